Background: an optimization exercise with open tools, aiming at small area. Do not read the settings as production practice.
The RTL was checked by simulation tests, not by an equivalence proof against the original design.
The runs stand in the order in which they began. Some may have run side by side, so a run need not build on the results above it, and the first need not be the original design.
The series may have gaps, and a smaller design here may also do less where the tests do not look.
Power is estimated from default activity; no workload was simulated.

--- config.mk ---
export PLATFORM = sky130hd
export DESIGN_NAME = prog_instruction_memory
export DESIGN_NICKNAME = prog_instruction_memory
export VERILOG_FILES = /design/flow/design.v
export SDC_FILE = /design/flow/constraint.sdc
export NUM_CORES = 4
export LEC_CHECK = 0
export CAP_MARGIN = 20
export CORE_MARGIN = 2
export CORE_UTILIZATION = 40
export SLEW_MARGIN = 20
--- constraint.sdc ---
create_clock -name core_clock -period 5.0 [get_ports {clk}]
set_input_delay 1.0000 -clock core_clock [delete_from_list [all_inputs] [get_ports {clk}]]
set_output_delay 1.0000 -clock core_clock [all_outputs]
set_load 0.01 [all_outputs]
--- design.v ---
`default_nettype none
package prog_instruction_memory_pkg;
    localparam int IMEM_DATA_W = 32;    
    localparam int IMEM_DEPTH  = 64;    
    localparam int IMEM_ADDR_W = 10;    
    typedef enum logic [1:0] {
        ST_CLEAR = 2'd0,
        ST_IDLE  = 2'd1,
        ST_LOAD  = 2'd2,
        ST_DONE  = 2'd3
    } imem_state_e;
endpackage
`default_nettype wire
`default_nettype none
module imem_array
#(
    parameter int DATA_W = prog_instruction_memory_pkg::IMEM_DATA_W,
    parameter int DEPTH  = prog_instruction_memory_pkg::IMEM_DEPTH,
    parameter int AW     = $clog2(DEPTH)
) (
    input  wire logic              clk,
    input  wire logic              rst_n,
    input  wire logic              i_we,
    input  wire logic [AW-1:0]     i_waddr,
    input  wire logic [DATA_W-1:0] i_wdata,
    input  wire logic              i_re,
    input  wire logic [AW-1:0]     i_raddr,
    output logic      [DATA_W-1:0] o_rdata
);
    logic [DATA_W-1:0] r_mem [DEPTH];
    logic [DATA_W-1:0] r_rdata;
    always_ff @(posedge clk) begin
        if (i_we) begin
            r_mem[i_waddr] <= i_wdata;
        end
    end
    always_ff @(posedge clk or negedge rst_n) begin
        if (!rst_n) begin
            r_rdata <= '0;
        end else if (i_re) begin
            r_rdata <= r_mem[i_raddr];
        end
    end
    assign o_rdata = r_rdata;
endmodule
`default_nettype wire
`default_nettype none
module prog_instruction_memory
#(
    parameter int DATA_W = prog_instruction_memory_pkg::IMEM_DATA_W,
    parameter int DEPTH  = prog_instruction_memory_pkg::IMEM_DEPTH,
    parameter int ADDR_W = prog_instruction_memory_pkg::IMEM_ADDR_W
) (
    input  wire logic                  clk,
    input  wire logic                  rst_n,
    input  wire logic                  load_start,
    input  wire logic                  load_valid,
    input  wire logic [DATA_W-1:0]     load_data,
    input  wire logic                  load_last,
    output logic                       load_ready,
    output logic                       load_done,
    input  wire logic                  fetch_req,
    input  wire logic [ADDR_W-1:0]     fetch_addr,
    output logic                       fetch_valid,
    output logic      [DATA_W-1:0]     instruction,
    output logic                       fetch_err,
    output logic                       busy,
    output logic      [$clog2(DEPTH):0] word_count
);
    localparam int WORD_AW = $clog2(DEPTH);
    localparam logic [1:0] S_CLEAR = prog_instruction_memory_pkg::ST_CLEAR;
    localparam logic [1:0] S_IDLE  = prog_instruction_memory_pkg::ST_IDLE;
    localparam logic [1:0] S_LOAD  = prog_instruction_memory_pkg::ST_LOAD;
    localparam logic [1:0] S_DONE  = prog_instruction_memory_pkg::ST_DONE;
    localparam logic [WORD_AW-1:0] LAST_IDX = WORD_AW'(DEPTH - 1);
    logic [1:0]         r_state;
    logic [WORD_AW-1:0] r_clr_ptr;
    logic [WORD_AW-1:0] r_wr_ptr;
    logic [WORD_AW:0]   r_word_count;
    logic               r_fetch_valid;
    logic               r_fetch_err;
    logic               r_rsp_err;      
    logic               w_load_accept;
    logic               w_fetch_accept;
    logic               w_misaligned;
    logic               w_out_of_range;
    logic               w_addr_bad;
    logic               w_mem_we;
    logic [WORD_AW-1:0] w_mem_waddr;
    logic [DATA_W-1:0]  w_mem_wdata;
    logic               w_mem_re;
    logic [DATA_W-1:0]  w_mem_rdata;
    assign w_load_accept  = (r_state == S_LOAD) && load_valid;
    assign w_fetch_accept = fetch_req &&
                            ((r_state == S_IDLE) || (r_state == S_DONE));
    assign w_misaligned = |fetch_addr[1:0];
    if (ADDR_W > WORD_AW + 2) begin : g_range_chk
        assign w_out_of_range = |fetch_addr[ADDR_W-1:WORD_AW+2];
    end else begin : g_no_range_chk
        assign w_out_of_range = 1'b0;
    end
    assign w_addr_bad = w_misaligned || w_out_of_range;
    always_ff @(posedge clk or negedge rst_n) begin
        if (!rst_n) begin
            r_state      <= S_CLEAR;
            r_clr_ptr    <= '0;
            r_wr_ptr     <= '0;
            r_word_count <= '0;
        end else begin
            case (r_state)
                S_CLEAR: begin
                    r_clr_ptr <= r_clr_ptr + 1'b1;
                    if (r_clr_ptr == LAST_IDX) begin
                        r_state <= S_IDLE;
                    end
                end
                S_IDLE: begin
                    if (load_start) begin
                        r_state      <= S_LOAD;
                        r_wr_ptr     <= '0;
                        r_word_count <= '0;
                    end
                end
                S_LOAD: begin
                    if (w_load_accept) begin
                        r_wr_ptr     <= r_wr_ptr + 1'b1;
                        r_word_count <= r_word_count + 1'b1;
                        if (load_last || (r_wr_ptr == LAST_IDX)) begin
                            r_state <= S_DONE;
                        end
                    end
                end
                S_DONE: begin
                    r_state <= S_IDLE;
                end
                default: begin
                    r_state <= S_CLEAR;
                end
            endcase
        end
    end
    always_ff @(posedge clk or negedge rst_n) begin
        if (!rst_n) begin
            r_fetch_valid <= 1'b0;
            r_fetch_err   <= 1'b0;
            r_rsp_err     <= 1'b0;
        end else begin
            r_fetch_valid <= w_fetch_accept;
            r_fetch_err   <= w_fetch_accept && w_addr_bad;
            if (w_fetch_accept) begin
                r_rsp_err <= w_addr_bad;
            end
        end
    end
    always_comb begin
        w_mem_we    = 1'b0;
        w_mem_waddr = r_wr_ptr;
        w_mem_wdata = load_data;
        if (r_state == S_CLEAR) begin
            w_mem_we    = 1'b1;
            w_mem_waddr = r_clr_ptr;
            w_mem_wdata = '0;
        end else if (w_load_accept) begin
            w_mem_we    = 1'b1;
        end
    end
    assign w_mem_re = w_fetch_accept && !w_addr_bad;
    imem_array #(
        .DATA_W (DATA_W),
        .DEPTH  (DEPTH),
        .AW     (WORD_AW)
    ) u_imem_array (
        .clk     (clk),
        .rst_n   (rst_n),
        .i_we    (w_mem_we),
        .i_waddr (w_mem_waddr),
        .i_wdata (w_mem_wdata),
        .i_re    (w_mem_re),
        .i_raddr (fetch_addr[WORD_AW+1:2]),
        .o_rdata (w_mem_rdata)
    );
    assign load_ready  = (r_state == S_LOAD);
    assign load_done   = (r_state == S_DONE);
    assign busy        = (r_state == S_CLEAR) || (r_state == S_LOAD);
    assign word_count  = r_word_count;
    assign fetch_valid = r_fetch_valid;
    assign fetch_err   = r_fetch_err;
    assign instruction = r_rsp_err ? '0 : w_mem_rdata;
endmodule
`default_nettype wire
--- run.sh ---
#!/bin/bash
# synth_recipe.tcl (not shown) runs the flow's synth.tcl, then flattens the netlist and writes it again
# the make line also repeats each setting of config.mk as NAME=value (left out here)
make -C /OpenROAD-flow-scripts/flow DESIGN_CONFIG=/design/flow/config.mk WORK_HOME=/design/flow/orfs CLKGATE_MAP_FILE= SYNTH_SCRIPT=/design/flow/synth_recipe.tcl finish
==> results of run 1 <==
## stage by stage
step | worst slack (ns) | hold slack [ns] | cells | cell area [um2]
finish | 1.07 | 0.141 | 7426 | 94400
global route | 0.958 | 0.138 | 7419 | 94400
detailed placement | 0.656 | 0.514 | 7017 | 87700
floorplan | 1.32 | 0.479 | 4268 | 81800
CTS | 0.982 | 0.105 | 7410 | 94300
global placement | 0.613 | 0.511 | 7014 | 87700
## state kept, by name, indices dropped and copies added (netlist names)
register	flops
r_clr_ptr	6
r_fetch_err	1
r_fetch_valid	1
r_rsp_err	1
r_state	2
r_word_count	7
r_wr_ptr	6
u_imem_array.r_mem	2048
u_imem_array.r_rdata	32
## per-layer routing
layer	track usage [%]	part of all wire, %	up-vias
met5	0	0.016	-
met4	8.92	4.2	6
met1	30.7	40	22751
met2	35.7	47	1951
met3	3.89	7.9	388
li1	-	-	18001
## synth_stat cells, drive strengths merged, types with 8 or more instances
master | count | area (um2)
and4 | 32 | 280
mux2i | 645 | 6460
o221ai | 32 | 280
nor3 | 33 | 165
nand3 | 69 | 345
clkbuf | 88 | 330
mux4 | 192 | 4320
o21ai | 37 | 185
a22oi | 128 | 961
dfrtp | 56 | 1400
a211oi | 32 | 240
a221oi | 64 | 629
nand2 | 95 | 357
buf | 168 | 1090
nor2 | 175 | 657
xnor2 | 8 | 70.1
a21oi | 33 | 165
ha | 8 | 100
edfxtp | 2048 | 61500
nor2b | 101 | 632
o22ai | 96 | 601
a22o | 35 | 307
inv | 10 | 37.5
o32ai | 40 | 350
## cell type report
class	instances	area [um2]	area share, %
Tap cell	2672	3340	3.54
Timing Repair Buffer	335	3290	3.49
Clock buffer	281	5680	6.02
Sequential cell	2104	62900	66.6
Antenna cell	14	35.0	0.0371
Multi-Input combinational cell	1898	18200	19.3
Inverter	10	37.5	0.0398
Clock inverter	112	902	0.956
## path summary, 6_finish.rpt
| check | startpoint | endpoint | slack, ns | cells after the start |
|---|---|---|---|---|
| max | r_state[0]$_DFFE_PN0P_ | busy | 1.07 | 4 |
| min | rst_n | r_fetch_valid$_DFF_PN0_ | 0.14 | 1 |
| max reg2reg | r_state[0]$_DFFE_PN0P_ | u_imem_array.r_mem[60][13]$_DFFE_PP_ | 1.19 | 7 |
| min reg2reg | r_clr_ptr[4]$_DFFE_PN0P_ | r_clr_ptr[4]$_DFFE_PN0P_ | 0.53 | 1 |
| max in group asynchronous | rst_n | u_imem_array.r_rdata[0]$_DFFE_PN0P_ | 3.78 | 2 |
| min in group core_clock | r_clr_ptr[4]$_DFFE_PN0P_ | r_clr_ptr[4]$_DFFE_PN0P_ | 0.53 | 1 |
## power by group through the flow
stage | clock [mW] | sequential (mW) | combinational, mW
6_report | 15.1 | 21.3 | 4.61
3_5_place_dp | 0 | 21.7 | 4.59
4_1_cts | 15.3 | 21.3 | 4.59
5_1_grt | 16.0 | 21.3 | 4.81
2_1_floorplan | 0 | 21.4 | 2.09
3_3_place_gp | 0 | 21.7 | 4.47
## kinds of logic after synthesis
logic type,after synthesis
DFF,2104
muxes,839
and+or+nand+nor,537
AOI/OAI and AO/OA,500
buffers and inverters,266
xor gates and xnor gates,14
adders and majority gates,8
==> impl_metrics.csv, run 1 <==
group,metric,value,unit
finish,final_nets,4613,
routing,vias,43097,
clock_network,cts_resized,0,
finish,final_util,46.6,%
placed_design,dpl.hpwl,147,mm
clock_network,cts_sinks,2104,
run_status,outcome,"timing/DRC/antenna clean",
worst_hold_path,holdCritPathClass,"input port to asynchronous set/reset pin",
timing,period_share,78.6,%
worst_setup_path,path_max_fanout,39,
grt,grt_usage,22.4,%
pwr,switching_power,10.6,mW
finish,layout_common_cells,"edfxtp_1 (2048), mux2i_1 (645), clkbuf_16 (209)",
worst_setup_path,cp_num_buf_inv,2,
logic_synthesis,ys_ff_latch,2104,
logic_synthesis,ys_types,47,
worst_setup_path,cp.arrival,2.93,ns
routing,dr.pass1.iters,6,
finish,nFillCells,17002,
routing,via_per_inst,5.80,
timing,slew_headroom,21.7,%
pwr,combPwrFrac,11.2,%
pwr,p_total,41.0,mW
pwr,pwr-share-seq,51.9,%
timing,post-route-min-period,3.93,ns
logic_synthesis,synth_seq_area_share,76.9,%
grt,grt_max_degree,97,
logic_synthesis,synthArstFlopShare,2.66,%
logic_synthesis,synth_compound_area_share,4.57,%
logic_synthesis,synth_edf_count,2048,
worst_setup_path,cp_top_family,"adder cells",
logic_synthesis,synth_comb_area_leader,"multiplexers",
worst_setup_path,worstPathCellList,"inv_1 -> ha_4 -> or2_2 -> clkdlybuf4s50_1",
finish,layout_commonest_cell,"edfxtp_1",
floorplan,fp-row-count,165,
logic_synthesis,yosys_most_used_dff,"edfxtp_1",
worst_setup_path,cp_slowest_cell,"ha_4",
routing,drt_iter0_markers,5571,
floorplan,ios,92,
clock_network,clkLatencyLatePin,0.86,ns
worst_setup_path,cp-end-kind,"output port",
logic_synthesis,synthAdderAreaFrac,0.122,%
placed_design,port_buffers,91,
pwr,p_leak,31.2,nW
worst_setup_path,max_stage_delay,0.73,ns
worst_setup_path,worstPathRequired,4.00,ns
finish,area_growth,15.4,%
logic_synthesis,synth-xor-area-share,0.150,%
floorplan,die_area,208000,um2
grt,grt_pass1_wl,330,mm
floorplan,die_w,456,um
worst_setup_path,path_class,"flop to output port",
logic_synthesis,synth-simple-area-share,3.26,%
grt,grt_pass1_vias,41557,
clock_network,cts.htree.levels,4,
timing,fmax,254,MHz
clock_network,cts.reportedPaths.clkPinSlew,0.06,ns
clock_network,cts_tree,"built",
timing,hold_viol_final,0,
timing,setup_viol,0,
clock_network,cts_buffer_depth,3,
worst_setup_path,start_kind,"flop",
timing,worst_slew_pin_slew,1.17,ns
clock_network,post_cts_buffers,0,
grt,overflow,0,
logic_synthesis,synth_cells,4268,
logic_synthesis,synth_warnings,2,
grt,antenna_found_initial,26,
timing,fin_tns_setup,0,ns
placed_design,place.gp.congestion,0.884,
clock_network,cts_buffers,208,
logic_synthesis,synth_nets,4324,
routing,wl_per_cell,32.0,um
pwr,internal_power,30.4,mW
pwr,powerDensity,435,nW/um2
routing,postRouteAntennaNets,0,
floorplan,core_area,203000,um2
pwr,pwr-share-clk,36.8,%
logic_synthesis,syn_avg_cell_area,19.2,um2
timing,rsz0062_at_grt,"false",
pwr,vdd_ir_drop_max,0.000445,V
finish,drive_gt1_share,18.1,%
logic_synthesis,synth.cell_area,81800,um2
clock_network,cts-root-buf,"clkbuf_16",
routing,wirelength,237,mm
clock_network,ctsHoldBuffers,0,
pwr,swShare,25.9,%
timing,finClkSkew,0.0432,ns
timing,slew_violations,0,
logic_synthesis,synth.mux.area_fraction,13.2,%
floorplan,fp.dieH,456,um
routing,drc,0,
job,drv_cap,0,
floorplan,start_util,40.3,%
==> inputs of run 2 (changes only) <==
==> design.v (replaced) <==
`default_nettype none
package prog_instruction_memory_pkg;
    localparam int IMEM_DATA_W = 32;    
    localparam int IMEM_DEPTH  = 64;    
    localparam int IMEM_ADDR_W = 10;    
    typedef enum logic [1:0] {
        ST_CLEAR = 2'd0,
        ST_IDLE  = 2'd1,
        ST_LOAD  = 2'd2,
        ST_DONE  = 2'd3
    } imem_state_e;
endpackage
`default_nettype wire
`default_nettype none
module imem_rd3 (
    input  wire logic [2:0] i_d,
    input  wire logic [2:0] i_s,
    output logic            o_n
);
    assign o_n = !((i_d[0] & i_s[0]) | (i_d[1] & i_s[1]) | (i_d[2] & i_s[2]));
endmodule
module imem_rdcol (
    input  wire logic [63:0] i_d,
    input  wire logic [63:0] i_s,
    output logic             o_q
);
    logic [21:0] w_n;    
    for (genvar k = 0; k < 21; k++) begin : g_leaf
        imem_rd3 u_rd3 (.i_d(i_d[3*k +: 3]), .i_s(i_s[3*k +: 3]), .o_n(w_n[k]));
    end
    assign w_n[21] = !(i_d[63] & i_s[63]);
    assign o_q = !(&w_n);
endmodule
module imem_rdmux
#(
    parameter int DATA_W = prog_instruction_memory_pkg::IMEM_DATA_W,
    parameter int DEPTH  = prog_instruction_memory_pkg::IMEM_DEPTH
) (
    input  wire logic [DEPTH*DATA_W-1:0] i_words,   
    input  wire logic [DEPTH-1:0]        i_sel,
    output logic      [DATA_W-1:0]       o_data
);
    for (genvar b = 0; b < DATA_W; b++) begin : g_bit
        logic [DEPTH-1:0] w_col;
        for (genvar i = 0; i < DEPTH; i++) begin : g_word
            assign w_col[i] = i_words[i*DATA_W + b];
        end
        imem_rdcol u_col (.i_d(w_col), .i_s(i_sel), .o_q(o_data[b]));
    end
endmodule
`default_nettype wire
`default_nettype none
module prog_instruction_memory
#(
    parameter int DATA_W = prog_instruction_memory_pkg::IMEM_DATA_W,
    parameter int DEPTH  = prog_instruction_memory_pkg::IMEM_DEPTH,
    parameter int ADDR_W = prog_instruction_memory_pkg::IMEM_ADDR_W
) (
    input  wire logic                  clk,
    input  wire logic                  rst_n,
    input  wire logic                  load_start,
    input  wire logic                  load_valid,
    input  wire logic [DATA_W-1:0]     load_data,
    input  wire logic                  load_last,
    output logic                       load_ready,
    output logic                       load_done,
    input  wire logic                  fetch_req,
    input  wire logic [ADDR_W-1:0]     fetch_addr,
    output logic                       fetch_valid,
    output logic      [DATA_W-1:0]     instruction,
    output logic                       fetch_err,
    output logic                       busy,
    output logic      [$clog2(DEPTH):0] word_count
);
    localparam int WORD_AW = $clog2(DEPTH);
    localparam logic [1:0] S_CLEAR = 2'b00;
    localparam logic [1:0] S_LOAD  = 2'b01;
    localparam logic [1:0] S_IDLE  = 2'b10;
    localparam logic [1:0] S_DONE  = 2'b11;
    logic [1:0]         r_state;
    logic [WORD_AW:0]   r_cnt;
    logic               r_fetch_valid;
    logic               r_fetch_err;
    logic [DATA_W-1:0]  r_mem [DEPTH];
    logic [DATA_W-1:0]  r_rdata;
    logic st_clear, st_load, st_done;
    assign st_clear = (r_state == S_CLEAR);
    assign st_load  = (r_state == S_LOAD);
    assign st_done  = (r_state == S_DONE);
    logic w_load_accept, w_fetch_accept, w_addr_bad, w_ptr_last;
    assign w_load_accept  = st_load && load_valid;
    assign w_fetch_accept = fetch_req && r_state[1];
    assign w_addr_bad     = (|fetch_addr[1:0]) || (|fetch_addr[ADDR_W-1:WORD_AW+2]);
    assign w_ptr_last     = &r_cnt[WORD_AW-1:0];
    logic [WORD_AW:0] w_cnt_inc;
    assign w_cnt_inc = r_cnt + 1'b1;
    always_ff @(posedge clk or negedge rst_n) begin
        if (!rst_n) begin
            r_state <= S_CLEAR;
            r_cnt   <= '0;
        end else begin
            case (r_state)
                S_CLEAR: begin
                    r_cnt[WORD_AW-1:0] <= w_cnt_inc[WORD_AW-1:0];
                    if (w_ptr_last) r_state <= S_IDLE;
                end
                S_IDLE: begin
                    if (load_start) begin
                        r_state <= S_LOAD;
                        r_cnt   <= '0;
                    end
                end
                S_LOAD: begin
                    if (load_valid) begin
                        r_cnt <= w_cnt_inc;
                        if (load_last || w_ptr_last) r_state <= S_DONE;
                    end
                end
                default: begin
                    r_state <= S_IDLE;
                end
            endcase
        end
    end
    always_ff @(posedge clk or negedge rst_n) begin
        if (!rst_n) begin
            r_fetch_valid <= 1'b0;
            r_fetch_err   <= 1'b0;
        end else begin
            r_fetch_valid <= w_fetch_accept;
            r_fetch_err   <= w_fetch_accept && w_addr_bad;
        end
    end
    logic [DEPTH-1:0] w_hold, w_wr, w_rsel;
    always_comb begin
        for (int i = 0; i < DEPTH; i++) begin
            w_hold[i] = !((r_cnt[WORD_AW-1:0] == WORD_AW'(i)) && !r_state[1]);
            w_wr[i]   =  (r_cnt[WORD_AW-1:0] == WORD_AW'(i)) && w_load_accept;
            w_rsel[i] =  (fetch_addr[WORD_AW+1:2] == WORD_AW'(i)) && !w_addr_bad;
        end
    end
    always_ff @(posedge clk) begin
        for (int i = 0; i < DEPTH; i++) begin
            r_mem[i] <= (r_mem[i]  & {DATA_W{w_hold[i]}}) |
                        (load_data & {DATA_W{w_wr[i]}});
        end
    end
    logic [DEPTH*DATA_W-1:0] w_words;
    logic [DATA_W-1:0]       w_rdata;
    always_comb begin
        for (int i = 0; i < DEPTH; i++) begin
            w_words[i*DATA_W +: DATA_W] = r_mem[i];
        end
    end
    imem_rdmux #(
        .DATA_W (DATA_W),
        .DEPTH  (DEPTH)
    ) u_rdmux (
        .i_words (w_words),
        .i_sel   (w_rsel),
        .o_data  (w_rdata)
    );
    always_ff @(posedge clk) begin
        r_rdata <= w_rdata;
    end
    assign load_ready  = st_load;
    assign load_done   = st_done;
    assign busy        = !r_state[1];
    assign word_count  = st_clear ? '0 : r_cnt;
    assign fetch_valid = r_fetch_valid;
    assign fetch_err   = r_fetch_err;
    assign instruction = r_rdata;
endmodule
`default_nettype wire
--- a/config.mk
+++ b/config.mk
@@ -10,2 +10,4 @@
 export CORE_UTILIZATION = 40
 export SLEW_MARGIN = 20
+export SYNTH_HIERARCHICAL = 1
+export SYNTH_MINIMUM_KEEP_SIZE = 0
==> run 2 against run 1 <==
- flip-flop and latch count fell by 13
- largest power group unchanged
- worst setup slack worse by 0.55 ns
- final cell count increased by 19%
- clock-buffer cell count rose by 27
- die area down 10%
- critical endpoint is now r_rdata[1]$_DFF_P_
==> impl_metrics.csv, run 2 <==
group,metric,value,unit
run_status,outcome,"timing/DRC/antenna clean",
clock_network,cts.reportedPaths.clkPinSlew,0.06,ns
worst_setup_path,cp-end-kind,"flop",
pwr,p_total,43.9,mW
finish,layout_common_cells,"dfxtp_1 (2080), a22o_1 (2016), a222oi_1 (672)",
timing,period_share,89.6,%
grt,grt.met3_usage,11.2,%
grt,grt_usage,34.0,%
finish,drive_gt1_share,15.7,%
worst_setup_path,worstReg2RegStart,"r_cnt[0]$_DFFE_PN0P_",
floorplan,die_area,187000,um2
placed_design,port_buffers,91,
placed_design,dpl-instance-area,78400,um2
clock_network,cts_buffer_depth,3,
pwr,switching_power,12.6,mW
placed_design,dpl.hpwl,204,mm
worst_setup_path,worstPathRequired,5.76,ns
floorplan,fp-row-count,157,
floorplan,ios,92,
logic_synthesis,synthDominantCellAreaShare,56.7,%
pwr,internal_power,31.3,mW
finish,nFillCells,16318,
finish,final_nets,6317,
timing,worst_slew_pin_slew,1.33,ns
logic_synthesis,yosys_most_used_dff,"dfxtp_1",
clock_network,cts_buffers,212,
worst_setup_path,crit_start,"fetch_addr[5]",
clock_network,ctsHoldBuffers,0,
routing,drt_iter0_markers,13165,
logic_synthesis,synth_seq_area_share,57.1,%
floorplan,die_w,432,um
finish,fin_area,85900,um2
routing,vias,63777,
worst_setup_path,start_kind,"input port",
pwr,vdd_ir_drop_max,0.000440,V
grt,overflow,0,
clock_network,cts_tree,"built",
grt,grt_pass1_wl,464,mm
placed_design,place.gp.congestion,1.01,
worst_setup_path,cp.arrival,5.24,ns
logic_synthesis,yosys-top-cells-area,"dfxtp_1 (57%), a22o_1 (24%), a222oi_1 (9.2%)",
logic_synthesis,synth_edf_count,0,
finish,final_util,47.0,%
timing,setup_viol,0,
logic_synthesis,yosysMostFrequentCell,"dfxtp_1",
floorplan,start_util,40.2,%
placed_design,pre_cts_ws,-0.391,ns
finish,layout_commonest_cell,"dfxtp_1",
pwr,combPwrFrac,14.2,%
worst_hold_path,holdCritStartpoint,"r_mem[63][1]$_DFF_P_",
logic_synthesis,synth.cell_area,73400,um2
pwr,pwr-share-clk,38.1,%
job,drv_cap,0,
clock_network,cts_sinks,2091,
pwr,p_leak,32.3,nW
worst_setup_path,path_max_fanout,20,
timing,fmax,223,MHz
routing,wirelength,331,mm
pwr,swShare,28.8,%
pwr,pwr-share-seq,47.7,%
timing,setup_slack,0.520,ns
worst_setup_path,path_class,"input port to flop",
logic_synthesis,synth_common_cells,"dfxtp_1 (2080), a22o_1 (2016), a222oi_1 (672)",
grt,grt.busiest_layer,"met2",
grt,grt_pass1_vias,59545,
logic_synthesis,synth_cells,6131,
finish,multi_input_area,29100,um2
logic_synthesis,synthArstFlopShare,0.526,%
floorplan,core_area,183000,um2
logic_synthesis,syn_avg_cell_area,12.0,um2
finish,area_growth,17.1,%
routing,via_per_inst,7.21,
clock_network,cts_resized,0,
finish,seq_area,41900,um2
timing,finClkSkew,0.0693,ns
routing,wl_per_cell,37.4,um
clock_network,clkLatencyLatePin,0.91,ns
finish,fin_cells,8845,
grt,grt_max_degree,98,
clock_network,cts.htree.levels,4,
grt,antenna_found_initial,18,
routing,dr.pass1.iters,13,
clock_network,post_cts_buffers,0,
clock_network,cts-root-buf,"clkbuf_16",
timing,fin_tns_setup,0,ns
grt,grt_use_met1,45.0,%
timing,slew_violations,0,
timing,hold_viol_final,0,
floorplan,fp.dieH,432,um
placed_design,dp.cells,8424,
finish,largest_reg_flops,2048,
timing,holdWs,0.465,ns
logic_synthesis,synth_nets,6188,
worst_hold_path,holdCritPathClass,"flop to flop",
pwr,powerDensity,511,nW/um2
finish,reg.largest.list,"r_mem (2048), r_rdata (32), r_cnt (7)",
logic_synthesis,synth_top_cell_by_area,"dfxtp_1",
timing,post-route-min-period,4.48,ns
logic_synthesis,ys_ff_latch,2091,
routing,postRouteAntennaNets,0,
logic_synthesis,ys_types,47,
timing,slew_headroom,11.4,%
logic_synthesis,synth_warnings,8,
timing,rsz0062_at_grt,"false",
routing,drc,0,
finish,top_register,"r_mem",
grt,met2_usage,47.4,%
[run 2: power by group through the flow]
stage | registers [mW] | logic, mW | clock network, mW
floorplan | 20.7 | 4.12 | 0
global placement | 21.1 | 5.93 | 0
detailed placement | 21.1 | 6.08 | 0
CTS | 20.8 | 6.08 | 16.8
global route | 21.2 | 6.47 | 17.5
finish | 21.0 | 6.23 | 16.7
[run 2: final timing paths]
check                                           to  slack [ns]  cells past startpoint
min                           r_mem[63][1]$_DFF_P_        0.46                      1
min reg2reg                   r_mem[63][1]$_DFF_P_        0.46                      1
max reg2reg                  r_mem[40][31]$_DFF_P_        1.88                      6
max                             r_rdata[1]$_DFF_P_        0.52                     11
max in group asynchronous     r_cnt[4]$_DFFE_PN0P_        4.13                      1
min in group asynchronous  r_fetch_valid$_DFF_PN0_        0.50                      1
[run 2: critical path, cell delays in order]
cell and delay, ns:
clkdlybuf4s50_1 0.62, nor2_1 0.15, nand3_1 0.44, nor2_2 0.18, buf_12 0.21, buf_4 0.19
a222oi_1 0.97, nand4_1 0.65, nor4_1 0.51, buf_4 0.22, nand2_1 0.06
[run 2: kinds of logic (layout without fill, tap and decap cells)]
group	count (synthesis)	count (layout)	synth area share [%]
other	0	12	0
flip-flops	2091	2091	57.1
multiplexers	2	2	0.0290
AND/OR/NAND/NOR	634	634	4.76
adder cells (fa/ha/maj)	9	9	0.153
buffers and inverters	630	947	3.86
AO/OA/AOI/OAI	2765	2765	34.1
[run 2: per-module statistics from Yosys, one instance, submodules excluded, a selection]
module / cell area [um2] / flip-flops and latches / cells inside
imem_rd3: 10.0 / 0 / 1
imem_rdcol: 51.3 / 0 / 9
prog_instruction_memory: 65000 / 2091 / 5171
[run 2: final cells by class]
| type | count | share of cell area [%] |
|---|---|---|
| Clock inverter | 94 | 1.46 |
| Timing Repair Buffer | 537 | 5.24 |
| Sequential cell | 2091 | 48.8 |
| Inverter | 8 | 0.0349 |
| Clock buffer | 308 | 7.15 |
| Multi-Input combinational cell | 3410 | 33.8 |
| Tap cell | 2385 | 3.47 |
| Antenna cell | 12 | 0.0349 |
[run 2: layer usage]
layer	vias up	wire, um
met1	32097	128000
li1	25690	-
met2	5068	135000
met4	18	23200
met5	-	243
met3	904	44900
==> inputs of run 3 (changes only) <==
--- a/config.mk
+++ b/config.mk
@@ -6,8 +6,11 @@
 export NUM_CORES = 4
 export LEC_CHECK = 0
-export CAP_MARGIN = 20
+export CAP_MARGIN = 10
 export CORE_MARGIN = 2
 export CORE_UTILIZATION = 40
-export SLEW_MARGIN = 20
+export CTS_BUF_LIST = sky130_fd_sc_hd__clkbuf_16
+export CTS_CLUSTER_DIAMETER = 60
+export CTS_CLUSTER_SIZE = 30
+export SLEW_MARGIN = 10
 export SYNTH_HIERARCHICAL = 1
 export SYNTH_MINIMUM_KEEP_SIZE = 0
==> run 3 against run 2 <==
- the layout now fails its checks (max-slew violations)
- critical path depth down 1
- total power fell by 8.5%
- highest routed layer unchanged
- register-to-register slack got worse by 0.05 ns
- critical endpoint is now r_rdata[18]$_DFF_P_
==> impl_metrics.csv, run 3 <==
group,metric,value,unit
run_status,outcome,"complete, but fails checks",
run_status,so_faults,"max-slew violations",
timing,worst_slew_pin_slew,1.52,ns
logic_synthesis,synth-xor-area-share,0,%
timing,finClkSkew,0.0605,ns
timing,slew_headroom,-1.08,%
worst_setup_path,cp.arrival,5.45,ns
logic_synthesis,synth_warnings,8,
finish,final_util,45.7,%
clock_network,cts_tree,"built",
logic_synthesis,synthDominantCellAreaShare,56.7,%
logic_synthesis,synth_seq_area_share,57.1,%
pwr,powerDensity,481,nW/um2
logic_synthesis,synth.mux.area_fraction,0.0290,%
floorplan,core_area,183000,um2
worst_setup_path,crit_end,"r_rdata[18]$_DFF_P_",
finish,multi_input_area,29100,um2
worst_hold_path,holdCritPathClass,"flop to flop",
clock_network,ctsHoldBuffers,0,
worst_setup_path,rr_endpoint,"r_rdata[18]$_DFF_P_",
placed_design,pre_cts_ws,-0.449,ns
finish,reg.largest.list,"r_mem (2048), r_rdata (32), r_cnt (7)",
worst_setup_path,path_class,"input port to flop",
logic_synthesis,synth_edf_count,0,
placed_design,place.gp.congestion,1.01,
routing,drc,0,
clock_network,cts_sinks,2091,
finish,drive_gt1_share,14.2,%
worst_setup_path,rr_worst_depth,5,
floorplan,die_area,187000,um2
finish,layout_common_cells,"dfxtp_1 (2080), a22o_1 (2016), a222oi_1 (672)",
finish,nFillCells,16378,
finish,final_nets,6235,
worst_setup_path,r2r_slack,1.83,ns
routing,wirelength,328,mm
logic_synthesis,ys_types,47,
clock_network,cts.htree.levels,4,
placed_design,port_buffers,91,
logic_synthesis,synthAdderAreaFrac,0.153,%
clock_network,cts.reportedPaths.clkPinSlew,0.10,ns
timing,hold_viol_final,0,
worst_setup_path,start_kind,"input port",
pwr,p_leak,31.1,nW
grt,antenna_found_initial,23,
logic_synthesis,synth_nets,6188,
routing,via_per_inst,7.27,
logic_synthesis,yosys_most_used_dff,"dfxtp_1",
logic_synthesis,yosys-top-cells-area,"dfxtp_1 (57%), a22o_1 (24%), a222oi_1 (9.2%)",
logic_synthesis,synth.cell_area,73400,um2
timing,slew_violations,1,
grt,grt_max_degree,98,
job,drv_cap,0,
logic_synthesis,synth_cells,6131,
pwr,vdd_ir_drop_max,0.000479,V
worst_setup_path,cp-end-kind,"flop",
clock_network,cts-root-buf,"clkbuf_16",
finish,area_growth,13.8,%
timing,rsz0062_at_grt,"false",
floorplan,start_util,40.2,%
floorplan,fp-row-count,157,
worst_setup_path,worstReg2RegStart,"r_mem[3][18]$_DFF_P_",
clock_network,cts_buffers,139,
grt,overflow,0,
routing,postRouteAntennaNets,0,
floorplan,die_w,432,um
logic_synthesis,syn_avg_cell_area,12.0,um2
floorplan,fp.dieH,432,um
logic_synthesis,ys_ff_latch,2091,
timing,setup_viol,0,
clock_network,clkLatencyLatePin,0.85,ns
worst_setup_path,path_max_fanout,10,
routing,drt_iter0_markers,13485,
logic_synthesis,synth_common_cells,"dfxtp_1 (2080), a22o_1 (2016), a222oi_1 (672)",
clock_network,post_cts_buffers,0,
clock_network,cts_resized,0,
floorplan,ios,92,
worst_setup_path,worstPathRequired,5.69,ns
grt,grt_pass1_wl,457,mm
finish,fin_area,83500,um2
timing,setup_slack,0.248,ns
logic_synthesis,yosysMostFrequentCell,"dfxtp_1",
placed_design,dpl.hpwl,204,mm
logic_synthesis,synth_comb_area_leader,"compound AO/OA/AOI/OAI gates",
logic_synthesis,synth_compound_area_share,34.1,%
routing,dr.pass1.iters,14,
pwr,p_total,40.2,mW
finish,seq_area,41900,um2
finish,layout_commonest_cell,"dfxtp_1",
timing,period_share,95.0,%
grt,grt_usage,33.6,%
finish,fin_cells,8688,
timing,post-route-min-period,4.75,ns
timing,fmax,210,MHz
finish,top_register,"r_mem",
logic_synthesis,synth-simple-area-share,4.76,%
finish,largest_reg_flops,2048,
placed_design,dp.cells,8420,
logic_synthesis,synth_top_cell_by_area,"dfxtp_1",
routing,wl_per_cell,37.8,um
placed_design,dpl-instance-area,78400,um2
grt,grt_pass1_vias,58273,
clock_network,cts_buffer_depth,3,
routing,vias,63201,
logic_synthesis,synthArstFlopShare,0.526,%
worst_setup_path,crit_start,"fetch_addr[4]",
run 3: layout make-up:
cell class,count,share of cell area (%)
sequential,2091,50.2
clock inverter,115,1.76
timing repair buffer,528,5.29
tap,2385,3.57
clock buffer,143,4.29
antenna,8,0.0240
inverter,8,0.0360
multi-input combinational,3410,34.8
run 3: worst min path at each step:
stage / startpoint / to / slack, ns / cells past startpoint
after floorplan: r_mem[63][0]$_DFF_P_ / r_mem[63][0]$_DFF_P_ / 0.43 / 1
after global placement: r_mem[63][18]$_DFF_P_ / r_mem[63][18]$_DFF_P_ / 0.45 / 1
after detailed placement: r_mem[63][13]$_DFF_P_ / r_mem[63][13]$_DFF_P_ / 0.45 / 1
after CTS: r_mem[63][4]$_DFF_P_ / r_mem[63][4]$_DFF_P_ / 0.47 / 1
after global routing: r_mem[37][24]$_DFF_P_ / r_mem[37][24]$_DFF_P_ / 0.49 / 1
final: r_mem[63][2]$_DFF_P_ / r_mem[63][2]$_DFF_P_ / 0.47 / 1
run 3: kinds of logic after synthesis:
| kind of cell | count (synthesis) |
|---|---|
| compound gates | 2765 |
| fa+ha+maj | 9 |
| buf+inv | 630 |
| flops | 2091 |
| mux | 2 |
| simple gates | 634 |
run 3: critical path, stage by stage:
cell and delay, ns:
clkdlybuf4s50_1 0.56, nor2b_1 0.24, nand2_1 0.46, nor2_2 0.25
buf_4 0.26, a222oi_1 1.19, nand4_1 0.79, nor4_1 0.46
buf_4 0.17, nand2_1 0.05
run 3: Yosys stat by module (local to each module, per instance), a selection:
module | cell area, um2 | flops+latches | copies in the design | cells inside
prog_instruction_memory | 65000 | 2091 | 1 | 5171
imem_rdcol | 51.3 | 0 | 32 | 9
imem_rd3 | 10.0 | 0 | 672 | 1
run 3: metal layers:
| layer | vias up | track usage, % | wire length, um |
|---|---|---|---|
| li1 | 25485 | - | - |
| met1 | 31777 | 44.7 | 127000 |
| met2 | 5056 | 46.8 | 134000 |
| met3 | 867 | 10.4 | 43900 |
| met4 | 16 | 21.4 | 23200 |
| met5 | - | 0 | 115 |
run 3: stage by stage:
| step | hold slack (ns) | setup TNS (ns) |
|---|---|---|
| floorplan | 0.433 | 0 |
| detailed placement | 0.447 | -1.23 |
| finish | 0.472 | 0 |
| CTS | 0.471 | 0 |
| global route | 0.486 | 0 |
| global placement | 0.445 | -2.18 |
run 3: where the power goes:
part	total, mW	switching [mW]	internal (mW)
clock	13.0	6.92	6.12
sequential	20.9	1.62	19.3
combinational	6.22	3.80	2.42
==> inputs of run 4 (changes only) <==
==> flow/run.sh (new file) <==
#!/bin/bash
# Own layout flow: the standard ORFS flow (standard.sh), with three
# changes to how the layout is made:
#  - clock tree synthesis without dummy loads, clkbuf_16 sink clusters of
#    up to 30 flip-flops within 60 um;
#  - port buffers of the smallest buffer cell (repair_design resizes them
#    where a port needs more drive);
#  - power recovery after global routing, which downsizes gates that have
#    slack to spare.
# The full make/tool output goes to standard.log in the work folder; ORFS
# keeps each step's own log under orfs/logs/.
set -euo pipefail
CTS="-sink_clustering_enable -repair_clock_nets -dont_use_dummy_load"
CTS+=" -sink_clustering_size 30 -sink_clustering_max_diameter 60"
CTS+=" -buf_list sky130_fd_sc_hd__clkbuf_16"
bash standard.sh "CTS_ARGS=$CTS" \
    "BUFFER_PORTS_ARGS=-buffer_cell sky130_fd_sc_hd__buf_1" \
    RECOVER_POWER=100 \
    finish > standard.log 2>&1
==> standard.sh (new file) <==
#!/bin/bash
# synth_recipe.tcl (not shown) runs the flow's synth.tcl, then flattens the netlist and writes it again
# the make line also repeats each setting of config.mk as NAME=value (left out here)
make -C /OpenROAD-flow-scripts/flow DESIGN_CONFIG=/design/flow/config.mk WORK_HOME=/design/flow/orfs CLKGATE_MAP_FILE= SYNTH_SCRIPT=/design/flow/synth_recipe.tcl "${@:-finish}"
removed: run.sh
==> run 4 against run 3 <==
- first-iteration DRC count up 2.2%
- final cell count down 2.2%
- the layout fails its checks (max-capacitance violations, max-slew violations)
- clock-buffer cell count is 4 lower
- worst setup slack gained 0.099 ns
- maximum frequency is 2.1% higher
- core utilization shrank 1.8 points
- largest cell class unchanged
- flip-flop and latch count stayed put
- critical path depth stayed put
- hold slack got worse by 0.26 ns
- design area is 3.9% lower
- via count fell by 1.6%
==> impl_metrics.csv, run 4 <==
group,metric,value,unit
grt,grt_usage,33.7,%
finish,layout_common_cells,"dfxtp_1 (2080), a22o_1 (2016), a222oi_1 (672)",
clock_network,cts_buffers,139,
timing,fmax,215,MHz
finish,fin_cells,8500,
finish,final_nets,6165,
clock_network,cts.reportedPaths.clkPinSlew,0.07,ns
worst_setup_path,worstReg2RegStart,"r_state[1]$_DFFE_PN0P_",
routing,wl_per_cell,38.6,um
grt,grt_pass1_wl,457,mm
timing,hold_viol_final,0,
floorplan,fp-row-count,157,
finish,top_register,"r_mem",
finish,largest_reg_flops,2048,
run_status,outcome,"complete, but fails checks",
routing,wl_met3,43.6,mm
placed_design,dpl.hpwl,208,mm
logic_synthesis,synth_edf_count,0,
logic_synthesis,ys_ff_latch,2091,
worst_setup_path,path_max_fanout,13,
placed_design,place.gp.congestion,1.02,
job,drv_cap,97,
worst_setup_path,cp.arrival,5.39,ns
timing,worst_slew_pin_slew,2.62,ns
finish,multi_input_area,28700,um2
logic_synthesis,synth_cells,6131,
pwr,vdd_ir_drop_max,0.000327,V
timing,slew_headroom,-74.9,%
logic_synthesis,synth_nets,6188,
routing,drc,0,
logic_synthesis,synth_seq_area_share,57.1,%
grt,grt_pass1_vias,56893,
clock_network,cts_tree,"built",
routing,postRouteAntennaNets,0,
clock_network,cts.htree.levels,4,
logic_synthesis,synthArstFlopShare,0.526,%
floorplan,ios,92,
worst_setup_path,cp_top_family,"simple AND/OR/NAND/NOR gates",
worst_hold_path,holdCritPathClass,"input port to asynchronous set/reset pin",
worst_setup_path,worstPathRequired,5.73,ns
finish,nFillCells,16776,
routing,via_per_inst,7.31,
worst_setup_path,path_class,"input port to flop",
clock_network,cts_sinks,2091,
routing,wirelength,328,mm
floorplan,die_w,432,um
routing,wl_met2,133,mm
worst_setup_path,start_kind,"input port",
logic_synthesis,synth_comb_area_leader,"compound AO/OA/AOI/OAI gates",
routing,vias,62175,
placed_design,port_buffers,91,
clock_network,clkLatencyLatePin,0.84,ns
logic_synthesis,yosysMostFrequentCell,"dfxtp_1",
clock_network,cts_buffer_depth,3,
routing,met1_length,128,mm
grt,grt_max_degree,99,
floorplan,fp.dieH,432,um
routing,dr.pass1.iters,17,
timing,fin_tns_setup,0,ns
logic_synthesis,ys_types,47,
pwr,powerDensity,466,nW/um2
timing,setup_viol,0,
logic_synthesis,synthDominantCellAreaShare,56.7,%
run_status,so_faults,"max-capacitance violations, max-slew violations",
finish,reg.largest.list,"r_mem (2048), r_rdata (32), r_cnt (7)",
worst_setup_path,path_common_cell,"clkbuf_1",
timing,period_share,93.1,%
pwr,p_leak,29.5,nW
clock_network,ctsHoldBuffers,0,
worst_setup_path,max_stage_delay,0.85,ns
timing,rsz0062_at_grt,"false",
placed_design,dp.cells,8351,
floorplan,die_area,187000,um2
worst_setup_path,worstPathCellList,"buf_1 -> nor4_4 -> nand3b_1 -> clkbuf_1 -> nor2_1 -> clkbuf_1 -> a222oi_1 -> nand4_1 -> nor4_1 -> nand2_1",
clock_network,cts-root-buf,"clkbuf_16",
timing,slew_violations,2095,
finish,area_growth,9.36,%
logic_synthesis,yosys-top-cells-area,"dfxtp_1 (57%), a22o_1 (24%), a222oi_1 (9.2%)",
clock_network,post_cts_buffers,0,
timing,holdWs,0.211,ns
logic_synthesis,synth.mux.area_fraction,0.0290,%
floorplan,core_area,183000,um2
routing,routed.top_layer,"met5",
logic_synthesis,yosys_most_used_dff,"dfxtp_1",
finish,seq_area,41900,um2
grt,antenna_found_initial,28,
timing,finClkSkew,0.0946,ns
worst_setup_path,cp-end-kind,"flop",
timing,setup_slack,0.347,ns
clock_network,cts_resized,0,
logic_synthesis,synth-xor-area-share,0,%
worst_setup_path,crit_start,"fetch_addr[1]",
logic_synthesis,synth-simple-area-share,4.76,%
logic_synthesis,syn_avg_cell_area,12.0,um2
logic_synthesis,synthAdderAreaFrac,0.153,%
logic_synthesis,synth_warnings,8,
finish,drive_gt1_share,9.60,%
placed_design,pre_cts_ws,0.144,ns
grt,overflow,0,
floorplan,start_util,40.2,%
logic_synthesis,synth_compound_area_share,34.1,%
routing,drt_iter0_markers,13788,
finish,layout_commonest_cell,"dfxtp_1",
logic_synthesis,synth_top_cell_by_area,"dfxtp_1",
worst_setup_path,cp_slowest_cell,"nor2_1",
logic_synthesis,synth_common_cells,"dfxtp_1 (2080), a22o_1 (2016), a222oi_1 (672)",
worst_setup_path,cp_num_buf_inv,3,
logic_synthesis,synth.cell_area,73400,um2
timing,post-route-min-period,4.65,ns
run 4: cell types whose count changed in the layout (fill, tap and decap cells not counted), moves of 20 or more:
| cell | change |
|---|---|
| inv_6 | -20 |
| clkbuf_1 | +69 |
| nor2_4 | -33 |
| buf_1 | +89 |
| nor2_1 | +58 |
| clkinv_8 | -25 |
| buf_4 | -155 |
| clkdlybuf4s50_1 | -91 |
| nor2_2 | -25 |
run 4: per-module statistics from Yosys, one instance, submodules excluded, excerpt:
module	flip-flops and latches	copies in the design	cell area [um2]
prog_instruction_memory	2091	1	65000
imem_rdcol	0	32	51.3
imem_rd3	0	672	10.0
run 4: power breakdown:
| part | internal, mW | total [mW] | switching [mW] |
|---|---|---|---|
| combinational | 2.28 | 5.92 | 3.65 |
| clock | 4.93 | 10.6 | 5.70 |
| sequential | 19.3 | 20.9 | 1.57 |
| total | 26.5 | 37.4 | 10.9 |
run 4: final timing paths:
path	end	slack [ns]	cells past startpoint
worst min register to register	r_mem[42][15]$_DFF_P_	0.47	1
max in group asynchronous	r_cnt[3]$_DFFE_PN0P_	4.30	1
worst max register to register	r_mem[25][18]$_DFF_P_	0.41	7
worst max-delay path	r_rdata[4]$_DFF_P_	0.35	10
min in group core_clock	r_fetch_valid$_DFF_PN0_	0.44	2
worst min-delay path	r_fetch_valid$_DFF_PN0_	0.21	1
run 4: worst register-to-register path, delay by kind of cell, from the launching register on:
family / cells / cell delay, ns
simple gates: 3 / 2.52
flops: 1 / 0.58
buf+inv: 2 / 0.74
fa+ha+maj: 1 / 0.31
compound gates: 1 / 0.39
run 4: stage by stage:
stage               area, um2  util (%)  power (mW)
floorplan               73400         -        24.8
global placement        77300      42.3        26.9
detailed placement      77400      42.4        27.1
CTS                     80900      44.3        37.4
global route            80200      43.9        38.5
finish                  80300      43.9        37.4
run 4: final cells by class:
type / instances / share of cell area, %
diodes: 9 / 0.0281
clock buffers: 139 / 4.33
inverters: 8 / 0.0374
multi-input cells: 3410 / 35.8
flip-flops and latches: 2091 / 52.2
well taps: 2385 / 3.72
repair buffers: 458 / 3.90
run 4: cell families after synthesis:
kind of cell / after synthesis
DFF: 2091
AOI/OAI and AO/OA: 2765
buffers and inverters: 630
muxes: 2
adders and majority gates: 9
and+or+nand+nor: 634
run 4: routing by layer:
layer / vias to the layer above / GRT usage, %
met5: - / 0.208
met4: 22 / 21.0
met3: 801 / 10.8
met2: 4827 / 46.8
met1: 31319 / 44.9
li1: 25206 / -
==> inputs of run 5 (changes only) <==
==> flow/run.sh (replaced) <==
#!/bin/bash
# Own layout flow: the standard ORFS flow (standard.sh), with two
# changes to how the layout is made:
#  - clock tree synthesis without dummy loads, clkbuf_16 sink clusters of
#    up to 30 flip-flops within 60 um;
#  - port buffers of the smallest buffer cell (repair_design resizes or
#    buffers them where a port needs more drive).
# The full make/tool output goes to standard.log in the work folder; ORFS
# keeps each step's own log under orfs/logs/.
set -euo pipefail
CTS="-sink_clustering_enable -repair_clock_nets -dont_use_dummy_load"
CTS+=" -sink_clustering_size 30 -sink_clustering_max_diameter 60"
CTS+=" -buf_list sky130_fd_sc_hd__clkbuf_16"
bash standard.sh "CTS_ARGS=$CTS" \
    "BUFFER_PORTS_ARGS=-buffer_cell sky130_fd_sc_hd__buf_1" \
    finish > standard.log 2>&1
--- a/config.mk
+++ b/config.mk
@@ -6,5 +6,5 @@
 export NUM_CORES = 4
 export LEC_CHECK = 0
-export CAP_MARGIN = 10
+export CAP_MARGIN = 20
 export CORE_MARGIN = 2
 export CORE_UTILIZATION = 40
@@ -12,5 +12,5 @@
 export CTS_CLUSTER_DIAMETER = 60
 export CTS_CLUSTER_SIZE = 30
-export SLEW_MARGIN = 10
+export SLEW_MARGIN = 20
 export SYNTH_HIERARCHICAL = 1
 export SYNTH_MINIMUM_KEEP_SIZE = 0
==> run 5 against run 4 <==
- now clean on timing, DRC and antenna
- synthesized cell count did not move
- largest power group unchanged
- clock skew rose by 0.0026 ns
- wire length barely moved
==> impl_metrics.csv, run 5 <==
group,metric,value,unit
logic_synthesis,yosys-top-cells-area,"dfxtp_1 (57%), a22o_1 (24%), a222oi_1 (9.2%)",
logic_synthesis,syn_avg_cell_area,12.0,um2
logic_synthesis,ys_ff_latch,2091,
finish,layout_common_cells,"dfxtp_1 (2080), a22o_1 (2016), a222oi_1 (672)",
timing,worst_slew_pin_slew,1.27,ns
timing,finClkSkew,0.0972,ns
clock_network,cts_buffers,134,
clock_network,post_cts_buffers,0,
clock_network,cts_resized,0,
clock_network,cts_tree,"built",
finish,final_nets,6166,
placed_design,port_buffers,91,
run_status,outcome,"timing/DRC/antenna clean",
timing,slew_headroom,14.7,%
floorplan,core_area,183000,um2
floorplan,die_w,432,um
routing,wl_per_cell,38.6,um
routing,drc,0,
timing,setup_slack,0.831,ns
floorplan,fp.dieH,432,um
routing,wirelength,328,mm
grt,grt_usage,33.7,%
logic_synthesis,synthDominantCellAreaShare,56.7,%
job,drv_cap,0,
grt,antenna_found_initial,37,
timing,slew_violations,0,
logic_synthesis,yosys_most_used_dff,"dfxtp_1",
floorplan,start_util,40.2,%
finish,fin_cells,8502,
finish,drive_gt1_share,11.9,%
routing,wl_met3,43.6,mm
timing,post-route-min-period,4.17,ns
finish,layout_commonest_cell,"dfxtp_1",
clock_network,cts-root-buf,"clkbuf_16",
floorplan,die_area,187000,um2
worst_setup_path,cp_slowest_cell,"a222oi_1",
grt,overflow,0,
routing,dr.pass1.iters,15,
routing,routed.top_layer,"met5",
pwr,powerDensity,463,nW/um2
worst_setup_path,cp-end-kind,"flop",
timing,rsz0062_at_grt,"false",
finish,reg.largest.list,"r_mem (2048), r_rdata (32), r_cnt (7)",
pwr,vdd_ir_drop_max,0.000293,V
clock_network,clkLatencyLatePin,0.86,ns
logic_synthesis,synthArstFlopShare,0.526,%
finish,area_growth,10.2,%
grt,grt_max_degree,99,
worst_setup_path,worstPathCellList,"buf_1 -> nor2b_1 -> nand2_1 -> nor2_2 -> buf_12 -> a222oi_1 -> nand4_1 -> nor4_1 -> nand2_1",
worst_setup_path,path_max_fanout,32,
placed_design,pre_cts_ws,0.0947,ns
finish,top_register,"r_mem",
worst_hold_path,holdCritPathClass,"input port to asynchronous set/reset pin",
pwr,p_leak,29.8,nW
grt,grt_pass1_wl,456,mm
routing,via_per_inst,7.33,
grt,grt_pass1_vias,56817,
timing,hold_viol_final,0,
worst_setup_path,path_common_cell,"nand2_1",
clock_network,cts.reportedPaths.clkPinSlew,0.08,ns
clock_network,ctsHoldBuffers,0,
routing,met1_length,127,mm
logic_synthesis,synth_seq_area_share,57.1,%
timing,period_share,83.4,%
floorplan,fp-row-count,157,
timing,fin_tns_setup,0,ns
logic_synthesis,synth_cells,6131,
worst_setup_path,cp.arrival,4.84,ns
worst_setup_path,start_kind,"input port",
routing,postRouteAntennaNets,0,
logic_synthesis,synth_warnings,8,
routing,wl_met2,135,mm
timing,setup_viol,0,
placed_design,dpl.hpwl,208,mm
worst_setup_path,max_stage_delay,0.88,ns
timing,fmax,240,MHz
logic_synthesis,synth.cell_area,73400,um2
floorplan,ios,92,
clock_network,cts_buffer_depth,3,
worst_setup_path,worstPathRequired,5.67,ns
finish,largest_reg_flops,2048,
logic_synthesis,ys_types,47,
logic_synthesis,yosysMostFrequentCell,"dfxtp_1",
placed_design,place.gp.congestion,1.02,
clock_network,cts_sinks,2091,
logic_synthesis,synth_common_cells,"dfxtp_1 (2080), a22o_1 (2016), a222oi_1 (672)",
routing,drt_iter0_markers,13540,
routing,vias,62322,
worst_setup_path,path_class,"input port to flop",
clock_network,cts.htree.levels,4,
logic_synthesis,synth_top_cell_by_area,"dfxtp_1",
logic_synthesis,synth_edf_count,0,
placed_design,dp.cells,8352,
logic_synthesis,synth_nets,6188,
[run 5: cell types whose count changed in the layout (fill, tap and decap cells not counted), moves of 6 or more]
| cell | change |
|---|---|
| nand2_2 | +6 |
| nor2_2 | +21 |
| clkbuf_1 | -69 |
| nor2_1 | -58 |
| buf_4 | +77 |
| and2_2 | -6 |
| nor2_4 | +37 |
| and2_4 | +6 |
| nand2_1 | -6 |
| clkbuf_2 | -11 |
[run 5: logic make-up after synthesis]
logic type	count (synthesis)	synth area share, %
compound gates	2765	34.1
mux	2	0.0290
fa+ha+maj	9	0.153
simple gates	634	4.76
buf+inv	630	3.86
flops	2091	57.1
[run 5: modules after synthesis, one instance, submodules excluded, excerpt]
| module | flip-flops and latches | cells inside | area [um2] | copies in the design |
|---|---|---|---|---|
| prog_instruction_memory | 2091 | 5171 | 65000 | 1 |
| imem_rdcol | 0 | 9 | 51.3 | 32 |
| imem_rd3 | 0 | 1 | 10.0 | 672 |
[run 5: metrics by stage]
step	hold WS, ns	instance area [um2]	total power, mW	utilization, %
6_report	0.233	80900	37.4	44.3
5_1_grt	0.266	80900	38.5	44.3
2_1_floorplan	0.433	73400	24.8	-
3_3_place_gp	0.445	77300	26.9	42.3
3_5_place_dp	0.447	77400	27.1	42.4
4_1_cts	0.211	80800	37.2	44.2
[run 5: critical path: cells and delay by family]
family                 cells  cell delay [ns]
AOI/OAI and AO/OA          1             0.88
and+or+nand+nor            6             2.45
buffers and inverters      2             0.44
[run 5: per-layer routing]
| layer | global-route usage (%) | vias up |
|---|---|---|
| met2 | 47.3 | 4940 |
| met3 | 10.7 | 800 |
| met1 | 44.8 | 31351 |
| met5 | 0 | - |
| met4 | 20.3 | 34 |
| li1 | - | 25197 |
[run 5: final cells by class]
cell class	instances	area, um2
diodes	10	25.0
clock buffers	134	3350
fillers	16580	102000
inverters	8	30.0
multi-input cells	3410	29100
flip-flops and latches	2091	41900
well taps	2385	2980
repair buffers	464	3480
[run 5: final timing paths]
kind | depth (start not counted) | start | slack (ns) | to
min in group core_clock | 2 | fetch_req | 0.46 | r_fetch_valid$_DFF_PN0_
max in group asynchronous | 1 | rst_n | 4.31 | r_cnt[1]$_DFFE_PN0P_
max | 9 | fetch_addr[4] | 0.83 | r_rdata[30]$_DFF_P_
min reg2reg | 1 | r_mem[21][11]$_DFF_P_ | 0.47 | r_mem[21][11]$_DFF_P_
max reg2reg | 8 | r_state[1]$_DFFE_PN0P_ | 1.07 | r_mem[36][2]$_DFF_P_
min | 1 | rst_n | 0.23 | r_cnt[0]$_DFFE_PN0P_
[run 5: report_power, final]
part | switching, mW | total (mW) | internal, mW
logic | 3.79 | 6.12 | 2.33
clock network | 5.67 | 10.4 | 4.76
registers | 1.58 | 20.9 | 19.3
==> inputs of run 6 (changes only) <==
--- a/config.mk
+++ b/config.mk
@@ -8,5 +8,5 @@
 export CAP_MARGIN = 20
 export CORE_MARGIN = 2
-export CORE_UTILIZATION = 40
+export CORE_UTILIZATION = 50
 export CTS_BUF_LIST = sky130_fd_sc_hd__clkbuf_16
 export CTS_CLUSTER_DIAMETER = 60
==> run 6 against run 5 <==
- via count increased by 0.13%
- design area decreased by 1.0%
- synthesized cell count unchanged
- wire length decreased by 2.9%
- hold slack got worse by 0.073 ns
- sequential power about the same
- area after synthesis unchanged
- combinational power decreased by 2%
- non-clock buffer count decreased by 52
- clock-buffer cell count increased by 5
- highest routed layer unchanged
==> impl_metrics.csv, run 6 <==
group,metric,value,unit
clock_network,cts_buffers,139,
logic_synthesis,synth_seq_area_share,57.1,%
grt,grt_max_degree,97,
logic_synthesis,synth.cell_area,73400,um2
placed_design,place.gp.congestion,1.01,
clock_network,cts_resized,0,
pwr,p_total,37.5,mW
logic_synthesis,synth_common_cells,"dfxtp_1 (2080), a22o_1 (2016), a222oi_1 (672)",
floorplan,ios,92,
run_status,outcome,"timing/DRC/antenna clean",
grt,grt_pass1_vias,56779,
timing,worst_slew_pin_slew,1.41,ns
finish,area_growth,9.14,%
routing,wirelength,319,mm
floorplan,fp.dieH,387,um
clock_network,cts.htree.levels,4,
timing,slew_violations,0,
worst_setup_path,cp-end-kind,"flop",
finish,layout_commonest_cell,"dfxtp_1",
floorplan,core_area,146000,um2
routing,postRouteAntennaNets,0,
worst_setup_path,start_kind,"input port",
finish,final_util,55.0,%
routing,vias,62406,
finish,multi_input_area,29100,um2
logic_synthesis,synth_top_cell_by_area,"dfxtp_1",
placed_design,port_buffers,91,
logic_synthesis,synth_nets,6188,
clock_network,cts_buffer_depth,3,
floorplan,die_area,150000,um2
logic_synthesis,yosys-top-cells-area,"dfxtp_1 (57%), a22o_1 (24%), a222oi_1 (9.2%)",
finish,reg.largest.list,"r_mem (2048), r_rdata (32), r_cnt (7)",
worst_setup_path,worstPathCellList,"buf_1 -> or3b_2 -> nor2_2 -> buf_4 -> a222oi_1 -> nand4_1 -> nor4_1 -> nand2_1",
finish,layout_common_cells,"dfxtp_1 (2080), a22o_1 (2016), a222oi_1 (672)",
clock_network,clkLatencyLatePin,0.81,ns
logic_synthesis,ys_types,47,
clock_network,cts.reportedPaths.clkPinSlew,0.09,ns
pwr,vdd_ir_drop_max,0.000432,V
worst_setup_path,cp_num_buf_inv,2,
logic_synthesis,synthDominantCellAreaShare,56.7,%
timing,post-route-min-period,4.32,ns
finish,drive_gt1_share,11.1,%
routing,wl_per_cell,39.9,um
logic_synthesis,synthArstFlopShare,0.526,%
grt,overflow,0,
timing,hold_viol_final,0,
clock_network,ctsHoldBuffers,0,
logic_synthesis,yosys_most_used_dff,"dfxtp_1",
clock_network,cts_sinks,2091,
grt,grt_pass1_wl,446,mm
grt,antenna_found_initial,22,
floorplan,fp-row-count,140,
routing,dr.pass1.iters,13,
pwr,powerDensity,468,nW/um2
timing,fmax,231,MHz
timing,period_share,86.4,%
pwr,p_leak,29.6,nW
routing,drt_iter0_markers,13630,
worst_hold_path,holdCritPathClass,"input port to asynchronous set/reset pin",
finish,top_register,"r_mem",
logic_synthesis,synth_edf_count,0,
logic_synthesis,synth_cells,6131,
worst_setup_path,max_stage_delay,1.05,ns
clock_network,post_cts_buffers,0,
timing,finClkSkew,0.106,ns
floorplan,die_w,387,um
finish,nFillCells,12203,
finish,seq_area,41900,um2
floorplan,start_util,50.4,%
finish,final_nets,6119,
clock_network,cts-root-buf,"clkbuf_16",
logic_synthesis,syn_avg_cell_area,12.0,um2
job,drv_cap,0,
timing,slew_headroom,6.18,%
routing,drc,0,
logic_synthesis,ys_ff_latch,2091,
logic_synthesis,yosysMostFrequentCell,"dfxtp_1",
worst_setup_path,cp_top_family,"simple AND/OR/NAND/NOR gates",
worst_setup_path,path_class,"input port to flop",
worst_setup_path,path_max_fanout,32,
worst_setup_path,crit_start,"fetch_addr[7]",
worst_setup_path,cp_slowest_cell,"a222oi_1",
worst_setup_path,cp.arrival,5.00,ns
timing,rsz0062_at_grt,"false",
routing,via_per_inst,7.81,
worst_setup_path,worstReg2RegStart,"r_state[1]$_DFFE_PN0P_",
grt,grt_usage,40.6,%
placed_design,dpl.hpwl,198,mm
worst_setup_path,worstPathRequired,5.68,ns
logic_synthesis,synth_warnings,8,
clock_network,cts_tree,"built",
finish,largest_reg_flops,2048,
timing,setup_viol,0,
-- run 6: cell count changes in the layout (fill, tap and decap cells not counted), moves of 5 or more --
cell	change
a211oi_1	+10
clkbuf_16	+5
nor4_1	-5
buf_4	-60
nor4_2	+5
a211oi_2	-9
-- run 6: cell families (layout without fill, tap and decap cells) --
kind of cell / Yosys count / in the layout / synth area share, %
AOI/OAI and AO/OA: 2765 / 2765 / 34.1
DFF: 2091 / 2091 / 57.1
and+or+nand+nor: 634 / 634 / 4.76
buffers and inverters: 630 / 559 / 3.86
adders and majority gates: 9 / 9 / 0.153
muxes: 2 / 2 / 0.0290
other: 0 / 12 / 0
-- run 6: layout make-up --
type,instances,share of cell area [%]
inverter,8,0.0375
timing repair buffer,412,3.95
tap,1917,2.99
sequential,2091,52.3
clock buffer,139,4.34
multi-input combinational,3410,36.3
antenna,12,0.0375
-- run 6: worst register-to-register path, cell delays in order (launching register included) --
cell and delay, ns:
dfrtp_1 0.69, inv_1 0.33, ha_1 0.29, and2_1 0.21, buf_4 0.50, nand2_1 0.52
nor2_2 1.04, a22o_1 0.31
-- run 6: per-stage QoR --
stage	area (um2)	cells	TNS (ns)	hold slack (ns)	setup WS, ns
global route	80100	7981	0	0.141	0.808
floorplan	73400	6131	0	0.433	1.37
detailed placement	76500	7831	0	0.447	0.0798
global placement	76300	7821	-0.531	0.446	-0.335
finish	80100	7989	0	0.160	0.679
CTS	80000	7970	0	0.356	0.873
-- run 6: path summary, 6_finish.rpt --
| kind | to | slack, ns | cells after the start |
|---|---|---|---|
| setup / recovery | r_rdata[14]$_DFF_P_ | 0.68 | 8 |
| hold / removal | r_state[0]$_DFFE_PN0P_ | 0.16 | 1 |
| setup reg to reg | r_mem[33][4]$_DFF_P_ | 1.03 | 7 |
| hold reg to reg | r_mem[63][11]$_DFF_P_ | 0.47 | 1 |
| max in group asynchronous | r_cnt[5]$_DFFE_PN0P_ | 4.43 | 1 |
| min in group core_clock | r_fetch_valid$_DFF_PN0_ | 0.41 | 2 |
-- run 6: report_power, final --
group,switching [mW],internal [mW],total (mW)
combinational,3.71,2.31,6.02
sequential,1.59,19.3,20.9
clock,5.67,4.93,10.6
total,11.0,26.5,37.5
-- run 6: routing by layer --
layer	vias up	share of wire, %	global-route usage [%]
li1	25104	-	-
met5	-	0.047	0.128
met4	24	7.2	25.5
met1	31200	39	55.2
met2	5221	39	54.4
met3	857	14	14.4
-- run 6: per-module statistics from Yosys, one instance, submodules excluded, excerpt --
module,times used,area (um2),cells inside,flops+latches
imem_rd3,672,10.0,1,0
prog_instruction_memory,1,65000,5171,2091
imem_rdcol,32,51.3,9,0
==> inputs of run 7 (changes only) <==
--- a/design.v
+++ b/design.v
@@ -48,4 +48,17 @@
         imem_rdcol u_col (.i_d(w_col), .i_s(i_sel), .o_q(o_data[b]));
     end
+endmodule
+module imem_wl (
+    input  wire logic [1:0] i_wsel,    
+    input  wire logic       i_clr,     
+    input  wire logic       i_we,      
+    input  wire logic [1:0] i_rsel,    
+    output logic            o_hold,
+    output logic            o_wr,
+    output logic            o_rd
+);
+    assign o_hold = !(i_wsel[0] & i_wsel[1] & i_clr);
+    assign o_wr   =  i_wsel[0] & i_wsel[1] & i_we;
+    assign o_rd   =  i_rsel[0] & i_rsel[1];
 endmodule
 `default_nettype wire
@@ -132,16 +145,38 @@
         end
     end
-    logic [DEPTH-1:0] w_hold, w_wr, w_rsel;
+    logic [7:0] w_wp_lo, w_wp_hi, w_ra_lo, w_ra_hi;
     always_comb begin
-        for (int i = 0; i < DEPTH; i++) begin
-            w_hold[i] = !((r_cnt[WORD_AW-1:0] == WORD_AW'(i)) && !r_state[1]);
-            w_wr[i]   =  (r_cnt[WORD_AW-1:0] == WORD_AW'(i)) && w_load_accept;
-            w_rsel[i] =  (fetch_addr[WORD_AW+1:2] == WORD_AW'(i)) && !w_addr_bad;
-        end
-    end
+        for (int j = 0; j < 8; j++) begin
+            w_wp_lo[j] = (r_cnt[2:0] == 3'(j));
+            w_wp_hi[j] = (r_cnt[5:3] == 3'(j));
+            w_ra_lo[j] = (fetch_addr[4:2] == 3'(j)) && !w_addr_bad;
+            w_ra_hi[j] = (fetch_addr[7:5] == 3'(j));
+        end
+    end
+    logic w_clr;
+    assign w_clr = !r_state[1];    
+    logic [DEPTH-1:0] w_hold [2];
+    logic [DEPTH-1:0] w_wr   [2];
+    logic [DEPTH-1:0] w_rsel [2];
+    for (genvar i = 0; i < DEPTH; i++) begin : g_word
+        for (genvar h = 0; h < 2; h++) begin : g_half
+            imem_wl u_wl (
+                .i_wsel ({w_wp_hi[i/8], w_wp_lo[i%8]}),
+                .i_clr  (w_clr),
+                .i_we   (w_load_accept),
+                .i_rsel ({w_ra_hi[i/8], w_ra_lo[i%8]}),
+                .o_hold (w_hold[h][i]),
+                .o_wr   (w_wr[h][i]),
+                .o_rd   (w_rsel[h][i])
+            );
+        end
+    end
+    localparam int HALF_W = DATA_W / 2;
     always_ff @(posedge clk) begin
         for (int i = 0; i < DEPTH; i++) begin
-            r_mem[i] <= (r_mem[i]  & {DATA_W{w_hold[i]}}) |
-                        (load_data & {DATA_W{w_wr[i]}});
+            for (int b = 0; b < DATA_W; b++) begin
+                r_mem[i][b] <= (r_mem[i][b] & w_hold[b / HALF_W][i]) |
+                               (load_data[b] & w_wr[b / HALF_W][i]);
+            end
         end
     end
@@ -153,12 +188,18 @@
         end
     end
-    imem_rdmux #(
-        .DATA_W (DATA_W),
-        .DEPTH  (DEPTH)
-    ) u_rdmux (
-        .i_words (w_words),
-        .i_sel   (w_rsel),
-        .o_data  (w_rdata)
-    );
+    for (genvar h = 0; h < 2; h++) begin : g_rdhalf
+        logic [DEPTH*HALF_W-1:0] w_hwords;
+        for (genvar i = 0; i < DEPTH; i++) begin : g_word
+            assign w_hwords[i*HALF_W +: HALF_W] = w_words[i*DATA_W + h*HALF_W +: HALF_W];
+        end
+        imem_rdmux #(
+            .DATA_W (HALF_W),
+            .DEPTH  (DEPTH)
+        ) u_rdmux (
+            .i_words (w_hwords),
+            .i_sel   (w_rsel[h]),
+            .o_data  (w_rdata[h*HALF_W +: HALF_W])
+        );
+    end
     always_ff @(posedge clk) begin
         r_rdata <= w_rdata;
==> flow/run.sh (replaced) <==
#!/bin/bash
# Own layout flow: the standard ORFS flow (standard.sh), with two
# changes to how the layout is made:
#  - clock tree synthesis without dummy loads, with clkbuf_8 sink clusters
#    of up to 16 flip-flops within 70 um;
#  - port buffers of the smallest buffer cell (repair_design resizes or
#    buffers them where a port needs more drive).
# The full make/tool output goes to standard.log in the work folder; ORFS
# keeps each step's own log under orfs/logs/.
set -euo pipefail
CTS="-sink_clustering_enable -repair_clock_nets -dont_use_dummy_load"
CTS+=" -sink_clustering_size 16 -sink_clustering_max_diameter 70"
CTS+=" -buf_list sky130_fd_sc_hd__clkbuf_8"
bash standard.sh "CTS_ARGS=$CTS" \
    "BUFFER_PORTS_ARGS=-buffer_cell sky130_fd_sc_hd__buf_1" \
    finish > standard.log 2>&1
--- a/config.mk
+++ b/config.mk
@@ -8,8 +8,8 @@
 export CAP_MARGIN = 20
 export CORE_MARGIN = 2
-export CORE_UTILIZATION = 50
-export CTS_BUF_LIST = sky130_fd_sc_hd__clkbuf_16
-export CTS_CLUSTER_DIAMETER = 60
-export CTS_CLUSTER_SIZE = 30
+export CORE_UTILIZATION = 40
+export CTS_BUF_LIST = sky130_fd_sc_hd__clkbuf_8
+export CTS_CLUSTER_DIAMETER = 70
+export CTS_CLUSTER_SIZE = 16
 export SLEW_MARGIN = 20
 export SYNTH_HIERARCHICAL = 1
==> run 7 against run 6 <==
- synthesized cell count is 3.1% higher
- hold slack better by 0.061 ns
- flip-flop and latch count did not move
- critical path type is now flop to output port
==> impl_metrics.csv, run 7 <==
group,metric,value,unit
clock_network,cts_buffers,154,
floorplan,start_util,40.3,%
run_status,outcome,"timing/DRC/antenna clean",
clock_network,cts_sinks,2091,
finish,area_growth,5.28,%
finish,layout_commonest_cell,"dfxtp_1",
clock_network,cts_buffer_depth,3,
routing,via_per_inst,7.09,
pwr,p_total,29.3,mW
pwr,powerDensity,376,nW/um2
routing,dr.pass1.iters,14,
finish,largest_reg_flops,2048,
finish,layout_common_cells,"dfxtp_1 (2080), a22o_1 (2048), a222oi_1 (672)",
placed_design,port_buffers,91,
timing,rsz0062_at_grt,"false",
worst_setup_path,rr_endpoint,"r_mem[45][5]$_DFF_P_",
worst_hold_path,holdCritPathClass,"input port to asynchronous set/reset pin",
clock_network,cts_tree,"built",
routing,postRouteAntennaNets,0,
grt,grt_max_degree,131,
placed_design,dpl-instance-area,75600,um2
routing,drc,0,
finish,nFillCells,16999,
worst_setup_path,path_class,"flop to output port",
worst_setup_path,start_kind,"flop",
clock_network,cts.htree.levels,4,
logic_synthesis,synth_edf_count,0,
finish,final_nets,5993,
clock_network,post_cts_buffers,0,
timing,slew_headroom,16.7,%
logic_synthesis,ys_ff_latch,2091,
floorplan,die_w,434,um
logic_synthesis,synth_cells,6323,
grt,grt_pass1_vias,55578,
routing,wl_per_cell,32.6,um
timing,period_share,80.4,%
pwr,vdd_ir_drop_max,0.000433,V
logic_synthesis,synth_nets,6381,
finish,reg.largest.list,"r_mem (2048), r_rdata (32), r_cnt (7)",
clock_network,ctsHoldBuffers,0,
logic_synthesis,synth_common_cells,"dfxtp_1 (2080), a22o_1 (2048), a222oi_1 (672)",
finish,fin_area,77800,um2
logic_synthesis,yosys-top-cells-area,"dfxtp_1 (56%), a22o_1 (24%), a222oi_1 (9.1%)",
timing,fin_tns_setup,0,ns
worst_setup_path,max_stage_delay,0.66,ns
logic_synthesis,yosysMostFrequentCell,"dfxtp_1",
logic_synthesis,ys_types,37,
timing,finClkSkew,0.0990,ns
placed_design,place.gp.congestion,0.909,
logic_synthesis,synthArstFlopShare,0.526,%
worst_setup_path,worstPathRequired,4.00,ns
worst_setup_path,r2r_slack,1.73,ns
routing,vias,59657,
grt,antenna_found_initial,14,
floorplan,core_area,183000,um2
grt,grt_usage,27.9,%
timing,post-route-min-period,4.02,ns
timing,setup_slack,0.980,ns
timing,hold_viol_final,0,
placed_design,dpl.hpwl,164,mm
grt,overflow,0,
logic_synthesis,synth_top_cell_by_area,"dfxtp_1",
worst_setup_path,path_max_fanout,8,
clock_network,clkLatencyLatePin,0.99,ns
logic_synthesis,yosys_most_used_dff,"dfxtp_1",
clock_network,cts.reportedPaths.clkPinSlew,0.10,ns
floorplan,fp.dieH,434,um
logic_synthesis,syn_avg_cell_area,11.7,um2
logic_synthesis,synth_seq_area_share,56.7,%
logic_synthesis,synthDominantCellAreaShare,56.3,%
routing,drt_iter0_markers,11016,
finish,drive_gt1_share,5.49,%
worst_setup_path,worstPathCellList,"clkinvlp_4 -> ha_1 -> nor2_1 -> buf_1",
floorplan,fp-row-count,157,
grt,met2_usage,40.7,%
finish,top_register,"r_mem",
logic_synthesis,synth_warnings,12,
worst_setup_path,cp.arrival,3.02,ns
worst_setup_path,worstReg2RegStart,"r_state[1]$_DFFE_PN0P_",
routing,wirelength,274,mm
timing,holdWs,0.221,ns
placed_design,pre_cts_ws,0.362,ns
worst_setup_path,cp-end-kind,"output port",
worst_setup_path,cp_num_buf_inv,2,
job,drv_cap,0,
pwr,p_leak,29.0,nW
timing,setup_viol,0,
grt,grt_pass1_wl,397,mm
timing,slew_violations,0,
clock_network,cts-root-buf,"clkbuf_8",
timing,fmax,249,MHz
floorplan,die_area,188000,um2
floorplan,ios,92,
timing,worst_slew_pin_slew,1.25,ns
worst_setup_path,cp_slowest_cell,"dfrtp_1",
grt,grt.busiest_layer,"met2",
worst_setup_path,cp_top_family,"flip-flops",
clock_network,cts_resized,0,
logic_synthesis,synth.cell_area,73900,um2
grt,grt.met3_usage,5.85,%
worst_setup_path,rr_worst_depth,6,
grt,grt_use_met1,39.4,%
## run 7: cell count changes after synthesis, moves of 51 or more
cell | previous run | this run
buf_1 | 25 | 76
clkbuf_1 | 359 | 646
nand2_1 | 179 | 74
and2_1 | 17 | 134
nor2_2 | 63 | 0
buf_2 | 168 | 18
nor2_1 | 81 | 14
and3_1 | 9 | 130
nand3_1 | 40 | 163
buf_4 | 69 | 0
## run 7: worst max path at each step
stage	from	to	slack [ns]	depth (start not counted)
6_report	r_state[1]$_DFFE_PN0P_	word_count[0]	0.98	4
5_1_grt	r_state[1]$_DFFE_PN0P_	word_count[2]	0.81	4
4_1_cts	r_state[1]$_DFFE_PN0P_	word_count[2]	0.73	4
3_5_place_dp	fetch_addr[5]	r_rdata[21]$_DFF_P_	0.36	7
3_3_place_gp	fetch_addr[1]	r_rdata[28]$_DFF_P_	0.39	11
2_1_floorplan	r_state[1]$_DFFE_PN0P_	r_mem[16][18]$_DFF_P_	0.62	7
## run 7: cell type report
| type | instances | area, um2 | share of cell area (%) |
|---|---|---|---|
| antenna | 15 | 37.5 | 0.0482 |
| tap | 2464 | 3080 | 3.96 |
| multi-input combinational | 3483 | 29300 | 37.7 |
| inverter | 9 | 37.5 | 0.0482 |
| sequential | 2091 | 41900 | 53.9 |
| clock buffer | 154 | 2120 | 2.72 |
| timing repair buffer | 196 | 1330 | 1.71 |
## run 7: Yosys stat by module (local to each module, per instance), excerpt
module / times used / area (um2) / cells / flops+latches
prog_instruction_memory: 1 / 63300 / 4979 / 2091
imem_rdcol: 32 / 51.3 / 9 / 0
imem_wl: 128 / 17.5 / 3 / 0
imem_rd3: 672 / 10.0 / 1 / 0
## run 7: per-stage QoR
step,cells,util [%]
final,8412,42.5
after global routing,8403,42.5
after CTS,8395,42.4
after detailed placement,8241,41.3
after global placement,8241,41.3
after floorplan,6323,-
## run 7: cells by family after synthesis
kind of cell / Yosys count / share of synthesized area [%]
DFF: 2091 / 56.7
buffers and inverters: 749 / 3.83
muxes: 2 / 0.0288
AOI/OAI and AO/OA: 2766 / 33.9
adders and majority gates: 10 / 0.169
and+or+nand+nor: 705 / 5.41
## run 7: power by group
part | switching [mW] | leakage (nW) | total [mW] | internal, mW
Clock | 5.32 | 1.11 | 8.09 | 2.77
Sequential | 0.577 | 16.9 | 18.2 | 17.6
Combinational | 2.09 | 11.0 | 3.03 | 0.932
## run 7: metal layers
metal / share of wire [%] / vias to the layer above
met5: 0.018 / -
li1: - / 25141
met3: 11 / 576
met2: 43 / 3768
met4: 4.6 / 8
met1: 42 / 30164
==> inputs of run 8 (changes only) <==
--- a/design.v
+++ b/design.v
@@ -50,15 +50,17 @@
 endmodule
 module imem_wl (
-    input  wire logic [1:0] i_wsel,    
-    input  wire logic       i_clr,     
-    input  wire logic       i_we,      
-    input  wire logic [1:0] i_rsel,    
-    output logic            o_hold,
-    output logic            o_wr,
-    output logic            o_rd
-);
-    assign o_hold = !(i_wsel[0] & i_wsel[1] & i_clr);
-    assign o_wr   =  i_wsel[0] & i_wsel[1] & i_we;
-    assign o_rd   =  i_rsel[0] & i_rsel[1];
+    input  wire logic i_wlo,       
+    input  wire logic i_whi_clr,   
+    input  wire logic i_wlo_n,     
+    input  wire logic i_whi_we_n,  
+    input  wire logic i_rlo_n,     
+    input  wire logic i_rhi_n,     
+    output logic      o_hold,
+    output logic      o_wr,
+    output logic      o_rd
+);
+    assign o_hold = !(i_wlo & i_whi_clr);
+    assign o_wr   = !(i_wlo_n | i_whi_we_n);
+    assign o_rd   = !(i_rlo_n | i_rhi_n);
 endmodule
 `default_nettype wire
@@ -145,15 +147,17 @@
         end
     end
-    logic [7:0] w_wp_lo, w_wp_hi, w_ra_lo, w_ra_hi;
+    logic       w_clr;
+    logic [7:0] w_wlo, w_wlo_n, w_whi_clr, w_whi_we_n, w_rlo_n, w_rhi_n;
+    assign w_clr = !r_state[1];    
     always_comb begin
         for (int j = 0; j < 8; j++) begin
-            w_wp_lo[j] = (r_cnt[2:0] == 3'(j));
-            w_wp_hi[j] = (r_cnt[5:3] == 3'(j));
-            w_ra_lo[j] = (fetch_addr[4:2] == 3'(j)) && !w_addr_bad;
-            w_ra_hi[j] = (fetch_addr[7:5] == 3'(j));
-        end
-    end
-    logic w_clr;
-    assign w_clr = !r_state[1];    
+            w_wlo[j]      =  (r_cnt[2:0] == 3'(j));
+            w_wlo_n[j]    = !(r_cnt[2:0] == 3'(j));
+            w_whi_clr[j]  =  (r_cnt[5:3] == 3'(j)) && w_clr;
+            w_whi_we_n[j] = !((r_cnt[5:3] == 3'(j)) && w_load_accept);
+            w_rlo_n[j]    = !((fetch_addr[4:2] == 3'(j)) && !w_addr_bad);
+            w_rhi_n[j]    = !(fetch_addr[7:5] == 3'(j));
+        end
+    end
     logic [DEPTH-1:0] w_hold [2];
     logic [DEPTH-1:0] w_wr   [2];
@@ -162,11 +166,13 @@
         for (genvar h = 0; h < 2; h++) begin : g_half
             imem_wl u_wl (
-                .i_wsel ({w_wp_hi[i/8], w_wp_lo[i%8]}),
-                .i_clr  (w_clr),
-                .i_we   (w_load_accept),
-                .i_rsel ({w_ra_hi[i/8], w_ra_lo[i%8]}),
-                .o_hold (w_hold[h][i]),
-                .o_wr   (w_wr[h][i]),
-                .o_rd   (w_rsel[h][i])
+                .i_wlo      (w_wlo[i%8]),
+                .i_whi_clr  (w_whi_clr[i/8]),
+                .i_wlo_n    (w_wlo_n[i%8]),
+                .i_whi_we_n (w_whi_we_n[i/8]),
+                .i_rlo_n    (w_rlo_n[i%8]),
+                .i_rhi_n    (w_rhi_n[i/8]),
+                .o_hold     (w_hold[h][i]),
+                .o_wr       (w_wr[h][i]),
+                .o_rd       (w_rsel[h][i])
             );
         end
==> run 8 against run 7 <==
- critical path type is now input port to flop
- still clean on timing, DRC and antenna
- first-iteration DRC count increased by 1.6%
- core utilization rose by 0.63 points
- total power fell by 0.47%
==> impl_metrics.csv, run 8 <==
group,metric,value,unit
run_status,outcome,"timing/DRC/antenna clean",
floorplan,die_area,187000,um2
timing,finClkSkew,0.127,ns
finish,reg.largest.list,"r_mem (2048), r_rdata (32), r_cnt (7)",
placed_design,port_buffers,91,
logic_synthesis,synth-simple-area-share,4.41,%
routing,wirelength,282,mm
timing,holdWs,0.284,ns
finish,largest_reg_flops,2048,
floorplan,ios,92,
routing,drt_iter0_markers,11188,
grt,grt_usage,29.0,%
finish,top_register,"r_mem",
clock_network,cts.htree.levels,4,
logic_synthesis,yosys-top-cells-area,"dfxtp_1 (57%), a22o_1 (24%), a222oi_1 (9.2%)",
logic_synthesis,synth_edf_count,0,
pwr,p_total,29.2,mW
logic_synthesis,syn_avg_cell_area,11.5,um2
logic_synthesis,yosysMostFrequentCell,"dfxtp_1",
logic_synthesis,synth_common_cells,"dfxtp_1 (2080), a22o_1 (2048), a222oi_1 (672)",
logic_synthesis,synthArstFlopShare,0.526,%
floorplan,die_w,432,um
routing,via_per_inst,7.02,
timing,worst_slew_pin_slew,1.27,ns
logic_synthesis,synth_seq_area_share,57.2,%
logic_synthesis,synth_warnings,12,
pwr,powerDensity,371,nW/um2
grt,antenna_found_initial,13,
finish,fin_area,78600,um2
logic_synthesis,synthDominantCellAreaShare,56.8,%
routing,wl_per_cell,32.9,um
logic_synthesis,synth.mux.area_fraction,0.0478,%
finish,fin_cells,8578,
finish,drive_gt1_share,9.20,%
finish,seq_area,41900,um2
logic_synthesis,synthAdderAreaFrac,0.171,%
logic_synthesis,synth_comb_area_leader,"compound AO/OA/AOI/OAI gates",
pwr,swShare,27.1,%
floorplan,core_area,182000,um2
grt,grt_pass1_vias,56027,
timing,slew_violations,0,
worst_setup_path,start_kind,"input port",
timing,post-route-min-period,4.02,ns
logic_synthesis,ys_types,42,
grt,grt.met3_usage,6.72,%
routing,postRouteAntennaNets,0,
pwr,pwr-share-clk,27.7,%
clock_network,cts-root-buf,"clkbuf_8",
pwr,p_leak,29.2,nW
logic_synthesis,synth_nets,6407,
clock_network,cts.reportedPaths.clkPinSlew,0.10,ns
worst_setup_path,worstPathRequired,5.79,ns
pwr,pwr-share-seq,62.3,%
placed_design,pre_cts_ws,0.357,ns
timing,hold_viol_final,0,
worst_hold_path,holdCritPathClass,"input port to flop",
logic_synthesis,synth_top_cell_by_area,"dfxtp_1",
grt,met2_usage,42.5,%
logic_synthesis,synth_cells,6349,
finish,area_growth,7.37,%
routing,dr.pass1.iters,14,
worst_setup_path,cp-end-kind,"flop",
timing,slew_headroom,15.0,%
clock_network,cts_sinks,2091,
logic_synthesis,synth_compound_area_share,34.2,%
pwr,vdd_ir_drop_max,0.000309,V
floorplan,fp-row-count,157,
grt,overflow,0,
routing,drc,0,
logic_synthesis,synth.cell_area,73200,um2
grt,grt_pass1_wl,406,mm
finish,layout_common_cells,"dfxtp_1 (2080), a22o_1 (2048), a222oi_1 (672)",
finish,final_nets,6246,
routing,vias,60210,
clock_network,clkLatencyLatePin,0.99,ns
timing,fin_tns_setup,0,ns
logic_synthesis,ys_ff_latch,2091,
pwr,internal_power,21.2,mW
grt,grt_max_degree,65,
finish,layout_commonest_cell,"dfxtp_1",
timing,setup_viol,0,
logic_synthesis,synth-xor-area-share,0,%
finish,nFillCells,16769,
timing,setup_slack,0.981,ns
worst_setup_path,path_class,"input port to flop",
placed_design,dpl.hpwl,175,mm
worst_setup_path,path_max_fanout,16,
clock_network,cts_tree,"built",
floorplan,start_util,40.1,%
job,drv_cap,0,
clock_network,cts_buffers,152,
placed_design,place.gp.congestion,0.928,
finish,multi_input_area,28600,um2
clock_network,post_cts_buffers,0,
clock_network,cts_buffer_depth,3,
logic_synthesis,yosys_most_used_dff,"dfxtp_1",
grt,grt_use_met1,39.4,%
pwr,combPwrFrac,10.0,%
timing,period_share,80.4,%
timing,fmax,249,MHz
placed_design,dpl-instance-area,76500,um2
finish,final_util,43.1,%
worst_setup_path,cp.arrival,4.81,ns
grt,grt.busiest_layer,"met2",
floorplan,fp.dieH,432,um
timing,rsz0062_at_grt,"false",
placed_design,dp.cells,8415,
pwr,switching_power,7.90,mW
[run 8: cell count changes after synthesis, sizes merged, moves of 2 or more]
cell / change
and3b: -4
inv: +9
nor2b: +2
nor2: +253
buf: +21
nand2: +145
and3: -128
nor3b: -7
and2: -131
nand3: -123
clkbuf: -20
nand3b: +3
nor4: +2
[run 8: layout make-up]
class                      count  area share [%]
antenna                        7          0.0223
clock buffer                 152            2.66
inverter                      19          0.0923
multi-input combinational   3498            36.3
sequential                  2091            53.3
tap                         2385            3.79
timing repair buffer         426            3.81
[run 8: layer usage]
metal | up-vias | routed length, um
li1 | 25361 | -
met1 | 30222 | 113000
met2 | 3939 | 120000
met3 | 682 | 31200
met4 | 6 | 16800
met5 | - | 75
[run 8: path summary, 6_finish.rpt]
path / startpoint / end / slack (ns) / cells past startpoint
min in group asynchronous: rst_n / r_fetch_err$_DFF_PN0_ / 0.59 / 2
max: fetch_addr[0] / r_rdata[7]$_DFF_P_ / 0.98 / 12
max reg2reg: r_state[1]$_DFFE_PN0P_ / r_mem[46][18]$_DFF_P_ / 1.39 / 8
min reg2reg: r_mem[48][12]$_DFF_P_ / r_mem[48][12]$_DFF_P_ / 0.47 / 1
max in group asynchronous: rst_n / r_cnt[4]$_DFFE_PN0P_ / 3.97 / 2
min: fetch_req / r_fetch_valid$_DFF_PN0_ / 0.28 / 2
[run 8: what timing repair did]
| action | CTS | global route |
|---|---|---|
| hold endpoints to repair | 11 | 0 |
| gates resized for setup | 0 | 0 |
| hold buffers | 1 | 0 |
[run 8: power groups by stage]
stage / Combinational, mW / Sequential [mW] / Clock, mW
after floorplan: 1.59 / 18.3 / 0
after global placement: 2.77 / 18.5 / 0
after detailed placement: 2.82 / 18.5 / 0
after CTS: 2.82 / 18.1 / 8.20
after global routing: 3.00 / 18.3 / 8.76
final: 2.91 / 18.2 / 8.09
[run 8: cells by family after synthesis]
| kind of cell | after synthesis |
|---|---|
| AOI/OAI and AO/OA | 2767 |
| DFF | 2091 |
| and+or+nand+nor | 718 |
| buffers and inverters | 760 |
| adders and majority gates | 10 |
| muxes | 3 |
[run 8: critical path: stages]
cell	delay [ns]
buf_1	0.07
nor4_1	0.05
buf_4	0.16
and2_1	0.20
nand2_1	0.81
buf_4	0.28
nor2_1	0.05
buf_4	0.26
a222oi_1	0.65
nand4_1	0.19
nor4_1	0.97
nand2_1	0.10
[run 8: Yosys stat by module (local to each module, per instance), excerpt]
| module | flops+latches | times used | cell area, um2 | cells |
|---|---|---|---|---|
| imem_rd3 | 0 | 672 | 10.0 | 1 |
| imem_rdcol | 0 | 32 | 51.3 | 9 |
| imem_wl | 0 | 128 | 11.3 | 3 |
| prog_instruction_memory | 2091 | 1 | 63400 | 5005 |
==> inputs of run 9 (changes only) <==
--- a/config.mk
+++ b/config.mk
@@ -8,5 +8,5 @@
 export CAP_MARGIN = 20
 export CORE_MARGIN = 2
-export CORE_UTILIZATION = 40
+export CORE_UTILIZATION = 50
 export CTS_BUF_LIST = sky130_fd_sc_hd__clkbuf_8
 export CTS_CLUSTER_DIAMETER = 70
==> run 9 against run 8 <==
- worst setup slack got worse by 0.083 ns
- design area decreased by 0.69%
- largest cell class unchanged
- register-to-register slack got worse by 0.15 ns
- largest power group unchanged
- flip-flop and latch count unchanged
- highest routed layer unchanged
- via count decreased by 0.57%
- critical endpoint is now r_rdata[28]$_DFF_P_
- clock power decreased by 0.6%
==> impl_metrics.csv, run 9 <==
group,metric,value,unit
timing,slew_headroom,18.8,%
timing,setup_slack,0.898,ns
pwr,pwr-share-seq,62.5,%
pwr,internal_power,21.2,mW
worst_hold_path,holdCritPathClass,"input port to asynchronous set/reset pin",
run_status,outcome,"timing/DRC/antenna clean",
clock_network,cts_resized,0,
floorplan,fp-row-count,140,
routing,drt_iter0_markers,10506,
routing,drc,0,
routing,wirelength,277,mm
pwr,powerDensity,373,nW/um2
grt,grt_usage,35.4,%
finish,top_register,"r_mem",
placed_design,port_buffers,91,
timing,finClkSkew,0.0596,ns
finish,fin_area,78100,um2
worst_setup_path,path_max_fanout,16,
timing,worst_slew_pin_slew,1.22,ns
placed_design,dpl.hpwl,168,mm
logic_synthesis,synth_warnings,12,
logic_synthesis,synth_edf_count,0,
finish,largest_reg_flops,2048,
logic_synthesis,synthAdderAreaFrac,0.171,%
placed_design,dpl-instance-area,76000,um2
clock_network,post_cts_buffers,0,
grt,met2_usage,50.1,%
pwr,switching_power,7.95,mW
timing,period_share,82.0,%
timing,fmax,244,MHz
worst_setup_path,r2r_slack,1.24,ns
logic_synthesis,synth_comb_area_leader,"compound AO/OA/AOI/OAI gates",
floorplan,start_util,50.3,%
placed_design,place.gp.congestion,0.979,
logic_synthesis,synth-xor-area-share,0,%
timing,hold_viol_final,0,
worst_setup_path,rr_worst_depth,8,
floorplan,die_w,387,um
clock_network,cts.reportedPaths.clkPinSlew,0.10,ns
pwr,p_leak,29.3,nW
finish,layout_commonest_cell,"dfxtp_1",
pwr,vdd_ir_drop_max,0.000388,V
logic_synthesis,synthArstFlopShare,0.526,%
grt,overflow,0,
worst_setup_path,rr_endpoint,"r_mem[23][4]$_DFF_P_",
timing,post-route-min-period,4.10,ns
logic_synthesis,yosysMostFrequentCell,"dfxtp_1",
finish,final_nets,6262,
clock_network,cts_sinks,2091,
logic_synthesis,yosys-top-cells-area,"dfxtp_1 (57%), a22o_1 (24%), a222oi_1 (9.2%)",
logic_synthesis,ys_ff_latch,2091,
clock_network,cts.htree.levels,4,
clock_network,cts_buffers,151,
worst_setup_path,path_class,"input port to flop",
routing,dr.pass1.iters,17,
grt,grt_use_met1,51.0,%
timing,setup_viol,0,
logic_synthesis,synthDominantCellAreaShare,56.8,%
clock_network,cts_tree,"built",
routing,postRouteAntennaNets,0,
finish,reg.largest.list,"r_mem (2048), r_rdata (32), r_cnt (7)",
worst_setup_path,worstReg2RegStart,"r_state[1]$_DFFE_PN0P_",
finish,layout_common_cells,"dfxtp_1 (2080), a22o_1 (2048), a222oi_1 (672)",
logic_synthesis,ys_types,42,
floorplan,fp.dieH,387,um
logic_synthesis,synth_compound_area_share,34.2,%
worst_setup_path,cp-end-kind,"flop",
job,drv_cap,0,
grt,grt_pass1_vias,55557,
routing,wl_per_cell,34.1,um
routing,via_per_inst,7.37,
logic_synthesis,synth.mux.area_fraction,0.0478,%
worst_setup_path,start_kind,"input port",
clock_network,cts-root-buf,"clkbuf_8",
logic_synthesis,synth_nets,6407,
logic_synthesis,synth-simple-area-share,4.41,%
pwr,combPwrFrac,9.9,%
grt,grt_pass1_wl,400,mm
clock_network,ctsHoldBuffers,0,
timing,rsz0062_at_grt,"false",
routing,vias,59868,
clock_network,clkLatencyLatePin,0.94,ns
logic_synthesis,synth_seq_area_share,57.2,%
grt,antenna_found_initial,12,
logic_synthesis,syn_avg_cell_area,11.5,um2
timing,fin_tns_setup,0,ns
floorplan,core_area,146000,um2
logic_synthesis,synth_cells,6349,
worst_setup_path,cp.arrival,4.97,ns
grt,grt.met3_usage,9.34,%
grt,grt_max_degree,65,
grt,grt.busiest_layer,"met1",
worst_setup_path,worstPathRequired,5.87,ns
logic_synthesis,yosys_most_used_dff,"dfxtp_1",
timing,slew_violations,0,
finish,area_growth,6.63,%
floorplan,die_area,150000,um2
pwr,swShare,27.3,%
logic_synthesis,synth_common_cells,"dfxtp_1 (2080), a22o_1 (2048), a222oi_1 (672)",
logic_synthesis,synth_top_cell_by_area,"dfxtp_1",
logic_synthesis,synth.cell_area,73200,um2
placed_design,pre_cts_ws,0.231,ns
pwr,pwr-share-clk,27.6,%
timing,holdWs,0.0894,ns
floorplan,ios,92,
finish,drive_gt1_share,9.05,%
clock_network,cts_buffer_depth,3,
-- run 9: stage by stage --
step | util [%] | total power [mW] | cells
after floorplan | - | 19.9 | 6349
after global placement | 52.2 | 21.3 | 7966
after detailed placement | 52.2 | 21.3 | 7968
after CTS | 53.6 | 29.1 | 8119
after global routing | 53.7 | 30.0 | 8120
final | 53.7 | 29.2 | 8122
-- run 9: worst max-delay path, cell delays in order --
cell and delay (ns):
buf_1 0.07, nor4_1 0.76, and2_1 0.31, nand2_1 0.65, buf_4 0.50, nor2_1 0.85
a222oi_1 0.34, nand4_1 0.28, nor4_1 0.11, nand2_1 0.08
-- run 9: routing by layer --
| layer | vias up | part of all wire (%) |
|---|---|---|
| li1 | 25419 | - |
| met1 | 29898 | 42 |
| met2 | 3946 | 42 |
| met3 | 595 | 13 |
| met4 | 10 | 4.3 |
| met5 | - | 0.021 |
-- run 9: layout make-up --
cell class,instances,area (um2)
multi-input combinational,3498,28500
antenna,3,7.51
timing repair buffer,443,3130
tap,1917,2400
sequential,2091,41900
fill,12509,67500
clock buffer,151,2080
inverter,19,72.6
-- run 9: logic make-up (layout without fill, tap and decap cells) --
| logic type | Yosys count | after routing |
|---|---|---|
| mux | 3 | 3 |
| simple gates | 718 | 718 |
| flops | 2091 | 2091 |
| compound gates | 2767 | 2767 |
| buf+inv | 760 | 613 |
| other cells | 0 | 3 |
| fa+ha+maj | 10 | 10 |
-- run 9: power groups by stage --
| stage | clock network [mW] | logic [mW] | registers, mW |
|---|---|---|---|
| 2_1_floorplan | 0 | 1.59 | 18.3 |
| 3_3_place_gp | 0 | 2.72 | 18.6 |
| 3_5_place_dp | 0 | 2.78 | 18.5 |
| 4_1_cts | 8.12 | 2.78 | 18.2 |
| 5_1_grt | 8.70 | 2.98 | 18.3 |
| 6_report | 8.04 | 2.90 | 18.2 |
-- run 9: worst max-delay path by stage --
stage / from / endpoint / slack [ns] / depth (start not counted)
after detailed placement: fetch_addr[1] / r_rdata[31]$_DFF_P_ / 0.23 / 10
final: fetch_addr[1] / r_rdata[28]$_DFF_P_ / 0.90 / 10
after CTS: r_state[1]$_DFFE_PN0P_ / r_mem[4][7]$_DFF_P_ / 1.22 / 8
after floorplan: fetch_addr[1] / r_rdata[0]$_DFF_P_ / 1.97 / 8
after global placement: fetch_addr[1] / r_rdata[31]$_DFF_P_ / 0.30 / 10
after global routing: fetch_addr[1] / r_rdata[28]$_DFF_P_ / 0.93 / 10
-- run 9: modules after synthesis, one instance, submodules excluded, excerpt --
module / copies in the design / cells inside
imem_rd3: 672 / 1
imem_rdcol: 32 / 9
prog_instruction_memory: 1 / 5005
imem_wl: 128 / 3

## port drivers added, routing unchanged
Ports are ideal in the flow. The routed layouts listed here were re-timed in OpenROAD.
Step 1, drivers: a clkbuf_16 drives clk and a buf_2 each remaining input, both assumed.
Step 2 adds t to the input delays and takes it off the output delays; t is the mean of the earliest and latest rising clock arrival at the registers after step 1. Input paths then give back, and output paths get back, about the clock's delay inside the block.
a / b / c = no drivers / after step 1 / after step 2; a / b = the first two.
run	t (ns)	setup slack, ns	hold WS [ns]	latest minus earliest clock arrival (ns)
run 1	0.923	1.071 / 0.980 / 0.462	0.141 / 0.074 / 0.527	0.044 / 0.045
run 2	0.966	0.520 / 0.539 / -0.427	0.465 / 0.465 / 0.465	0.070 / 0.069
run 3	0.910	0.248 / 0.280 / -0.630	0.472 / 0.472 / 0.472	0.060 / 0.060
run 4	0.885	0.347 / 0.411 / -0.471	0.211 / 0.152 / 0.471	0.096 / 0.095
run 5	0.904	0.831 / 0.837 / -0.067	0.233 / 0.174 / 0.468	0.097 / 0.098
run 6	0.852	0.679 / 0.735 / -0.117	0.160 / 0.113 / 0.465	0.124 / 0.124
run 7	1.023	0.980 / 0.900 / 0.115	0.221 / 0.174 / 0.473	0.111 / 0.110
run 8	1.010	0.981 / 1.037 / 0.027	0.284 / 0.224 / 0.470	0.130 / 0.129
run 9	0.982	0.898 / 0.948 / -0.035	0.089 / 0.039 / 0.476	0.062 / 0.061
The setup slack of run 8, which loses most, moves by +0.056 ns with the drivers and by -0.954 ns with both steps.
